Source: an optimization exercise on an open RTL-to-GDS flow (aim: small area, a short achievable clock period and few clock cycles per item). Production flows keep margins and buffers that such runs may drop. Only simulation tests tie the RTL to the original design; equivalence was not proved. Runs are listed by start time; runs that overlapped did not see each other's results, and the first one shown may already differ from the original design. The series may have gaps, and a smaller design here may also do less where the tests do not look. No activity file was given, so power comes from the tool's default toggle rates.

==> flow/design.v <==
`default_nettype none
package fcfs_pkg;
  localparam int ID_W       = 7;
  localparam int OPND_W     = 7;
  localparam int TIME_W     = 14;
  localparam int SRV_W      = 3;
  localparam int NS_W       = 4;
  localparam int RESULT_CAP = 8;
  localparam int QUEUE_DEPTH = 2;
  localparam int IN_TDATA_W  = 24;
  localparam int OUT_TDATA_W = 32;
  localparam int OB_SRV_LSB  = 0;
  localparam int OB_BUSY     = 3;
  localparam int OB_ID_LSB   = 4;
  localparam int OB_LEFT_LSB = 11;
  localparam int OB_DROP     = 25;
  localparam int OB_DONE     = 26;
  localparam int OB_USED     = 27;
  localparam logic OP_ARRIVAL = 1'b0;
  localparam logic OP_TICK    = 1'b1;
  localparam logic KIND_ACK   = 1'b0;
  localparam logic KIND_SLOT  = 1'b1;
  localparam int CMD_W     = 1 + ID_W + TIME_W;
  localparam int C_OP      = ID_W + TIME_W;
  localparam int C_ID_LSB  = TIME_W;
  localparam int C_SVC_LSB = 0;
  localparam int ENT_W      = ID_W + TIME_W;
  localparam int E_ID_LSB   = TIME_W;
  localparam int E_LEFT_LSB = 0;
  localparam int RES_W      = 1 + SRV_W + 1 + ID_W + TIME_W + 3;
  localparam int R_KIND     = SRV_W + 1 + ID_W + TIME_W + 3;
  localparam int R_SRV_LSB  = 1 + ID_W + TIME_W + 3;
  localparam int R_BUSY     = ID_W + TIME_W + 3;
  localparam int R_ID_LSB   = TIME_W + 3;
  localparam int R_LEFT_LSB = 3;
  localparam int R_DROP     = 2;
  localparam int R_DONE     = 1;
  localparam int R_LAST     = 0;
endpackage
`default_nettype wire
`default_nettype none
module fcfs_front
(
  input  wire logic                  in_tvalid,
  output logic                       in_tready,
  input  wire logic [fcfs_pkg::IN_TDATA_W-1:0] in_tdata,
  input  wire logic                  in_tuser,
  output logic                       push_valid,
  input  wire logic                  push_ready,
  output logic [fcfs_pkg::CMD_W-1:0]                       push_cmd
);
  logic [fcfs_pkg::OPND_W-1:0]   weight;
  logic [fcfs_pkg::OPND_W-1:0]   amount;
  logic [2*fcfs_pkg::OPND_W-1:0] prod;
  assign weight = in_tdata[fcfs_pkg::ID_W +: fcfs_pkg::OPND_W];
  assign amount = in_tdata[fcfs_pkg::ID_W+fcfs_pkg::OPND_W +: fcfs_pkg::OPND_W];
  assign prod = weight * amount;
  assign in_tready  = push_ready;
  assign push_valid = in_tvalid;
  always_comb begin
    push_cmd[fcfs_pkg::C_OP]       = in_tuser;
    push_cmd[fcfs_pkg::C_ID_LSB +: fcfs_pkg::ID_W]   = in_tdata[fcfs_pkg::ID_W-1:0];
    push_cmd[fcfs_pkg::C_SVC_LSB +: fcfs_pkg::TIME_W] = prod[fcfs_pkg::TIME_W-1:0];
  end
endmodule
`default_nettype wire
`default_nettype none
module fcfs_queue
(
  input  wire logic clk,
  input  wire logic rst_n,
  input  wire logic push_valid,
  output logic      push_ready,
  input  wire logic [fcfs_pkg::CMD_W-1:0] push_cmd,
  output logic      pop_valid,
  input  wire logic pop_ready,
  output logic [fcfs_pkg::CMD_W-1:0]      pop_cmd
);
  localparam int PTR_W = $clog2(fcfs_pkg::QUEUE_DEPTH);
  localparam int CNT_W = $clog2(fcfs_pkg::QUEUE_DEPTH + 1);
  logic [fcfs_pkg::CMD_W-1:0]             slot_r [fcfs_pkg::QUEUE_DEPTH];
  logic [PTR_W-1:0] wr_ptr_r;
  logic [PTR_W-1:0] rd_ptr_r;
  logic [CNT_W-1:0] cnt_r;
  logic             do_push;
  logic             do_pop;
  assign push_ready = (cnt_r != CNT_W'(fcfs_pkg::QUEUE_DEPTH));
  assign pop_valid  = (cnt_r != '0);
  assign pop_cmd    = slot_r[rd_ptr_r];
  assign do_push    = push_valid && push_ready;
  assign do_pop     = pop_valid && pop_ready;
  always_ff @(posedge clk) begin
    if (do_push) begin
      slot_r[wr_ptr_r] <= push_cmd;
    end
  end
  always_ff @(posedge clk) begin
    if (!rst_n) begin
      wr_ptr_r <= '0;
      rd_ptr_r <= '0;
      cnt_r    <= '0;
    end else begin
      if (do_push) begin
        wr_ptr_r <= (wr_ptr_r == PTR_W'(fcfs_pkg::QUEUE_DEPTH - 1)) ? '0 : wr_ptr_r + 1'b1;
      end
      if (do_pop) begin
        rd_ptr_r <= (rd_ptr_r == PTR_W'(fcfs_pkg::QUEUE_DEPTH - 1)) ? '0 : rd_ptr_r + 1'b1;
      end
      if (do_push && !do_pop) begin
        cnt_r <= cnt_r + 1'b1;
      end else if (do_pop && !do_push) begin
        cnt_r <= cnt_r - 1'b1;
      end
    end
  end
endmodule
`default_nettype wire
`default_nettype none
module fcfs_back
#(
  parameter int MAX_JOBS    = 64,
  parameter int MAX_SERVERS = 8
) (
  input  wire logic            clk,
  input  wire logic            rst_n,
  input  wire logic            cmd_valid,
  output logic                 cmd_ready,
  input  wire logic [fcfs_pkg::CMD_W-1:0]            cmd,
  input  wire logic [fcfs_pkg::NS_W-1:0] num_servers,
  output logic                 res_valid,
  input  wire logic            res_ready,
  output logic [fcfs_pkg::RES_W-1:0]                 res
);
  localparam int IDX_W    = $clog2(MAX_JOBS);
  localparam int CNT_W    = $clog2(MAX_JOBS + 1);
  localparam int SLOT_CAP = (MAX_SERVERS < fcfs_pkg::RESULT_CAP) ? MAX_SERVERS : fcfs_pkg::RESULT_CAP;
  localparam int SLOT_W   = (SLOT_CAP > 1) ? $clog2(SLOT_CAP) : 1;
  typedef enum logic [2:0] {
    S_IDLE = 3'b001,
    S_SCAN = 3'b010,
    S_EMIT = 3'b100
  } state_t;
  state_t           state_r, state_nxt;
  logic [CNT_W-1:0] job_cnt_r, job_cnt_nxt;
  logic [CNT_W-1:0] busy_cnt_r, busy_cnt_nxt;
  logic [CNT_W-1:0] rd_ptr_r, rd_ptr_nxt;
  logic             rd_vld_r, rd_vld_nxt;
  logic [IDX_W-1:0] rd_idx_r, rd_idx_nxt;
  logic [fcfs_pkg::NS_W-1:0]  served_r, served_nxt;
  logic [fcfs_pkg::NS_W-1:0]  emit_r, emit_nxt;
  logic             out_vld_r, out_vld_nxt;
  logic [fcfs_pkg::RES_W-1:0]             out_res_r, out_res_nxt;
  logic [fcfs_pkg::ENT_W-1:0]           table_mem [MAX_JOBS];
  logic [fcfs_pkg::ENT_W-1:0]           rd_data_r;
  logic [fcfs_pkg::ENT_W-1:0]           slot_buf_r [SLOT_CAP];
  logic [fcfs_pkg::ENT_W-1:0]           slot_sel;
  logic             mem_we;
  logic [IDX_W-1:0] mem_widx;
  logic [fcfs_pkg::ENT_W-1:0]           mem_wdata;
  logic             mem_re;
  logic             buf_we;
  logic             issue;
  logic             out_free;
  logic [fcfs_pkg::NS_W-1:0]  lim;
  always_comb begin
    lim = num_servers;
    if (lim == '0) begin
      lim = fcfs_pkg::NS_W'(1);
    end
    if (lim > fcfs_pkg::NS_W'(SLOT_CAP)) begin
      lim = fcfs_pkg::NS_W'(SLOT_CAP);
    end
  end
  assign out_free  = !out_vld_r || res_ready;
  assign res_valid = out_vld_r;
  assign res       = out_res_r;
  always_comb begin
    state_nxt    = state_r;
    job_cnt_nxt  = job_cnt_r;
    busy_cnt_nxt = busy_cnt_r;
    rd_ptr_nxt   = rd_ptr_r;
    rd_vld_nxt   = rd_vld_r;
    rd_idx_nxt   = rd_idx_r;
    served_nxt   = served_r;
    emit_nxt     = emit_r;
    out_vld_nxt  = out_vld_r && !res_ready;
    out_res_nxt  = out_res_r;
    cmd_ready    = 1'b0;
    mem_we       = 1'b0;
    mem_widx     = '0;
    mem_wdata    = '0;
    mem_re       = 1'b0;
    buf_we       = 1'b0;
    issue        = 1'b0;
    slot_sel     = '0;
    unique case (state_r)
      S_IDLE: begin
        if (cmd_valid) begin
          if (cmd[fcfs_pkg::C_OP] == fcfs_pkg::OP_TICK) begin
            cmd_ready  = 1'b1;
            rd_ptr_nxt = '0;
            rd_vld_nxt = 1'b0;
            served_nxt = '0;
            state_nxt  = S_SCAN;
          end else if (out_free) begin
            cmd_ready             = 1'b1;
            out_res_nxt           = '0;
            out_res_nxt[fcfs_pkg::R_KIND]      = fcfs_pkg::KIND_ACK;
            out_res_nxt[fcfs_pkg::R_ID_LSB +: fcfs_pkg::ID_W] = cmd[fcfs_pkg::C_ID_LSB +: fcfs_pkg::ID_W];
            out_res_nxt[fcfs_pkg::R_LAST]      = 1'b1;
            if (job_cnt_r == CNT_W'(MAX_JOBS)) begin
              out_res_nxt[fcfs_pkg::R_DROP] = 1'b1;
            end else begin
              mem_we                = 1'b1;
              mem_widx              = job_cnt_r[IDX_W-1:0];
              mem_wdata[fcfs_pkg::E_ID_LSB +: fcfs_pkg::ID_W]          = cmd[fcfs_pkg::C_ID_LSB +: fcfs_pkg::ID_W];
              mem_wdata[fcfs_pkg::E_LEFT_LSB +: fcfs_pkg::TIME_W]        = cmd[fcfs_pkg::C_SVC_LSB +: fcfs_pkg::TIME_W];
              job_cnt_nxt           = job_cnt_r + 1'b1;
              out_res_nxt[fcfs_pkg::R_LEFT_LSB +: fcfs_pkg::TIME_W] = cmd[fcfs_pkg::C_SVC_LSB +: fcfs_pkg::TIME_W];
              if (cmd[fcfs_pkg::C_SVC_LSB +: fcfs_pkg::TIME_W] != '0) begin
                busy_cnt_nxt = busy_cnt_r + 1'b1;
              end
            end
            out_res_nxt[fcfs_pkg::R_DONE] = (busy_cnt_nxt == '0);
            out_vld_nxt          = 1'b1;
          end
        end
      end
      S_SCAN: begin
        if (rd_vld_r && (rd_data_r[fcfs_pkg::E_LEFT_LSB +: fcfs_pkg::TIME_W] != '0) && (served_r < lim)) begin
          buf_we         = 1'b1;
          served_nxt     = served_r + 1'b1;
          mem_we         = 1'b1;
          mem_widx       = rd_idx_r;
          mem_wdata[fcfs_pkg::E_ID_LSB +: fcfs_pkg::ID_W]   = rd_data_r[fcfs_pkg::E_ID_LSB +: fcfs_pkg::ID_W];
          mem_wdata[fcfs_pkg::E_LEFT_LSB +: fcfs_pkg::TIME_W] = rd_data_r[fcfs_pkg::E_LEFT_LSB +: fcfs_pkg::TIME_W] - 1'b1;
          if (rd_data_r[fcfs_pkg::E_LEFT_LSB +: fcfs_pkg::TIME_W] == fcfs_pkg::TIME_W'(1)) begin
            busy_cnt_nxt = busy_cnt_r - 1'b1;
          end
        end
        issue = (rd_ptr_r < job_cnt_r) && (served_nxt < lim);
        if (issue) begin
          mem_re     = 1'b1;
          rd_idx_nxt = rd_ptr_r[IDX_W-1:0];
          rd_ptr_nxt = rd_ptr_r + 1'b1;
        end
        rd_vld_nxt = issue;
        if (!rd_vld_r && !issue) begin
          emit_nxt  = '0;
          state_nxt = S_EMIT;
        end
      end
      S_EMIT: begin
        if (out_free) begin
          out_res_nxt        = '0;
          out_res_nxt[fcfs_pkg::R_KIND]   = fcfs_pkg::KIND_SLOT;
          out_res_nxt[fcfs_pkg::R_SRV_LSB +: fcfs_pkg::SRV_W] = emit_r[fcfs_pkg::SRV_W-1:0];
          if (emit_r < served_r) begin
            slot_sel                = slot_buf_r[emit_r[SLOT_W-1:0]];
            out_res_nxt[fcfs_pkg::R_BUSY]   = 1'b1;
            out_res_nxt[fcfs_pkg::R_ID_LSB +: fcfs_pkg::ID_W]   = slot_sel[fcfs_pkg::E_ID_LSB +: fcfs_pkg::ID_W];
            out_res_nxt[fcfs_pkg::R_LEFT_LSB +: fcfs_pkg::TIME_W]   = slot_sel[fcfs_pkg::E_LEFT_LSB +: fcfs_pkg::TIME_W];
          end
          out_res_nxt[fcfs_pkg::R_DONE] = (busy_cnt_r == '0);
          out_res_nxt[fcfs_pkg::R_LAST]     = (emit_r == lim - 1'b1);
          out_vld_nxt          = 1'b1;
          emit_nxt             = emit_r + 1'b1;
          if (emit_r == lim - 1'b1) begin
            state_nxt = S_IDLE;
          end
        end
      end
      default: begin
        state_nxt = S_IDLE;
      end
    endcase
  end
  always_ff @(posedge clk) begin
    if (mem_we) begin
      table_mem[mem_widx] <= mem_wdata;
    end
    if (mem_re) begin
      rd_data_r <= table_mem[rd_ptr_r[IDX_W-1:0]];
    end
  end
  always_ff @(posedge clk) begin
    if (buf_we) begin
      slot_buf_r[served_r[SLOT_W-1:0]] <= rd_data_r;
    end
  end
  always_ff @(posedge clk) begin
    if (!rst_n) begin
      state_r    <= S_IDLE;
      job_cnt_r  <= '0;
      busy_cnt_r <= '0;
      rd_vld_r   <= 1'b0;
      out_vld_r  <= 1'b0;
    end else begin
      state_r    <= state_nxt;
      job_cnt_r  <= job_cnt_nxt;
      busy_cnt_r <= busy_cnt_nxt;
      rd_vld_r   <= rd_vld_nxt;
      out_vld_r  <= out_vld_nxt;
    end
  end
  always_ff @(posedge clk) begin
    rd_ptr_r  <= rd_ptr_nxt;
    rd_idx_r  <= rd_idx_nxt;
    served_r  <= served_nxt;
    emit_r    <= emit_nxt;
    out_res_r <= out_res_nxt;
  end
endmodule
`default_nettype wire
`default_nettype none
module fcfs_multi_server_job_scheduler
#(
  parameter int MAX_JOBS    = 64,
  parameter int MAX_SERVERS = 8
) (
  input  wire logic                   clk,
  input  wire logic                   rst_n,
  input  wire logic                   cfg_we,
  input  wire logic [fcfs_pkg::NS_W-1:0]        cfg_wdata,
  input  wire logic                   in_tvalid,
  output logic                        in_tready,
  input  wire logic [fcfs_pkg::IN_TDATA_W-1:0]  in_tdata,
  input  wire logic                   in_tuser,
  output logic                        out_tvalid,
  input  wire logic                   out_tready,
  output logic [fcfs_pkg::OUT_TDATA_W-1:0]      out_tdata,
  output logic                        out_tuser,
  output logic                        out_tlast
);
  logic [fcfs_pkg::NS_W-1:0] ns_r;
  logic            push_valid;
  logic            push_ready;
  logic [fcfs_pkg::CMD_W-1:0]            push_cmd;
  logic            pop_valid;
  logic            pop_ready;
  logic [fcfs_pkg::CMD_W-1:0]            pop_cmd;
  logic [fcfs_pkg::RES_W-1:0]            res;
  always_ff @(posedge clk) begin
    if (!rst_n) begin
      ns_r <= fcfs_pkg::NS_W'(1);
    end else if (cfg_we) begin
      ns_r <= cfg_wdata;
    end
  end
  fcfs_front u_front (
    .in_tvalid  (in_tvalid),
    .in_tready  (in_tready),
    .in_tdata   (in_tdata),
    .in_tuser   (in_tuser),
    .push_valid (push_valid),
    .push_ready (push_ready),
    .push_cmd   (push_cmd)
  );
  fcfs_queue u_queue (
    .clk        (clk),
    .rst_n      (rst_n),
    .push_valid (push_valid),
    .push_ready (push_ready),
    .push_cmd   (push_cmd),
    .pop_valid  (pop_valid),
    .pop_ready  (pop_ready),
    .pop_cmd    (pop_cmd)
  );
  fcfs_back #(
    .MAX_JOBS    (MAX_JOBS),
    .MAX_SERVERS (MAX_SERVERS)
  ) u_back (
    .clk         (clk),
    .rst_n       (rst_n),
    .cmd_valid   (pop_valid),
    .cmd_ready   (pop_ready),
    .cmd         (pop_cmd),
    .num_servers (ns_r),
    .res_valid   (out_tvalid),
    .res_ready   (out_tready),
    .res         (res)
  );
  always_comb begin
    out_tdata                             = '0;
    out_tdata[fcfs_pkg::OB_SRV_LSB +: fcfs_pkg::SRV_W]        = res[fcfs_pkg::R_SRV_LSB +: fcfs_pkg::SRV_W];
    out_tdata[fcfs_pkg::OB_BUSY]                    = res[fcfs_pkg::R_BUSY];
    out_tdata[fcfs_pkg::OB_ID_LSB +: fcfs_pkg::ID_W]          = res[fcfs_pkg::R_ID_LSB +: fcfs_pkg::ID_W];
    out_tdata[fcfs_pkg::OB_LEFT_LSB +: fcfs_pkg::TIME_W]      = res[fcfs_pkg::R_LEFT_LSB +: fcfs_pkg::TIME_W];
    out_tdata[fcfs_pkg::OB_DROP]                    = res[fcfs_pkg::R_DROP];
    out_tdata[fcfs_pkg::OB_DONE]                    = res[fcfs_pkg::R_DONE];
  end
  assign out_tuser = res[fcfs_pkg::R_KIND];
  assign out_tlast = res[fcfs_pkg::R_LAST];
endmodule
`default_nettype wire
==> flow/run.sh <==
#!/bin/bash
# synth_recipe.tcl (not shown) runs the flow's synth.tcl, then flattens the netlist and writes it again
# the make line also repeats each setting of config.mk as NAME=value (left out here)
make -C /OpenROAD-flow-scripts/flow DESIGN_CONFIG=/design/flow/config.mk WORK_HOME=/design/flow/orfs CLKGATE_MAP_FILE= SYNTH_SCRIPT=/design/flow/synth_recipe.tcl finish
==> flow/config.mk <==
export PLATFORM = sky130hd
export DESIGN_NAME = fcfs_multi_server_job_scheduler
export DESIGN_NICKNAME = fcfs_multi_server_job_scheduler
export VERILOG_FILES = /design/flow/design.v
export SDC_FILE = /design/flow/constraint.sdc
export NUM_CORES = 4
export LEC_CHECK = 0
export CAP_MARGIN = 20
export CORE_MARGIN = 2
export CORE_UTILIZATION = 40
export SLEW_MARGIN = 20
==> flow/constraint.sdc <==
create_clock -name core_clock -period 6.5 [get_ports {clk}]
set_input_delay 1.3000 -clock core_clock [delete_from_list [all_inputs] [get_ports {clk}]]
set_output_delay 1.3000 -clock core_clock [all_outputs]
set_load 0.01 [all_outputs]
==> results.cfg, run 1 <==
[run_status]
run_status = no timing/DRC/antenna violations

[synth]
synth_xor_area_share_pct = 0.623
synthSimpleGateAreaFrac_pct = 2.67
synth.most_common_cell = edfxtp_1
synth_top_cells_by_count = edfxtp_1 (1627), mux4_2 (483), nor2_1 (114)
synth_cell_types = 67
syn_area_per_cell_um2 = 21.9
synth_cells = 3023
synth-compound-area-share_pct = 1.35
syn_area_um2 = 66100
synth_ff_type = edfxtp_1
synth-seq-area-share_pct = 74.9
synth_top_area_share_pct = 74.0
synthMuxAreaShare_pct = 17.3
synth_comb_area_leader = multiplexers
ys_ff_latch = 1658
synthAdderAreaFrac_pct = 1.86
yosysWarningCount = 4
synth_largest_area_cell = edfxtp_1
synthTopCellsByArea = edfxtp_1 (74%), mux4_2 (16%), ha_1 (1.1%), dfxtp_1 (0.94%), mux2i_1 (0.77%)
synth_edf_count = 1627
synthArstFlopShare_pct = 0

[sta]
setup_viol = 0
period_share_pct = 79.2
rsz0062_at_grt = no
max_freq_mhz = 194
worstMarginPinSlew_ps = 1100
relSlewSlack_pct = 26.1
drv_slew = 0
hold_viol = 0
clock_skew_ps = 52.2
fin_crit_ps = 5150
tns_ps = 0

[grt]
grt_max_degree = 110
grt_first_pass_wirelength_um = 228000
grt_overflow = 0
track_usage_pct = 18.8
grtUsageMet3_pct = 3.08
grt_use_met1_pct = 26.2
grt.busiest_layer = met2
grt_pass1_vias = 31600
antenna_found_initial = 11
met2_usage_pct = 30.9

[drt]
drt_iter0_markers = 3659
routed_wl_um = 157000
drt_pre_antenna_iters = 5
num_vias = 31300
drc = 0
viasPerCell = 5.62
wl_per_cell_um = 28.2
drtAntennaViolNets = 0

[clock_tree]
htreeDepth = 4
clk_pin_slew_ps = 50
postCtsSetupRepairBufs = 0
numCtsBuffers = 168
hold_buffers = 0
tritoncts = built
worstSkewPairLatency_ps = 830
cts_root_buf = clkbuf_16
clock-sinks = 1658
cts.repair.resized = 0
clockBufferDepth = 3

[worst_setup_path]
r2r_slack_ps = 2060
reg2regPathDepth = 11
required_ps = 7010
start_kind = input pin
worstPathArrival_ps = 5660
path_class = in2reg
reg2reg_from = ns_r[3]
worstPathMaxFanout = 7
r2r_end = u_back.table_mem[32][9]
worstSetupEndpointType = flop

[floorplan]
die_w_um = 410
die_area_um2 = 168000
core-area_um2 = 164000
fp.dieH_um = 410
ios = 70
floorplan.initialDensity_pct = 40.2
num_rows = 149

[min_path]
hold_class = reg2reg
hp-start = ns_r[0]
hold_depth = 2
worstHoldEndpoint = ns_r[0]

[place]
gp_congestion = 0.830
placed_area_um2 = 70400
portBuffers = 61
dp_hpwl_um = 91300

[layout]
area_growth_pct = 14.8
fin_nets = 3353
fin_area_um2 = 75800
layout-drive-gt1-share_pct = 28.4

[flow_run]
maxCapViolCount = 0

[power]
static-leakage-power_nw = 23.9
power.density_nw_per_um2 = 366
ir_drop_mv = 0.225
==> sequential cells by signal, summed over array words and instances, names as in the netlist, named ones only <==
register,cells
u_back.rd_vld_r,1
u_back.out_vld_r,1
u_queue.slot_r,44
u_back.out_res_r,29
u_queue.rd_ptr_r,1
u_back.served_r,4
u_back.rd_idx_r,6
u_back.state_r,3
u_back.busy_cnt_r,7
ns_r,4
u_back.rd_ptr_r,7
u_back.emit_r,4
u_queue.cnt_r,2
u_queue.wr_ptr_r,1
u_back.table_mem,1344
u_back.job_cnt_r,7
u_back.slot_buf_r,168
u_back.rd_data_r,21
==> critical path, stage by stage <==
cell and delay (ps):
clkdlybuf4s50_1 550, and2_1 230, fa_1 510, inv_1 60, fa_1 500, fa_1 500, inv_1 50, fa_1 440
ha_1 340, nor3_1 150, nor2_1 70, a31oi_1 250, nor2b_1 80, o21a_1 190, o41ai_1 310, xnor2_1 150
==> cells by family (layout without fill, tap and decap cells) <==
family | count (synthesis) | after routing
compound gates | 136 | 136
simple gates | 358 | 358
buf+inv | 201 | 544
flops | 1658 | 1658
xor+xnor | 47 | 47
mux | 538 | 538
other cells | 1 | 12
fa+ha+maj | 84 | 84
==> worst max path at each step <==
stage            startpoint                      end  slack (ps)  cells past startpoint
6_report       in_tdata[11]    u_queue.slot_r[1][13]        1350                     16
5_1_grt        in_tdata[11]    u_queue.slot_r[1][13]        1060                     16
4_1_cts        in_tdata[12]    u_queue.slot_r[1][13]        1390                     16
3_5_place_dp   in_tdata[11]    u_queue.slot_r[1][12]         570                     16
3_3_place_gp   in_tdata[12]    u_queue.slot_r[0][13]         540                     16
2_1_floorplan    out_tready  u_back.table_mem[0][19]        1300                      5
==> power breakdown <==
| part | switching (W) | internal [W] | total (W) | leakage [nW] |
|---|---|---|---|---|
| sequential | 0.000159 | 0.0126 | 0.0128 | 15.2 |
| clock | 0.00410 | 0.00527 | 0.00937 | 2.59 |
| combinational | 0.00332 | 0.00227 | 0.00559 | 6.11 |
==> layout make-up <==
type | instances | area [um^2]
well taps | 2189 | 2740
flip-flops and latches | 1658 | 49500
multi-input cells | 1168 | 16300
clock buffers | 213 | 4450
inverters | 49 | 184
clock inverters | 92 | 905
diodes | 7 | 17.5
repair buffers | 190 | 1770
fillers | 13600 | 88600
==> cell usage in the layout (no fill, tap or decap), types with 17 or more instances in the layout <==
| master | netlist | layout |
|---|---|---|
| nor3_2 | 0 | 17 |
| ha_1 | 60 | 60 |
| o22ai_1 | 39 | 25 |
| nor3_1 | 34 | 17 |
| clkdlybuf4s50_1 | 0 | 61 |
| and2_1 | 35 | 35 |
| dfxtp_1 | 31 | 29 |
| xnor2_1 | 30 | 30 |
| edfxtp_1 | 1627 | 1627 |
| clkinv_1 | 0 | 39 |
| buf_4 | 5 | 114 |
| nor2_1 | 114 | 60 |
| mux2i_1 | 51 | 51 |
| inv_1 | 49 | 49 |
| nor2_2 | 0 | 52 |
| nand2_1 | 80 | 78 |
| fa_1 | 24 | 24 |
| nand3_1 | 21 | 21 |
| clkbuf_1 | 93 | 40 |
| mux4_2 | 483 | 483 |
| a21oi_1 | 25 | 25 |
| clkinv_2 | 0 | 24 |
| xor2_1 | 17 | 17 |
| clkbuf_16 | 0 | 170 |
==> per-stage QoR <==
| step | util (%) | total power [W] | setup slack (ps) | instances | hold WS [ps] |
|---|---|---|---|---|---|
| global route | 46.1 | 0.0287 | 1060 | 5560 | 518 |
| global placement | 42.8 | 0.0186 | 544 | 5250 | 484 |
| detailed placement | 42.8 | 0.0187 | 570 | 5253 | 491 |
| CTS | 46.1 | 0.0280 | 1390 | 5558 | 507 |
| floorplan | - | 0.0164 | 1300 | 3027 | 432 |
| finish | 46.1 | 0.0277 | 1350 | 5566 | 488 |
==> metal layers <==
| metal | share of wire (%) | wire, um |
|---|---|---|
| met5 | 0.017 | 27 |
| met4 | 2.2 | 3490 |
| met1 | 42 | 65400 |
| met3 | 6.2 | 9810 |
| met2 | 50 | 78300 |
Testbench counts, summed over its fixed seeds: cycles 113,373, items 4,000.
==> run 2, diff against run 1 <==
==> flow/design.v (replaced) <==
`default_nettype none
module fcfs_multi_server_job_scheduler
#(
  parameter int MAX_JOBS    = 64,
  parameter int MAX_SERVERS = 8
) (
  input  wire logic        clk,
  input  wire logic        rst_n,
  input  wire logic        cfg_we,
  input  wire logic [3:0]  cfg_wdata,
  input  wire logic        in_tvalid,
  output logic             in_tready,
  input  wire logic [23:0] in_tdata,
  input  wire logic        in_tuser,
  output logic             out_tvalid,
  input  wire logic        out_tready,
  output logic [31:0]      out_tdata,
  output logic             out_tuser,
  output logic             out_tlast
);
  localparam int N = 64;
  logic [2:0] lm1_r;
  always_ff @(posedge clk) begin
    if (!rst_n) begin
      lm1_r <= 3'd0;
    end else if (cfg_we) begin
      if (cfg_wdata == 4'd0)
        lm1_r <= 3'd0;
      else if (cfg_wdata[3])
        lm1_r <= 3'd7;
      else
        lm1_r <= 3'(cfg_wdata - 4'd1);
    end
  end
  logic clr_r;
  always_ff @(posedge clk) clr_r <= !rst_n;
  logic        q0_v, q1_v;
  logic        q0_op, q1_op;
  logic [20:0] q0_d, q1_d;
  logic        push, pop;
  logic        adv;
  assign in_tready = !q1_v;
  assign push      = in_tvalid && !q1_v;
  always_ff @(posedge clk) begin
    if (!rst_n) begin
      q0_v <= 1'b0;
      q1_v <= 1'b0;
    end else begin
      if (pop) begin
        q0_v <= q1_v || push;
        q1_v <= q1_v && push;
      end else if (push) begin
        q0_v <= 1'b1;
        q1_v <= q0_v;
      end
    end
  end
  always_ff @(posedge clk) begin
    if (pop ? (q1_v || push) : (push && !q0_v)) begin
      q0_op <= (pop && q1_v) ? q1_op : in_tuser;
      q0_d  <= (pop && q1_v) ? q1_d  : in_tdata[20:0];
    end
    if (push && (pop ? q1_v : q0_v)) begin
      q1_op <= in_tuser;
      q1_d  <= in_tdata[20:0];
    end
  end
  logic [6:0]  id_mem   [N];
  logic [13:0] left_mem [N];
  logic [N-1:0] nz_c, one_c;
  always_comb begin
    for (int i = 0; i < N; i++) begin
      nz_c[i]  = (left_mem[i] != 14'd0);
      one_c[i] = (left_mem[i] == 14'd1);
    end
  end
  logic         b_v;
  logic         b_tick;
  logic [N-1:0] b_pick;
  logic         b_busy;
  logic [2:0]   b_s;
  logic         b_first;
  logic         b_last;
  logic [6:0]   b_id;
  logic [13:0]  b_svc;
  logic [6:0]   cnt_r;     
  logic [6:0]   busy_r;    
  logic [6:0]   big_r;     
  logic         tdone_r;   
  logic         full;
  logic         store;
  logic [N-1:0] arr_dec;
  logic         svc_nz;
  assign full   = cnt_r[6];
  assign store  = b_v && !b_tick && !full;
  assign svc_nz = (b_svc != 14'd0);
  always_comb begin
    for (int i = 0; i < N; i++) begin
      arr_dec[i] = (cnt_r[5:0] == 6'(i));
    end
  end
  logic [2:0]   s_r;
  logic [N-1:0] m_r;
  logic [N-1:0] nz_eff;
  logic [N-1:0] m_in;
  logic [N-1:0] pre;
  logic [N-1:0] pick;
  logic         a_fire;
  logic         a_first;
  logic         a_last;
  always_comb begin
    for (int i = 0; i < N; i++) begin
      nz_eff[i] = (nz_c[i] && !(b_v && b_pick[i] && one_c[i])) ||
                  (store && arr_dec[i] && svc_nz);
    end
  end
  assign a_first = (s_r == 3'd0);
  assign a_last  = (s_r == lm1_r);
  assign m_in    = a_first ? nz_eff : m_r;
  always_comb begin
    pre[0] = 1'b0;
    for (int i = 1; i < N; i++) begin
      pre[i] = pre[i-1] || m_in[i-1];
    end
  end
  assign pick   = m_in & ~pre;
  assign a_fire = q0_v && adv;
  assign pop    = a_fire && (!q0_op || a_last);
  always_ff @(posedge clk) begin
    if (!rst_n) begin
      s_r <= 3'd0;
    end else if (a_fire && q0_op) begin
      s_r <= a_last ? 3'd0 : s_r + 3'd1;
    end
  end
  always_ff @(posedge clk) begin
    if (a_fire && q0_op) begin
      m_r <= m_in & pre;
    end
  end
  always_ff @(posedge clk) begin
    if (!rst_n) begin
      b_v <= 1'b0;
    end else if (adv) begin
      b_v <= a_fire;
    end
  end
  always_ff @(posedge clk) begin
    if (adv) begin
      b_tick  <= q0_op;
      b_pick  <= (a_fire && q0_op) ? pick : '0;
      b_busy  <= pre[N-1] || m_in[N-1];
      b_s     <= s_r;
      b_first <= a_first;
      b_last  <= a_last;
      b_id    <= q0_d[6:0];
      b_svc   <= 14'(q0_d[13:7] * q0_d[20:14]);
    end
  end
  logic [6:0]  rd_id;
  logic [13:0] rd_left;
  logic        one_b, two_b;
  logic        b_fire;
  logic [13:0] wdata;
  always_comb begin
    rd_id   = '0;
    rd_left = '0;
    for (int i = 0; i < N; i++) begin
      rd_id   = rd_id   | ({7{b_pick[i]}}  & id_mem[i]);
      rd_left = rd_left | ({14{b_pick[i]}} & left_mem[i]);
    end
  end
  assign one_b  = (rd_left == 14'd1);
  assign two_b  = (rd_left == 14'd2);
  assign b_fire = b_v && adv;
  assign wdata  = clr_r ? 14'd0 : (b_tick ? rd_left - 14'd1 : b_svc);
  always_ff @(posedge clk) begin
    for (int i = 0; i < N; i++) begin
      if (b_fire && store && arr_dec[i]) begin
        id_mem[i] <= b_id;
      end
      if (clr_r || (b_fire && ((b_tick && b_pick[i]) || (store && arr_dec[i])))) begin
        left_mem[i] <= wdata;
      end
    end
  end
  logic tick_done;
  logic ack_done;
  assign tick_done = b_first ? ((big_r == 7'd0) && (busy_r <= {4'd0, lm1_r} + 7'd1)) : tdone_r;
  assign ack_done  = (busy_r == 7'd0) && !(store && svc_nz);
  always_ff @(posedge clk) begin
    if (!rst_n) begin
      cnt_r  <= '0;
      busy_r <= '0;
      big_r  <= '0;
    end else if (b_fire) begin
      if (b_tick) begin
        busy_r <= busy_r - 7'(one_b);
        big_r  <= big_r - 7'(two_b);
      end else if (!full) begin
        cnt_r  <= cnt_r + 7'd1;
        busy_r <= busy_r + 7'(svc_nz);
        big_r  <= big_r + 7'(b_svc > 14'd1);
      end
    end
  end
  always_ff @(posedge clk) begin
    if (b_fire && b_tick && b_first) begin
      tdone_r <= tick_done;
    end
  end
  logic [28:0] item;
  always_comb begin
    if (b_tick) begin
      item = {1'b1, b_last, tick_done, 1'b0, rd_left, rd_id, b_busy, b_s};
    end else begin
      item = {1'b0, 1'b1, ack_done, full, full ? 14'd0 : b_svc, b_id, 1'b0, 3'd0};
    end
  end
  logic        out_v, sk_v;
  logic [28:0] out_d, sk_d;
  assign adv = !sk_v;
  always_ff @(posedge clk) begin
    if (!rst_n) begin
      out_v <= 1'b0;
      sk_v  <= 1'b0;
    end else begin
      if (sk_v) begin
        if (out_tready) sk_v <= 1'b0;
      end else if (b_v) begin
        if (!out_v || out_tready) out_v <= 1'b1;
        else sk_v <= 1'b1;
      end else if (out_tready) begin
        out_v <= 1'b0;
      end
    end
  end
  always_ff @(posedge clk) begin
    if (sk_v ? out_tready : (b_v && (!out_v || out_tready))) begin
      out_d <= sk_v ? sk_d : item;
    end
    if (!sk_v && b_v && out_v && !out_tready) begin
      sk_d <= item;
    end
  end
  assign out_tvalid = out_v;
  assign out_tuser  = out_d[28];
  assign out_tlast  = out_d[27];
  assign out_tdata  = {5'd0, out_d[26:0]};
endmodule
`default_nettype wire
==> run 2 against run 1 <==
Against the previous run:
- still clean on timing, DRC and antenna
- clock skew increased by 6.6 ps
- core utilization increased by 0.67 points
- die area increased by 1.6%
- critical endpoint is now big_r[6]
- highest routed layer unchanged
==> results.cfg, run 2 <==
[floorplan]
core-area_um2 = 167000
die_area_um2 = 171000
fp.dieH_um = 414
num_rows = 150
floorplan.initialDensity_pct = 40.2
ios = 70
die_w_um = 414

[synth]
synth-seq-area-share_pct = 72.7
yosysWarningCount = 3
synthArstFlopShare_pct = 0
synth_ff_type = edfxtp_1
synth_edf_count = 1602
synth_cell_types = 83
synth_top_area_share_pct = 71.7
synth_largest_area_cell = edfxtp_1
synth_cells = 4427
synthTopCellsByArea = edfxtp_1 (72%), a221oi_1 (3.2%), a22o_1 (3.1%), a22oi_1 (2.0%), nand2_1 (1.5%)
syn_area_um2 = 67100
syn_area_per_cell_um2 = 15.2
synth.most_common_cell = edfxtp_1
synth_top_cells_by_count = edfxtp_1 (1602), nand2_1 (263), a221oi_1 (242)
ys_ff_latch = 1635

[worst_setup_path]
cp_slowest_cell = or4_1
worstPathArrival_ps = 6890
crit_path_max_incr_delay_ps = 850
reg2reg_from = b_pick[33]
r2r_end = big_r[6]
worstPathCellList = buf_4 -> a22o_1 -> a221oi_1 -> nand4_1 -> or4_1 -> nor3_2 -> and4_1 -> nand3_1 -> o21ai_0 -> ha_1 -> inv_1 -> fa_1 -> a21o_1 -> a21o_1 -> a21o_1 -> a21oi_1 -> xor2_1 -> or3_1 -> a21oi_1
worstSetupEndpointType = flop
worstPathMaxFanout = 9
r2r_slack_ps = 360
required_ps = 7250
path_common_cell = a21o_1
path_class = reg2reg
start_kind = flop
reg2regPathDepth = 19

[power]
power.density_nw_per_um2 = 356
static-leakage-power_nw = 26.1
power.total_w = 0.0278
ir_drop_mv = 0.315

[place]
dp_hpwl_um = 238000
portBuffers = 61
gp_congestion = 1.06
preCtsSetupSlack_ps = 672

[flow_run]
maxCapViolCount = 0

[drt]
drc = 0
wl_per_cell_um = 46.1
routed_wl_um = 326000
viasPerCell = 6.99
drtAntennaViolNets = 0
num_vias = 49400
drt_iter0_markers = 10100
drt_pre_antenna_iters = 6

[clock_tree]
clock-sinks = 1635
clockBufferDepth = 3
cts_root_buf = clkbuf_16
postCtsSetupRepairBufs = 0
tritoncts = built
hold_buffers = 0
cts.repair.resized = 0
worstSkewPairLatency_ps = 880
clk_pin_slew_ps = 60
numCtsBuffers = 174
htreeDepth = 4

[min_path]
hold_class = reg2reg
hp-start = q0_d[3]
hold_depth = 0
worstHoldEndpoint = b_id[3]

[layout]
final_cell_mix = edfxtp_1 (1602), buf_4 (276), nand2_1 (257)
layout-drive-gt1-share_pct = 14.9
largest_reg_flops = 896
layout_commonest_cell = edfxtp_1
regMostFlops = left_mem
fin_nets = 4829
area_growth_pct = 16.3

[grt]
grt_pass1_vias = 45100
grt_first_pass_wirelength_um = 423000
antenna_found_initial = 23
track_usage_pct = 37.7
grt_max_degree = 74
grt_overflow = 0

[sta]
relSlewSlack_pct = 7.84
clock_skew_ps = 58.8
max_freq_mhz = 163
period_share_pct = 94.5
setup_viol = 0
rsz0062_at_grt = no
drv_slew = 0
worstMarginPinSlew_ps = 1370
hold_viol = 0
tns_ps = 0
setup_slack_ps = 360
fin_crit_ps = 6140

[run_status]
run_status = no timing/DRC/antenna violations
[run 2: cell types whose count changed in the layout (fill, tap and decap cells not counted), sizes merged, moves of 104 or more]
cell	previous run	this run
a22oi	1	182
nor4	16	126
buf	129	303
a22o	1	237
mux4	483	0
a221oi	1	242
nand2	80	264
nand4	9	128
a21oi	25	129
nor3	35	194
[run 2: worst max path at each step]
stage | startpoint | end | slack, ps | cells after the start
after floorplan | b_pick[22] | left_mem[0][10] | 760 | 10
after global placement | b_pick[33] | big_r[6] | 660 | 19
after detailed placement | b_pick[33] | big_r[6] | 670 | 19
after CTS | b_pick[33] | big_r[6] | 630 | 19
after global routing | b_pick[33] | big_r[6] | 330 | 19
final | b_pick[33] | big_r[6] | 360 | 19
[run 2: routing by layer]
layer / up-vias / global-route usage (%) / routed length [um]
met5: - / 1.41 / 543
met4: 28 / 14.7 / 15100
met3: 739 / 20.0 / 58200
met2: 4557 / 51.2 / 132000
met1: 25400 / 50.3 / 121000
li1: 18700 / - / -
[run 2: layout make-up]
| cell class | instances | area [um^2] |
|---|---|---|
| fill | 14400 | 88800 |
| sequential | 1635 | 48800 |
| clock buffer | 214 | 4600 |
| timing repair buffer | 365 | 3240 |
| clock inverter | 109 | 898 |
| antenna | 8 | 20.0 |
| tap | 2204 | 2760 |
| inverter | 68 | 263 |
| multi-input combinational | 2466 | 17500 |
[run 2: through the flow]
stage	hold slack, ps	cell area, um^2	std cells	utilization [%]
3_5_place_dp	406	72500	6737	43.4
4_1_cts	422	78000	7060	46.7
6_report	420	78100	7069	46.8
3_3_place_gp	404	72400	6733	43.4
5_1_grt	429	78000	7062	46.8
2_1_floorplan	400	67100	4431	-
[run 2: kinds of logic (layout without fill, tap and decap cells)]
group	Yosys count	in the layout	share of synthesized area [%]
xor gates and xnor gates	45	45	0.587
DFF	1635	1635	72.7
adders and majority gates	85	85	1.88
AOI/OAI and AO/OA	1101	1101	12.6
buffers and inverters	330	756	1.99
muxes	57	57	0.943
and+or+nand+nor	1173	1173	9.31
other	1	13	0.00559
[run 2: critical path: cells and delay by family, from the launching register on]
| family | cells | cell delay (ps) |
|---|---|---|
| AO/OA/AOI/OAI | 8 | 2170 |
| flip-flops | 1 | 670 |
| adder cells (fa/ha/maj) | 2 | 580 |
| AND/OR/NAND/NOR | 6 | 2120 |
| buffers and inverters | 2 | 370 |
| XOR/XNOR | 1 | 100 |
[run 2: power by group]
part           internal, W  leakage, nW  switching [W]
sequential          0.0135         15.9        0.00137
combinational     0.000860         7.48        0.00229
clock              0.00536         2.69        0.00448
Testbench counts for the RTL of run 2, summed over its fixed seeds: cycles 16,929, items 4,000.
==> run 3, diff against run 2 <==
==> flow/design.v (replaced) <==
`default_nettype none
module fcfs_multi_server_job_scheduler
#(
  parameter int MAX_JOBS    = 64,
  parameter int MAX_SERVERS = 8
) (
  input  wire logic        clk,
  input  wire logic        rst_n,
  input  wire logic        cfg_we,
  input  wire logic [3:0]  cfg_wdata,
  input  wire logic        in_tvalid,
  output logic             in_tready,
  input  wire logic [23:0] in_tdata,
  input  wire logic        in_tuser,
  output logic             out_tvalid,
  input  wire logic        out_tready,
  output logic [31:0]      out_tdata,
  output logic             out_tuser,
  output logic             out_tlast
);
  localparam int N = 64;
  logic [2:0] lm1_r;
  always_ff @(posedge clk) begin
    if (!rst_n) begin
      lm1_r <= 3'd0;
    end else if (cfg_we) begin
      if (cfg_wdata == 4'd0)
        lm1_r <= 3'd0;
      else if (cfg_wdata[3])
        lm1_r <= 3'd7;
      else
        lm1_r <= 3'(cfg_wdata - 4'd1);
    end
  end
  logic clr_r;
  always_ff @(posedge clk) clr_r <= !rst_n;
  logic        q0_v, q1_v;
  logic        q0_op, q1_op;
  logic [20:0] q0_d, q1_d;
  logic        push, pop;
  logic        adv;
  assign in_tready = !q1_v;
  assign push      = in_tvalid && !q1_v;
  always_ff @(posedge clk) begin
    if (!rst_n) begin
      q0_v <= 1'b0;
      q1_v <= 1'b0;
    end else begin
      if (pop) begin
        q0_v <= q1_v || push;
        q1_v <= q1_v && push;
      end else if (push) begin
        q0_v <= 1'b1;
        q1_v <= q0_v;
      end
    end
  end
  always_ff @(posedge clk) begin
    if (pop ? (q1_v || push) : (push && !q0_v)) begin
      q0_op <= (pop && q1_v) ? q1_op : in_tuser;
      q0_d  <= (pop && q1_v) ? q1_d  : in_tdata[20:0];
    end
    if (push && (pop ? q1_v : q0_v)) begin
      q1_op <= in_tuser;
      q1_d  <= in_tdata[20:0];
    end
  end
  logic [6:0]  id_mem   [N];
  logic [13:0] left_mem [N];
  logic [N-1:0] nz_c, one_c;
  always_comb begin
    for (int i = 0; i < N; i++) begin
      nz_c[i]  = (left_mem[i] != 14'd0);
      one_c[i] = (left_mem[i] == 14'd1);
    end
  end
  logic         b_v, c_v;
  logic         b_tick, c_tick;
  logic [N-1:0] b_keep;               
  logic [N-1:0] b_pick, c_pick;
  logic         b_busy, c_busy;
  logic [2:0]   b_s, c_s;
  logic         b_first, c_first;
  logic         b_last, c_last;
  logic [6:0]   b_id, c_id;
  logic         b_store, c_store;    
  logic [5:0]   b_idx, c_idx;        
  logic         b_snz, c_snz;        
  logic         b_sone, c_sone;      
  logic [10:0]  b_pp_lo;             
  logic [9:0]   b_pp_hi;             
  logic [13:0]  c_svc;
  logic [13:0]  c_left;
  logic         c_one, c_two;        
  logic [6:0]   a_cnt;     
  logic [6:0]   busy_r;    
  logic [6:0]   big_r;     
  logic         tdone_r;   
  logic [N-1:0] c_dec, b_dec;
  logic [N-1:0] c_we;
  logic         c_fire;
  logic [13:0]  w_left;
  logic         w_one;
  assign w_left = c_tick ? c_left - 14'd1 : c_svc;
  assign w_one  = c_tick ? c_two : c_sone;
  always_comb begin
    for (int i = 0; i < N; i++) begin
      c_dec[i] = (c_idx == 6'(i));
      b_dec[i] = (b_idx == 6'(i));
      c_we[i]  = (c_v && c_tick && c_pick[i]) || (c_store && c_dec[i]);
    end
  end
  logic [2:0]   s_r;
  logic [N-1:0] nz_mid, nz_eff;
  logic [N-1:0] m_in;
  logic [N-1:0] pre;
  logic         a_fire;
  logic         a_first;
  logic         a_last;
  logic         a_store;
  logic [6:0]   a_w, a_a;
  always_comb begin
    for (int i = 0; i < N; i++) begin
      nz_mid[i] = (nz_c[i] && !(c_v && c_tick && c_pick[i] && c_one)) ||
                  (c_store && c_dec[i] && c_snz);
      nz_eff[i] = (nz_mid[i] && !(b_v && b_tick && b_pick[i] && (c_we[i] ? w_one : one_c[i]))) ||
                  (b_store && b_dec[i] && b_snz);
    end
  end
  assign a_first = (s_r == 3'd0);
  assign a_last  = (s_r == lm1_r);
  assign m_in    = a_first ? nz_eff : (nz_eff & b_keep);
  always_comb begin
    pre[0] = 1'b0;
    for (int i = 1; i < N; i++) begin
      pre[i] = pre[i-1] || m_in[i-1];
    end
  end
  assign a_fire  = q0_v && adv;
  assign pop     = a_fire && (!q0_op || a_last);
  assign a_store = a_fire && !q0_op && !a_cnt[6];
  assign a_w     = q0_d[13:7];
  assign a_a     = q0_d[20:14];
  always_ff @(posedge clk) begin
    if (!rst_n) begin
      s_r   <= 3'd0;
      a_cnt <= 7'd0;
    end else begin
      if (a_fire && q0_op) begin
        s_r <= a_last ? 3'd0 : s_r + 3'd1;
      end
      if (a_store) begin
        a_cnt <= a_cnt + 7'd1;
      end
    end
  end
  always_ff @(posedge clk) begin
    if (!rst_n) begin
      b_v     <= 1'b0;
      c_v     <= 1'b0;
      b_store <= 1'b0;
      c_store <= 1'b0;
    end else if (adv) begin
      b_v     <= a_fire;
      c_v     <= b_v;
      b_store <= a_store;
      c_store <= b_store;
    end
  end
  always_ff @(posedge clk) begin
    if (adv) begin
      b_keep  <= pre;
      b_tick  <= q0_op;
      b_busy  <= pre[N-1] || m_in[N-1];
      b_s     <= s_r;
      b_first <= a_first;
      b_last  <= a_last;
      b_id    <= q0_d[6:0];
      b_idx   <= a_cnt[5:0];
      b_snz   <= (a_w != 7'd0) && (a_a != 7'd0);
      b_sone  <= (a_w == 7'd1) && (a_a == 7'd1);
      b_pp_lo <= 11'(a_w * a_a[3:0]);
      b_pp_hi <= 10'(a_w * a_a[6:4]);
    end
  end
  logic [6:0]  rd_id;
  logic [13:0] rd_left;
  logic        fwd;
  logic [13:0] d_left;
  always_comb begin
    rd_id   = '0;
    rd_left = '0;
    for (int i = 0; i < N; i++) begin
      rd_id   = rd_id   | ({7{b_pick[i]}}  & id_mem[i]);
      rd_left = rd_left | ({14{b_pick[i]}} & left_mem[i]);
    end
  end
  assign fwd    = |(b_pick & c_we);
  assign d_left = fwd ? w_left : rd_left;
  assign b_pick = {b_busy, b_keep[N-1:1]} & ~b_keep;
  always_ff @(posedge clk) begin
    if (adv) begin
      c_pick  <= b_pick;
      c_tick  <= b_tick;
      c_busy  <= b_busy;
      c_s     <= b_s;
      c_first <= b_first;
      c_last  <= b_last;
      c_id    <= b_tick ? (fwd ? c_id : rd_id) : b_id;
      c_left  <= d_left;
      c_one   <= (d_left == 14'd1);
      c_two   <= (d_left == 14'd2);
      c_idx   <= b_idx;
      c_snz   <= b_snz;
      c_sone  <= b_sone;
      c_svc   <= 14'({3'd0, b_pp_lo} + {b_pp_hi, 4'd0});
    end
  end
  assign c_fire = c_v && adv;
  always_ff @(posedge clk) begin
    for (int i = 0; i < N; i++) begin
      if (c_fire && c_store && c_dec[i]) begin
        id_mem[i] <= c_id;
      end
      if (clr_r || (adv && c_we[i])) begin
        left_mem[i] <= clr_r ? 14'd0 : w_left;
      end
    end
  end
  logic tick_done;
  logic ack_done;
  assign tick_done = c_first ? ((big_r == 7'd0) && (busy_r <= {4'd0, lm1_r} + 7'd1)) : tdone_r;
  assign ack_done  = (busy_r == 7'd0) && !(c_store && c_snz);
  always_ff @(posedge clk) begin
    if (!rst_n) begin
      busy_r <= '0;
      big_r  <= '0;
    end else if (c_fire) begin
      if (c_tick) begin
        if (c_one) busy_r <= busy_r - 7'd1;
        if (c_two) big_r  <= big_r - 7'd1;
      end else if (c_store) begin
        if (c_snz)            busy_r <= busy_r + 7'd1;
        if (c_snz && !c_sone) big_r  <= big_r + 7'd1;
      end
    end
  end
  always_ff @(posedge clk) begin
    if (c_fire && c_tick && c_first) begin
      tdone_r <= tick_done;
    end
  end
  logic [28:0] item;
  always_comb begin
    if (c_tick) begin
      item = {1'b1, c_last, tick_done, 1'b0, c_left, c_id, c_busy, c_s};
    end else begin
      item = {1'b0, 1'b1, ack_done, !c_store, c_store ? c_svc : 14'd0, c_id, 1'b0, 3'd0};
    end
  end
  logic        out_v, sk_v;
  logic [28:0] out_d, sk_d;
  assign adv = !sk_v;
  always_ff @(posedge clk) begin
    if (!rst_n) begin
      out_v <= 1'b0;
      sk_v  <= 1'b0;
    end else begin
      if (sk_v) begin
        if (out_tready) sk_v <= 1'b0;
      end else if (c_v) begin
        if (!out_v || out_tready) out_v <= 1'b1;
        else sk_v <= 1'b1;
      end else if (out_tready) begin
        out_v <= 1'b0;
      end
    end
  end
  always_ff @(posedge clk) begin
    if (sk_v ? out_tready : (c_v && (!out_v || out_tready))) begin
      out_d <= sk_v ? sk_d : item;
    end
    if (!sk_v && c_v && out_v && !out_tready) begin
      sk_d <= item;
    end
  end
  assign out_tvalid = out_v;
  assign out_tuser  = out_d[28];
  assign out_tlast  = out_d[27];
  assign out_tdata  = {5'd0, out_d[26:0]};
endmodule
`default_nettype wire
--- a/flow/config.mk
+++ b/flow/config.mk
@@ -9,3 +9,4 @@
 export CORE_MARGIN = 2
 export CORE_UTILIZATION = 40
+export SETUP_SLACK_MARGIN = 3.0
 export SLEW_MARGIN = 20
==> run 3 against run 2 <==
Against the previous run:
- flip-flop and latch count grew 70
- final cell count is 15% higher
- critical path depth fell by 8
- sequential power hardly changed
- worst setup slack better by 2400 ps
- sequential share of layout area decreased by 4.7 points
- global-route usage increased by 7.4 points
- area after synthesis is 8.0% higher
- via count rose by 16%
- synthesized cell count grew 15%
==> results.cfg, run 3 <==
[sta]
drv_slew = 0
fin_crit_ps = 3770
hold_viol = 0
tns_ps = 0
setup_viol = 0
relSlewSlack_pct = 14.5
worstMarginPinSlew_ps = 1270
clock_skew_ps = 57.5
period_share_pct = 58.0
rsz0062_at_grt = yes
max_freq_mhz = 265

[worst_setup_path]
worstPathCellList = nor4_2 -> nand4_1 -> mux2i_1 -> a221oi_1 -> a211oi_2 -> nand4_1 -> buf_4 -> nor4_4 -> buf_4 -> buf_12 -> nand4b_1
critical-path-top-delay-family = simple AND/OR/NAND/NOR gates
worstPathArrival_ps = 4350
r2r_end = b_keep[47]
start_kind = flop
cp_num_buf_inv = 3
required_ps = 7080
reg2reg_from = left_mem[26][2]
reg2regPathDepth = 11
path_class = reg2reg
worst-path-stages = 11
worstPathMaxFanout = 11
crit_path_max_incr_delay_ps = 670
worstSetupEndpointType = flop
cp_slowest_cell = nor4_2
r2r_slack_ps = 2730

[layout]
area_growth_pct = 21.5
layout-drive-gt1-share_pct = 22.6
layout_commonest_cell = edfxtp_1
regMostFlops = left_mem
final_cell_mix = edfxtp_1 (1669), a22oi_1 (543), buf_4 (451)
fin_nets = 5712
largest_reg_flops = 896
n_fill_cell = 15800
final_util_pct = 48.8

[place]
gp_congestion = 1.09
dp_hpwl_um = 317000
portBuffers = 61

[synth]
synth_edf_count = 1669
yosysWarningCount = 3
synth_cell_types = 100
synth_cells = 5093
syn_area_per_cell_um2 = 14.2
synth_ff_type = edfxtp_1
synth_top_area_share_pct = 69.2
syn_area_um2 = 72400
synth_top_cells_by_count = edfxtp_1 (1669), a22oi_1 (622), nor2_1 (323)
synth.most_common_cell = edfxtp_1
synth-seq-area-share_pct = 70.2
ys_ff_latch = 1705
synthArstFlopShare_pct = 0
synth_largest_area_cell = edfxtp_1
synthTopCellsByArea = edfxtp_1 (69%), a22oi_1 (6.4%), nor2_1 (1.7%), nand4_1 (1.6%), nor4_1 (1.6%)

[clock_tree]
htreeDepth = 4
clockBufferDepth = 3
clock-sinks = 1705
tritoncts = built
worstSkewPairLatency_ps = 890
clk_pin_slew_ps = 70
hold_buffers = 0
numCtsBuffers = 184
cts_root_buf = clkbuf_16

[floorplan]
floorplan.initialDensity_pct = 40.2
core-area_um2 = 180000
fp.dieH_um = 430
die_w_um = 430
num_rows = 156
die_area_um2 = 185000
ios = 70

[drt]
viasPerCell = 7.06
drt_iter0_markers = 11400
drc = 0
wl_per_cell_um = 52.5
drtAntennaViolNets = 0
drt_pre_antenna_iters = 6
num_vias = 57500
routed_wl_um = 428000

[flow_run]
maxCapViolCount = 0

[min_path]
hp-start = q0_d[5]
hold_depth = 0
worstHoldEndpoint = b_id[5]
hold_class = reg2reg

[grt]
grt_pass1_vias = 51100
antenna_found_initial = 48
track_usage_pct = 45.1
grt_overflow = 0
grt_max_degree = 119
grt_first_pass_wirelength_um = 535000

[power]
ir_drop_mv = 0.295
power.density_nw_per_um2 = 321
static-leakage-power_nw = 30.1

[run_status]
run_status = no timing/DRC/antenna violations
-- run 3: cell type report --
| cell class | instances | area, um^2 | share of cell area [%] |
|---|---|---|---|
| Antenna cell | 20 | 50.0 | 0.0569 |
| Clock buffer | 233 | 4880 | 5.55 |
| Clock inverter | 107 | 1120 | 1.27 |
| Inverter | 147 | 658 | 0.748 |
| Multi-Input combinational cell | 2974 | 22100 | 25.1 |
| Sequential cell | 1705 | 50800 | 57.8 |
| Tap cell | 2370 | 2970 | 3.37 |
| Timing Repair Buffer | 596 | 5360 | 6.09 |
-- run 3: cell families after synthesis --
family	after synthesis	share of synthesized area [%]
AOI/OAI and AO/OA	1209	12.3
buffers and inverters	419	2.44
other	1	0.00518
and+or+nand+nor	1549	11.7
muxes	93	1.39
DFF	1705	70.2
xor gates and xnor gates	47	0.568
adders and majority gates	70	1.41
-- run 3: power by group --
part | internal (W) | switching [W]
logic | 0.000731 | 0.00202
clock network | 0.00595 | 0.00474
registers | 0.0135 | 0.00128
-- run 3: stage by stage --
step / area [um^2] / hold slack [ps] / total power (W) / instances / setup WS [ps]
global placement: 77700 / 401 / 0.0173 / 7562 / 1680
CTS: 86600 / 418 / 0.0279 / 8065 / 2810
global route: 88000 / 423 / 0.0287 / 8132 / 2840
finish: 88000 / 417 / 0.0283 / 8152 / 2730
floorplan: 72500 / 400 / 0.0152 / 5097 / 3100
detailed placement: 77800 / 405 / 0.0173 / 7565 / 1640
-- run 3: how the worst max path moves through the flow --
stage               startpoint              to  slack (ps)
6_report       left_mem[26][2]      b_keep[47]        2730
5_1_grt             b_keep[11]           c_two        2840
4_1_cts              b_keep[7]           c_one        2810
3_5_place_dp          c_idx[4]         c_id[5]        1640
3_3_place_gp          c_idx[4]         c_id[5]        1680
2_1_floorplan        c_left[0]  left_mem[0][4]        3100
-- run 3: repair_timing --
| item | CTS | global route |
|---|---|---|
| endpoints found under the hold margin | 0 | 0 |
| pin swaps | 79 | 57 |
| setup endpoints to repair | 187 | 231 |
| gates cloned | 2 | 6 |
| setup buffers | 158 | 61 |
| gates resized for setup | 317 | 144 |
-- run 3: routing by layer --
layer / vias up / global-route usage, % / routed length [um]
met2: 5105 / 61.5 / 171000
li1: 21600 / - / -
met1: 29800 / 60.2 / 160000
met3: 1043 / 16.6 / 61800
met5: - / 1.09 / 456
met4: 28 / 29.0 / 35100
Testbench counts for the RTL of run 3, summed over its fixed seeds: cycles 16,945, items 4,000.
==> run 4, diff against run 3 <==
--- a/flow/design.v
+++ b/flow/design.v
@@ -35,33 +35,23 @@
   logic clr_r;
   always_ff @(posedge clk) clr_r <= !rst_n;
-  logic        q0_v, q1_v;
-  logic        q0_op, q1_op;
-  logic [20:0] q0_d, q1_d;
+  logic        q0_v;
+  logic        q0_op;
+  logic [20:0] q0_d;
   logic        push, pop;
   logic        adv;
-  assign in_tready = !q1_v;
-  assign push      = in_tvalid && !q1_v;
+  logic        a_last;
+  assign in_tready = !q0_v || (adv && (!q0_op || a_last));
+  assign push      = in_tvalid && in_tready;
   always_ff @(posedge clk) begin
     if (!rst_n) begin
       q0_v <= 1'b0;
-      q1_v <= 1'b0;
-    end else begin
-      if (pop) begin
-        q0_v <= q1_v || push;
-        q1_v <= q1_v && push;
-      end else if (push) begin
-        q0_v <= 1'b1;
-        q1_v <= q0_v;
-      end
-    end
-  end
-  always_ff @(posedge clk) begin
-    if (pop ? (q1_v || push) : (push && !q0_v)) begin
-      q0_op <= (pop && q1_v) ? q1_op : in_tuser;
-      q0_d  <= (pop && q1_v) ? q1_d  : in_tdata[20:0];
-    end
-    if (push && (pop ? q1_v : q0_v)) begin
-      q1_op <= in_tuser;
-      q1_d  <= in_tdata[20:0];
+    end else if (push || pop) begin
+      q0_v <= push;
+    end
+  end
+  always_ff @(posedge clk) begin
+    if (push) begin
+      q0_op <= in_tuser;
+      q0_d  <= in_tdata[20:0];
     end
   end
@@ -78,5 +68,8 @@
   logic         b_tick, c_tick;
   logic [N-1:0] b_keep;               
-  logic [N-1:0] b_pick, c_pick;
+  logic [N-1:0] b_pick;
+  logic [5:0]   b_penc;              
+  logic         c_wen;               
+  logic [5:0]   c_widx;              
   logic         b_busy, c_busy;
   logic [2:0]   b_s, c_s;
@@ -85,5 +78,5 @@
   logic [6:0]   b_id, c_id;
   logic         b_store, c_store;    
-  logic [5:0]   b_idx, c_idx;        
+  logic [5:0]   b_idx;               
   logic         b_snz, c_snz;        
   logic         b_sone, c_sone;      
@@ -97,16 +90,17 @@
   logic [6:0]   big_r;     
   logic         tdone_r;   
-  logic [N-1:0] c_dec, b_dec;
+  logic [N-1:0] b_dec;
   logic [N-1:0] c_we;
   logic         c_fire;
   logic [13:0]  w_left;
   logic         w_one;
+  logic         w_nz;
   assign w_left = c_tick ? c_left - 14'd1 : c_svc;
   assign w_one  = c_tick ? c_two : c_sone;
-  always_comb begin
-    for (int i = 0; i < N; i++) begin
-      c_dec[i] = (c_idx == 6'(i));
+  assign w_nz   = c_tick ? !c_one : c_snz;
+  always_comb begin
+    for (int i = 0; i < N; i++) begin
       b_dec[i] = (b_idx == 6'(i));
-      c_we[i]  = (c_v && c_tick && c_pick[i]) || (c_store && c_dec[i]);
+      c_we[i]  = c_wen && (c_widx == 6'(i));
     end
   end
@@ -117,11 +111,9 @@
   logic         a_fire;
   logic         a_first;
-  logic         a_last;
   logic         a_store;
   logic [6:0]   a_w, a_a;
   always_comb begin
     for (int i = 0; i < N; i++) begin
-      nz_mid[i] = (nz_c[i] && !(c_v && c_tick && c_pick[i] && c_one)) ||
-                  (c_store && c_dec[i] && c_snz);
+      nz_mid[i] = c_we[i] ? w_nz : nz_c[i];
       nz_eff[i] = (nz_mid[i] && !(b_v && b_tick && b_pick[i] && (c_we[i] ? w_one : one_c[i]))) ||
                   (b_store && b_dec[i] && b_snz);
@@ -161,4 +153,5 @@
       b_store <= 1'b0;
       c_store <= 1'b0;
+      c_wen   <= 1'b0;
     end else if (adv) begin
       b_v     <= a_fire;
@@ -166,4 +159,5 @@
       b_store <= a_store;
       c_store <= b_store;
+      c_wen   <= b_v && (b_tick ? b_busy : b_store);
     end
   end
@@ -199,7 +193,13 @@
   assign d_left = fwd ? w_left : rd_left;
   assign b_pick = {b_busy, b_keep[N-1:1]} & ~b_keep;
+  always_comb begin
+    b_penc = '0;
+    for (int i = 0; i < N; i++) begin
+      b_penc = b_penc | ({6{b_pick[i]}} & 6'(i));
+    end
+  end
   always_ff @(posedge clk) begin
     if (adv) begin
-      c_pick  <= b_pick;
+      c_widx  <= b_tick ? b_penc : b_idx;
       c_tick  <= b_tick;
       c_busy  <= b_busy;
@@ -211,5 +211,4 @@
       c_one   <= (d_left == 14'd1);
       c_two   <= (d_left == 14'd2);
-      c_idx   <= b_idx;
       c_snz   <= b_snz;
       c_sone  <= b_sone;
@@ -220,5 +219,5 @@
   always_ff @(posedge clk) begin
     for (int i = 0; i < N; i++) begin
-      if (c_fire && c_store && c_dec[i]) begin
+      if (adv && c_we[i] && !c_tick) begin
         id_mem[i] <= c_id;
       end
--- a/flow/config.mk
+++ b/flow/config.mk
@@ -9,4 +9,7 @@
 export CORE_MARGIN = 2
 export CORE_UTILIZATION = 40
+export CTS_BUF_LIST = sky130_fd_sc_hd__clkbuf_16
+export CTS_CLUSTER_DIAMETER = 60
+export CTS_CLUSTER_SIZE = 30
 export SETUP_SLACK_MARGIN = 3.0
 export SLEW_MARGIN = 20
==> run 4 against run 3 <==
Against the previous run:
- still clean on timing, DRC and antenna
- die area decreased by 6.1%
- critical path depth unchanged
- core utilization increased by 0.48 points
- non-clock buffer count increased by 45
- design area decreased by 5.3%
- routed wire length decreased by 7.4%
- via count decreased by 3.7%
- first-iteration DRC count increased by 3.9%
- worst setup slack got worse by 290 ps
- sequential share of layout area increased by 0.16 points
- area after synthesis decreased by 6.1%
- combinational power decreased by 13%
- highest routed layer unchanged
==> results.cfg, run 4 <==
[layout]
largest_reg_flops = 896
n_fill_cell = 14500
layout-drive-gt1-share_pct = 24.5
fin_nets = 5288
layout_commonest_cell = edfxtp_1
final_cell_mix = edfxtp_1 (1583), buf_4 (492), a22oi_1 (330)
area_growth_pct = 22.5
final_cells = 7552
regMostFlops = left_mem

[synth]
synthTopCellsByArea = edfxtp_1 (70%), a22oi_1 (4.0%), a22o_1 (1.8%), a221oi_1 (1.8%), nor2_1 (1.7%)
yosysWarningCount = 3
synth_top_cells_by_count = edfxtp_1 (1583), a22oi_1 (366), nor2_1 (306)
synth-seq-area-share_pct = 70.9
synthArstFlopShare_pct = 0
synth_top_area_share_pct = 69.9
synth_cells = 4676
synth_largest_area_cell = edfxtp_1
syn_area_per_cell_um2 = 14.5
ys_ff_latch = 1619
synth_cell_types = 74
synth.most_common_cell = edfxtp_1
syn_area_um2 = 68000
synth_edf_count = 1583
synth_ff_type = edfxtp_1

[sta]
rsz0062_at_grt = yes
clock_skew_ps = 73.2
max_freq_mhz = 246
drv_slew = 0
relSlewSlack_pct = 13.9
hold_viol = 0
worstMarginPinSlew_ps = 1290
setup_viol = 0
fin_crit_ps = 4060
period_share_pct = 62.5
tns_ps = 0

[drt]
drt_pre_antenna_iters = 9
routed_wl_um = 396000
num_vias = 55400
drc = 0
viasPerCell = 7.33
drtAntennaViolNets = 0
wl_per_cell_um = 52.5
drt_iter0_markers = 11900

[worst_setup_path]
crit_path_max_incr_delay_ps = 610
start_kind = flop
path_common_cell = nand4_1
critical-path-top-delay-family = simple AND/OR/NAND/NOR gates
worstPathCellList = nor4_2 -> nand4_1 -> a211oi_1 -> a221oi_1 -> a311oi_1 -> nand4_1 -> nor3_4 -> buf_12 -> buf_6 -> clkbuf_16 -> nand2_1
worstPathMaxFanout = 5
worstPathArrival_ps = 4650
cp_slowest_cell = nor4_2
worstSetupEndpointType = flop
cp_num_buf_inv = 3
path_class = reg2reg
required_ps = 7080

[power]
power.density_nw_per_um2 = 301
power.total_w = 0.0250
ir_drop_mv = 0.289
static-leakage-power_nw = 28.8

[place]
portBuffers = 61
dp_hpwl_um = 280000
dp_cells = 6990
gp_congestion = 1.18

[clock_tree]
hold_buffers = 0
worstSkewPairLatency_ps = 880
clk_pin_slew_ps = 70
tritoncts = built
clockBufferDepth = 3
numCtsBuffers = 135
cts_root_buf = clkbuf_16
htreeDepth = 4
clock-sinks = 1619

[floorplan]
num_rows = 151
core-area_um2 = 169000
die_area_um2 = 173000
fp.dieH_um = 416
die_w_um = 416
floorplan.initialDensity_pct = 40.2
ios = 70

[grt]
grt_overflow = 0
grt_max_degree = 88
grt_pass1_vias = 49700
antenna_found_initial = 65
track_usage_pct = 44.8
grt_first_pass_wirelength_um = 501000

[min_path]
hold_class = reg2reg

[flow_run]
maxCapViolCount = 0

[run_status]
run_status = no timing/DRC/antenna violations
run 4: cell count changes after synthesis, sizes merged, moves of 36 or more:
cell,change
buf,-39
a21o,+36
clkbuf,+42
inv,-73
and3b,+63
edfxtp,-86
a21boi,+40
a22oi,-267
o21bai,-38
a22o,+83
o21ai,-47
nand2,-85
a221oi,+77
run 4: worst paths after layout:
| check | start | end | slack, ps | cells past startpoint |
|---|---|---|---|---|
| worst max-delay path | left_mem[38][6] | b_keep[61] | 2440 | 11 |
| worst min-delay path | b_s[1] | c_s[1] | 420 | 0 |
| worst max register to register | left_mem[38][6] | b_keep[61] | 2440 | 11 |
| worst min register to register | b_s[1] | c_s[1] | 420 | 0 |
run 4: final cells by class:
type,instances,area (um^2),area share [%]
Sequential cell,1619,48300,57.9
Tap cell,2218,2780,3.33
Inverter,75,304,0.365
Clock buffer,138,3450,4.14
Timing Repair Buffer,641,5700,6.85
Multi-Input combinational cell,2712,21400,25.7
Clock inverter,112,1310,1.58
Antenna cell,37,92.6,0.111
run 4: through the flow:
stage               hold slack, ps  util, %  cell area (um^2)  worst slack, ps
detailed placement             406     43.5             73500             1240
CTS                            416     48.5             82100             2790
global route                   418     49.2             83200             2580
global placement               402     43.4             73400             1300
finish                         419     49.3             83300             2440
floorplan                      400        -             68100             3000
run 4: logic make-up after synthesis:
logic type,Yosys count,synth area share (%)
buffers and inverters,350,1.99
adders and majority gates,70,1.50
AOI/OAI and AO/OA,1100,12.3
muxes,58,0.911
other,1,0.00551
DFF,1619,70.9
and+or+nand+nor,1429,11.7
xor gates and xnor gates,49,0.631
run 4: metal layers:
metal / vias up / part of all wire, % / track usage [%]
met4: 36 / 9.4 / 32.2
met2: 5693 / 39 / 59.4
li1: 20100 / - / -
met3: 1505 / 17 / 25.6
met5: - / 0.13 / 1.11
met1: 28000 / 34 / 53.8
run 4: repair_timing:
action                     CTS  global route
cloned                       2             2
setup buffers              215            51
gates resized for setup    377           124
setup endpoints to repair  442           425
pin swaps                   90            44
run 4: report_power, final:
part | leakage (nW) | switching [W] | internal [W] | total (W)
Combinational | 10.7 | 0.00176 | 0.000614 | 0.00238
Sequential | 15.7 | 0.000995 | 0.0127 | 0.0137
Clock | 2.34 | 0.00455 | 0.00443 | 0.00897
Total | 28.8 | 0.00731 | 0.0177 | 0.0250
Testbench counts for the RTL of run 4, summed over its fixed seeds: cycles 16,945, items 4,000.
==> run 5, diff against run 4 <==
--- a/flow/design.v
+++ b/flow/design.v
@@ -20,37 +20,41 @@
 );
   localparam int N = 64;
-  logic [2:0] lm1_r;
-  always_ff @(posedge clk) begin
-    if (!rst_n) begin
-      lm1_r <= 3'd0;
+  logic [2:0] lm1_r, lm1_n;
+  always_comb begin
+    lm1_n = lm1_r;
+    if (!rst_n) begin
+      lm1_n = 3'd0;
     end else if (cfg_we) begin
       if (cfg_wdata == 4'd0)
-        lm1_r <= 3'd0;
+        lm1_n = 3'd0;
       else if (cfg_wdata[3])
-        lm1_r <= 3'd7;
+        lm1_n = 3'd7;
       else
-        lm1_r <= 3'(cfg_wdata - 4'd1);
-    end
-  end
+        lm1_n = 3'(cfg_wdata - 4'd1);
+    end
+  end
+  always_ff @(posedge clk) lm1_r <= lm1_n;
   logic clr_r;
   always_ff @(posedge clk) clr_r <= !rst_n;
-  logic        q0_v;
-  logic        q0_op;
+  logic        q0_v, q0_v_n;
+  logic        q0_op, q0_op_n;
   logic [20:0] q0_d;
   logic        push, pop;
   logic        adv;
   logic        a_last;
-  assign in_tready = !q0_v || (adv && (!q0_op || a_last));
+  logic        hold1, hold1_n;
+  logic [2:0]  s_r, s_n;
+  logic        q0_fin_r;
+  assign in_tready = !q0_v || (adv && q0_fin_r);
   assign push      = in_tvalid && in_tready;
-  always_ff @(posedge clk) begin
-    if (!rst_n) begin
-      q0_v <= 1'b0;
-    end else if (push || pop) begin
-      q0_v <= push;
-    end
+  assign q0_v_n    = rst_n && ((push || pop) ? push : q0_v);
+  assign q0_op_n   = push ? in_tuser : q0_op;
+  always_ff @(posedge clk) begin
+    q0_v     <= q0_v_n;
+    q0_op    <= q0_op_n;
+    q0_fin_r <= !hold1_n && (!q0_op_n || (s_n == lm1_n));
   end
   always_ff @(posedge clk) begin
     if (push) begin
-      q0_op <= in_tuser;
       q0_d  <= in_tdata[20:0];
     end
@@ -59,17 +63,11 @@
   logic [13:0] left_mem [N];
   logic [N-1:0] nz_c, one_c;
-  always_comb begin
-    for (int i = 0; i < N; i++) begin
-      nz_c[i]  = (left_mem[i] != 14'd0);
-      one_c[i] = (left_mem[i] == 14'd1);
-    end
-  end
   logic         b_v, c_v;
   logic         b_tick, c_tick;
   logic [N-1:0] b_keep;               
   logic [N-1:0] b_pick;
-  logic [5:0]   b_penc;              
   logic         c_wen;               
-  logic [5:0]   c_widx;              
+  logic [7:0]   c_whi, c_wlo;        
+  logic [7:0]   b_whi, b_wlo;
   logic         b_busy, c_busy;
   logic [2:0]   b_s, c_s;
@@ -78,12 +76,14 @@
   logic [6:0]   b_id, c_id;
   logic         b_store, c_store;    
-  logic [5:0]   b_idx;               
+  logic [7:0]   b_ihi, b_ilo;        
   logic         b_snz, c_snz;        
   logic         b_sone, c_sone;      
-  logic [10:0]  b_pp_lo;             
-  logic [9:0]   b_pp_hi;             
+  logic [8:0]   b_pp0;               
+  logic [8:0]   b_pp1;               
+  logic [9:0]   b_pp2;               
   logic [13:0]  c_svc;
   logic [13:0]  c_left;
   logic         c_one, c_two;        
+  assign c_two = (c_left == 14'd2);
   logic [6:0]   a_cnt;     
   logic [6:0]   busy_r;    
@@ -101,9 +101,8 @@
   always_comb begin
     for (int i = 0; i < N; i++) begin
-      b_dec[i] = (b_idx == 6'(i));
-      c_we[i]  = c_wen && (c_widx == 6'(i));
-    end
-  end
-  logic [2:0]   s_r;
+      b_dec[i] = b_ihi[i/8] && b_ilo[i%8];
+      c_we[i]  = c_wen && c_whi[i/8] && c_wlo[i%8];
+    end
+  end
   logic [N-1:0] nz_mid, nz_eff;
   logic [N-1:0] m_in;
@@ -116,5 +115,5 @@
     for (int i = 0; i < N; i++) begin
       nz_mid[i] = c_we[i] ? w_nz : nz_c[i];
-      nz_eff[i] = (nz_mid[i] && !(b_v && b_tick && b_pick[i] && (c_we[i] ? w_one : one_c[i]))) ||
+      nz_eff[i] = (nz_mid[i] && !(b_v && b_tick && b_pick[i] && one_c[i])) ||
                   (b_store && b_dec[i] && b_snz);
     end
@@ -123,23 +122,29 @@
   assign a_last  = (s_r == lm1_r);
   assign m_in    = a_first ? nz_eff : (nz_eff & b_keep);
-  always_comb begin
-    pre[0] = 1'b0;
-    for (int i = 1; i < N; i++) begin
-      pre[i] = pre[i-1] || m_in[i-1];
-    end
-  end
-  assign a_fire  = q0_v && adv;
+  logic [N-1:0] ks [7];
+  always_comb begin
+    ks[0] = {m_in[N-2:0], 1'b0};
+    for (int l = 0; l < 6; l++) begin
+      for (int i = 0; i < N; i++) begin
+        ks[l+1][i] = (i >= (1 << l)) ? (ks[l][i] || ks[l][i - (1 << l)]) : ks[l][i];
+      end
+    end
+    pre = ks[6];
+  end
+  assign a_fire  = q0_v && adv && !hold1;
   assign pop     = a_fire && (!q0_op || a_last);
   assign a_store = a_fire && !q0_op && !a_cnt[6];
   assign a_w     = q0_d[13:7];
   assign a_a     = q0_d[20:14];
-  always_ff @(posedge clk) begin
-    if (!rst_n) begin
-      s_r   <= 3'd0;
+  assign s_n     = !rst_n ? 3'd0 : (a_fire && q0_op) ? (a_last ? 3'd0 : s_r + 3'd1) : s_r;
+  assign hold1_n = rst_n && (adv ? (a_fire && q0_op && (lm1_r == 3'd0)) : hold1);
+  always_ff @(posedge clk) begin
+    s_r   <= s_n;
+    hold1 <= hold1_n;
+  end
+  always_ff @(posedge clk) begin
+    if (!rst_n) begin
       a_cnt <= 7'd0;
     end else begin
-      if (a_fire && q0_op) begin
-        s_r <= a_last ? 3'd0 : s_r + 3'd1;
-      end
       if (a_store) begin
         a_cnt <= a_cnt + 7'd1;
@@ -171,9 +176,13 @@
       b_last  <= a_last;
       b_id    <= q0_d[6:0];
-      b_idx   <= a_cnt[5:0];
+      for (int g = 0; g < 8; g++) begin
+        b_ihi[g] <= (a_cnt[5:3] == 3'(g));
+        b_ilo[g] <= (a_cnt[2:0] == 3'(g));
+      end
       b_snz   <= (a_w != 7'd0) && (a_a != 7'd0);
       b_sone  <= (a_w == 7'd1) && (a_a == 7'd1);
-      b_pp_lo <= 11'(a_w * a_a[3:0]);
-      b_pp_hi <= 10'(a_w * a_a[6:4]);
+      b_pp0   <= 9'(a_w * a_a[1:0]);
+      b_pp1   <= 9'(a_w * a_a[3:2]);
+      b_pp2   <= 10'(a_w * a_a[6:4]);
     end
   end
@@ -182,8 +191,11 @@
   logic        fwd;
   logic [13:0] d_left;
+  logic        rd_one;
   always_comb begin
     rd_id   = '0;
     rd_left = '0;
-    for (int i = 0; i < N; i++) begin
+    rd_one  = 1'b0;
+    for (int i = 0; i < N; i++) begin
+      rd_one  = rd_one  | (b_pick[i] && one_c[i]);
       rd_id   = rd_id   | ({7{b_pick[i]}}  & id_mem[i]);
       rd_left = rd_left | ({14{b_pick[i]}} & left_mem[i]);
@@ -194,12 +206,15 @@
   assign b_pick = {b_busy, b_keep[N-1:1]} & ~b_keep;
   always_comb begin
-    b_penc = '0;
-    for (int i = 0; i < N; i++) begin
-      b_penc = b_penc | ({6{b_pick[i]}} & 6'(i));
+    b_whi = '0;
+    b_wlo = '0;
+    for (int i = 0; i < N; i++) begin
+      b_whi[i/8] = b_whi[i/8] | b_pick[i];
+      b_wlo[i%8] = b_wlo[i%8] | b_pick[i];
     end
   end
   always_ff @(posedge clk) begin
     if (adv) begin
-      c_widx  <= b_tick ? b_penc : b_idx;
+      c_whi   <= b_tick ? b_whi : b_ihi;
+      c_wlo   <= b_tick ? b_wlo : b_ilo;
       c_tick  <= b_tick;
       c_busy  <= b_busy;
@@ -209,9 +224,8 @@
       c_id    <= b_tick ? (fwd ? c_id : rd_id) : b_id;
       c_left  <= d_left;
-      c_one   <= (d_left == 14'd1);
-      c_two   <= (d_left == 14'd2);
+      c_one   <= fwd ? w_one : rd_one;
       c_snz   <= b_snz;
       c_sone  <= b_sone;
-      c_svc   <= 14'({3'd0, b_pp_lo} + {b_pp_hi, 4'd0});
+      c_svc   <= 14'({5'd0, b_pp0} + {3'd0, b_pp1, 2'd0} + {b_pp2, 4'd0});
     end
   end
@@ -224,4 +238,6 @@
       if (clr_r || (adv && c_we[i])) begin
         left_mem[i] <= clr_r ? 14'd0 : w_left;
+        nz_c[i]     <= !clr_r && w_nz;
+        one_c[i]    <= !clr_r && w_one;
       end
     end
@@ -258,28 +274,17 @@
     end
   end
-  logic        out_v, sk_v;
-  logic [28:0] out_d, sk_d;
-  assign adv = !sk_v;
+  logic        out_v;
+  logic [28:0] out_d;
+  assign adv = !out_v || out_tready;
   always_ff @(posedge clk) begin
     if (!rst_n) begin
       out_v <= 1'b0;
-      sk_v  <= 1'b0;
-    end else begin
-      if (sk_v) begin
-        if (out_tready) sk_v <= 1'b0;
-      end else if (c_v) begin
-        if (!out_v || out_tready) out_v <= 1'b1;
-        else sk_v <= 1'b1;
-      end else if (out_tready) begin
-        out_v <= 1'b0;
-      end
-    end
-  end
-  always_ff @(posedge clk) begin
-    if (sk_v ? out_tready : (c_v && (!out_v || out_tready))) begin
-      out_d <= sk_v ? sk_d : item;
-    end
-    if (!sk_v && c_v && out_v && !out_tready) begin
-      sk_d <= item;
+    end else if (adv) begin
+      out_v <= c_v;
+    end
+  end
+  always_ff @(posedge clk) begin
+    if (adv && c_v) begin
+      out_d <= item;
     end
   end
--- a/flow/config.mk
+++ b/flow/config.mk
@@ -8,8 +8,8 @@
 export CAP_MARGIN = 20
 export CORE_MARGIN = 2
-export CORE_UTILIZATION = 40
+export CORE_UTILIZATION = 35
 export CTS_BUF_LIST = sky130_fd_sc_hd__clkbuf_16
 export CTS_CLUSTER_DIAMETER = 60
 export CTS_CLUSTER_SIZE = 30
-export SETUP_SLACK_MARGIN = 3.0
+export SETUP_SLACK_MARGIN = 3.5
 export SLEW_MARGIN = 20
==> run 5 against run 4 <==
Against the previous run:
- hold slack better by 6.5 ps
- worst setup slack improved by 690 ps
- design area is 1.8% lower
- routed wire length shrank 29%
- largest cell class unchanged
- largest power group unchanged
- non-clock buffer count shrank 181
- combinational power up 21%
==> results.cfg, run 5 <==
[worst_setup_path]
path_class = reg2reg
critical-path-top-delay-family = simple AND/OR/NAND/NOR gates
worstPathMaxFanout = 21
cp_slowest_cell = or4b_1
worstPathArrival_ps = 3900
worstSetupEndpointType = flop
crit_path_max_incr_delay_ps = 520
required_ps = 7020
worstPathCellList = buf_4 -> nand3_1 -> a21oi_1 -> o21ai_0 -> a222oi_1 -> nor4b_4 -> and4bb_4 -> nand3_4 -> or4b_1
start_kind = flop
cp_num_buf_inv = 1

[synth]
yosysWarningCount = 4
synth_top_area_share_pct = 73.8
ys_ff_latch = 1745
synth_cells = 4402
synth_largest_area_cell = edfxtp_1
syn_area_per_cell_um2 = 15.8
synth_edf_count = 1707
synthArstFlopShare_pct = 0
synthMuxAreaShare_pct = 0.494
synthSimpleGateAreaFrac_pct = 7.56
syn_area_um2 = 69500
synth.most_common_cell = edfxtp_1
synth_xor_area_share_pct = 0.656
synth-seq-area-share_pct = 74.9
synthTopCellsByArea = edfxtp_1 (74%), a22o_1 (3.2%), a221oi_1 (3.1%), a22oi_1 (2.3%), clkbuf_1 (1.3%)
synth_ff_type = edfxtp_1
synthAdderAreaFrac_pct = 1.56
synth_cell_types = 84
synth-compound-area-share_pct = 12.7
synth_comb_area_leader = compound AO/OA/AOI/OAI gates
synth_top_cells_by_count = edfxtp_1 (1707), a22o_1 (257), a221oi_1 (245)

[sta]
rsz0062_at_grt = yes
hold_viol = 0
relSlewSlack_pct = 14.6
drv_slew = 0
clock_skew_ps = 37.6
fin_crit_ps = 3380
tns_ps = 0
period_share_pct = 51.9
setup_viol = 0
max_freq_mhz = 296
worstMarginPinSlew_ps = 1280

[floorplan]
fp.dieH_um = 449
ios = 70
die_w_um = 449
core-area_um2 = 197000
floorplan.initialDensity_pct = 35.2
die_area_um2 = 202000
num_rows = 163

[flow_run]
maxCapViolCount = 0

[layout]
final_cell_mix = edfxtp_1 (1707), buf_4 (284), a22o_1 (257)
largest_reg_flops = 896
layout_commonest_cell = edfxtp_1
multi_input_area_um2 = 17700
fin_nets = 4784
final-seq-area_um2 = 52000
n_fill_cell = 17600
final_cells = 7417
area_growth_pct = 17.8
regMostFlops = left_mem
fin_area_um2 = 81800
layout-drive-gt1-share_pct = 18.4
final_util_pct = 41.5

[clock_tree]
cts_root_buf = clkbuf_16
tritoncts = built
clock-sinks = 1745
htreeDepth = 3
hold_buffers = 0
worstSkewPairLatency_ps = 810
numCtsBuffers = 112
clk_pin_slew_ps = 80
clockBufferDepth = 3

[grt]
track_usage_pct = 26.8
grt_first_pass_wirelength_um = 373000
grt_max_degree = 78
grt_pass1_vias = 43200
antenna_found_initial = 15
grt_overflow = 0

[place]
placed_area_um2 = 74900
gp_congestion = 0.989
dp_hpwl_um = 166000
portBuffers = 61
dp_cells = 7006

[run_status]
run_status = no timing/DRC/antenna violations

[drt]
drt_iter0_markers = 10000
drc = 0
routed_wl_um = 281000
drt_pre_antenna_iters = 11
wl_per_cell_um = 37.9
viasPerCell = 6.50
num_vias = 48200
drtAntennaViolNets = 0

[min_path]
hold_class = reg2reg

[power]
ir_drop_mv = 0.233
static-leakage-power_nw = 28.3
power.density_nw_per_um2 = 312
## run 5: changes by cell type in the layout (fill, tap and decap cells not counted), moves of 117 or more
| cell | previous run | this run |
|---|---|---|
| buf_4 | 492 | 284 |
| nor2_1 | 275 | 143 |
| edfxtp_1 | 1583 | 1707 |
| a221oi_1 | 102 | 224 |
| a22o_1 | 135 | 257 |
| a22oi_1 | 330 | 213 |
## run 5: worst reg2reg max path, stage by stage, from the launching register on
cell	delay, ps
edfxtp_1	320
buf_4	330
nand3_1	410
a21oi_1	230
o21ai_0	220
a222oi_1	360
nor4b_4	290
and4bb_4	330
nand3_4	110
or4b_1	520
## run 5: cell type report
cell class                 instances  share of cell area (%)
timing repair buffer             460                    5.42
inverter                          69                   0.358
antenna                            4                  0.0122
clock inverter                   101                    1.52
timing repair inverter             2                  0.0168
tap                             2640                    4.04
clock buffer                     113                    3.46
multi-input combinational       2283                    21.6
sequential                      1745                    63.6
## run 5: cells by family after synthesis
family / after synthesis
flip-flops: 1745
AND/OR/NAND/NOR: 996
multiplexers: 34
AO/OA/AOI/OAI: 1119
other: 1
buffers and inverters: 378
adder cells (fa/ha/maj): 77
XOR/XNOR: 52
## run 5: power by group
part	internal (W)	switching, W
clock network	0.00366	0.00441
logic	0.000768	0.00212
registers	0.0141	0.000471
## run 5: per-stage QoR
| step | total power, W | setup WS, ps | hold WS [ps] |
|---|---|---|---|
| 3_5_place_dp | 0.0174 | 2130 | 405 |
| 5_1_grt | 0.0261 | 3120 | 436 |
| 2_1_floorplan | 0.0160 | 3210 | 400 |
| 6_report | 0.0256 | 3120 | 425 |
| 3_3_place_gp | 0.0173 | 2180 | 405 |
| 4_1_cts | 0.0253 | 3270 | 420 |
## run 5: repair_timing
action | in CTS | in global routing
pin swaps | 43 | 32
gates cloned | 6 | 2
resized for setup | 192 | 118
endpoints found under the setup margin | 1306 | 271
setup buffers | 108 | 75
## run 5: final timing paths
path	depth (start not counted)	slack [ps]	to	startpoint
max	9	3120	b_keep[63]	c_whi[4]
min	0	430	c_s[0]	b_s[0]
max reg2reg	9	3120	b_keep[63]	c_whi[4]
min reg2reg	0	430	c_s[0]	b_s[0]
## run 5: metal layers
metal | GRT usage (%) | vias up | share of wire, %
met5 | 0.663 | - | 0.13
met4 | 13.3 | 23 | 7.0
met3 | 10.6 | 1100 | 17
met2 | 38.1 | 4554 | 41
met1 | 35.3 | 24200 | 35
li1 | - | 18400 | -
Testbench counts for the RTL of run 5, summed over its fixed seeds: cycles 16,945, items 4,000.
==> run 6, diff against run 5 <==
--- a/flow/config.mk
+++ b/flow/config.mk
@@ -9,7 +9,4 @@
 export CORE_MARGIN = 2
 export CORE_UTILIZATION = 35
-export CTS_BUF_LIST = sky130_fd_sc_hd__clkbuf_16
-export CTS_CLUSTER_DIAMETER = 60
-export CTS_CLUSTER_SIZE = 30
-export SETUP_SLACK_MARGIN = 3.5
+export SETUP_SLACK_MARGIN = 3.0
 export SLEW_MARGIN = 20
==> run 6 against run 5 <==
Against the previous run:
- sequential power barely moved
- worst setup slack got worse by 210 ps
- count of clock-buffer cells in the layout rose by 119
- total power rose by 7.2%
- die area did not move
- register-to-register slack got worse by 210 ps
- non-clock buffer count fell by 93
- critical endpoint is now c_id[1]
- largest power group unchanged
- highest routed layer unchanged
==> results.cfg, run 6 <==
[sta]
setup_viol = 0
clock_skew_ps = 56.5
drv_slew = 0
worstMarginPinSlew_ps = 1230
relSlewSlack_pct = 17.7
period_share_pct = 55.2
rsz0062_at_grt = yes
fin_crit_ps = 3590
tns_ps = 0
max_freq_mhz = 279
hold_viol = 0
setup_slack_ps = 2920
hold_ws_ps = 416

[clock_tree]
tritoncts = built
htreeDepth = 4
clk_pin_slew_ps = 60
clockBufferDepth = 3
hold_buffers = 0
numCtsBuffers = 175
worstSkewPairLatency_ps = 830
cts_root_buf = clkbuf_16
clock-sinks = 1745

[floorplan]
ios = 70
die_w_um = 449
core-area_um2 = 197000
fp.dieH_um = 449
die_area_um2 = 202000
num_rows = 163
floorplan.initialDensity_pct = 35.2

[synth]
synth_largest_area_cell = edfxtp_1
synth_top_cells_by_count = edfxtp_1 (1707), a22o_1 (257), a221oi_1 (245)
synth.most_common_cell = edfxtp_1
syn_area_per_cell_um2 = 15.8
synthTopCellsByArea = edfxtp_1 (74%), a22o_1 (3.2%), a221oi_1 (3.1%), a22oi_1 (2.3%), clkbuf_1 (1.3%)
synth-seq-area-share_pct = 74.9
synth_top_area_share_pct = 73.8
synth_edf_count = 1707
synth_cells = 4402
syn_area_um2 = 69500
yosysWarningCount = 4
synthArstFlopShare_pct = 0
ys_ff_latch = 1745
synth_ff_type = edfxtp_1
synth_cell_types = 84

[worst_setup_path]
required_ps = 7060
reg2regPathDepth = 9
path_class = reg2reg
crit_path_end = c_id[1]
r2r_slack_ps = 2920
worstPathArrival_ps = 4140
start_kind = flop
r2r_end = c_id[1]
worstPathMaxFanout = 17
setup.worst_path.start = b_keep[6]
reg2reg_from = b_keep[6]
worstSetupEndpointType = flop

[place]
gp_congestion = 0.999
preCtsSetupSlack_ps = 1770
portBuffers = 61
dp_hpwl_um = 168000

[grt]
grt_overflow = 0
grt_pass1_vias = 43600
antenna_found_initial = 10
grt_max_degree = 69
grt_first_pass_wirelength_um = 372000
track_usage_pct = 26.7

[drt]
num_vias = 47800
routed_wl_um = 279000
drc = 0
wl_per_cell_um = 37.6
drt_iter0_markers = 9234
drtAntennaViolNets = 0
drt_pre_antenna_iters = 22
viasPerCell = 6.44

[power]
ir_drop_mv = 0.312
power.density_nw_per_um2 = 336
static-leakage-power_nw = 28.2

[layout]
layout-drive-gt1-share_pct = 16.1
multi_input_area_um2 = 17200
regMostFlops = left_mem
fin_nets = 4755
area_growth_pct = 17.5
final-seq-area_um2 = 52000
largest_reg_flops = 896
n_fill_cell = 17700
final_cell_mix = edfxtp_1 (1707), buf_4 (268), a22o_1 (257)
layout_commonest_cell = edfxtp_1

[run_status]
run_status = no timing/DRC/antenna violations

[flow_run]
maxCapViolCount = 0

[min_path]
hold_class = reg2reg
-- run 6: cell counts after synthesis --
Identical to the previous run, type by type.
-- run 6: cell families (layout without fill, tap and decap cells) --
kind of cell | count (synthesis) | count (layout) | share of synthesized area (%)
and+or+nand+nor | 996 | 998 | 7.56
adders and majority gates | 77 | 77 | 1.56
muxes | 34 | 34 | 0.494
xor gates and xnor gates | 52 | 52 | 0.656
buffers and inverters | 378 | 754 | 2.17
DFF | 1745 | 1745 | 74.9
other | 1 | 11 | 0.00540
AOI/OAI and AO/OA | 1119 | 1119 | 12.7
-- run 6: repair_timing --
action | in CTS | in global routing
cloned | 4 | 2
gates resized for setup | 56 | 51
hold endpoints to repair | 0 | 0
setup buffers | 46 | 31
setup endpoints to repair | 62 | 90
pin swaps | 12 | 19
-- run 6: through the flow --
step                      cell area [um^2]  power [W]  util, %  instances
after global routing                 81600     0.0280     41.4       7424
after detailed placement             74800     0.0173     37.9       7021
after floorplan                      69600     0.0160        -       4406
after CTS                            81000     0.0272     41.1       7388
final                                81600     0.0274     41.4       7430
after global placement               74700     0.0172     37.9       7018
-- run 6: worst min path at each step --
stage               startpoint        to  slack (ps)  cells past startpoint
floorplan              q0_d[0]   b_id[0]         400                      0
detailed placement     q0_d[6]   b_id[6]         410                      0
finish                b_pp0[0]  c_svc[0]         420                      0
global route           q0_d[1]   b_id[1]         430                      0
global placement        b_last    c_last         400                      0
CTS                   b_pp0[0]  c_svc[0]         420                      0
-- run 6: report_power, final --
part           internal (W)  total (W)  switching [W]
logic              0.000710    0.00274        0.00203
registers            0.0141     0.0146       0.000500
clock network       0.00565     0.0100        0.00437
-- run 6: cell type report --
| cell class | count | area share, % |
|---|---|---|
| flip-flops and latches | 1745 | 63.7 |
| multi-input cells | 2285 | 21.0 |
| clock buffers | 232 | 5.77 |
| well taps | 2640 | 4.05 |
| repair buffers | 367 | 4.01 |
| clock inverters | 85 | 1.03 |
| inverters | 69 | 0.333 |
| diodes | 6 | 0.0184 |
| repair inverters | 1 | 0.00766 |
-- run 6: critical path, cell delays in order (launching register included) --
cell	delay [ps]
edfxtp_1	480
nor2b_4	170
buf_4	230
buf_4	320
a22o_1	330
a221oi_1	200
nand3_1	190
nor4_2	630
nand4_1	270
o32a_1	430
-- run 6: layer usage --
layer | global-route usage (%) | share of wire [%] | vias to the layer above
met2 | 38.4 | 42 | 4268
met5 | 0 | 0.18 | -
li1 | - | - | 18300
met3 | 10.2 | 16 | 1029
met4 | 14.4 | 6.7 | 19
met1 | 34.7 | 36 | 24200

## afterwards: timing with drivers on the ports
The flow's constraints put no driver on any port. The routed layouts listed below were extracted and timed again, unchanged, in two steps.
Step 1 (the two cells are an assumption about what drives the block):
set clk [get_ports {clk}]
set_driving_cell -lib_cell sky130_fd_sc_hd__clkbuf_16 $clk
set_driving_cell -lib_cell sky130_fd_sc_hd__buf_2 [delete_from_list [all_inputs] $clk]
Step 2 times the ports against the registers' clock, not the clock port: input delays grow and output delays shrink by t, the midpoint of the rising clock arrivals with the driver on.
Slacks: no drivers / after step 1 / after step 2; pairs: no drivers / after step 1.
run | t, ns | setup WS [ns] | worst setup path after step 2
run 1 | 0.880 | 1.353 / 1.409 / 0.529 | input to register
run 2 | 0.943 | 0.360 / 0.360 / 0.360 | register to register
run 3 | 0.954 | 2.731 / 2.731 / 2.731 | register to register
run 4 | 0.945 | 2.437 / 2.437 / 2.437 | register to register
run 5 | 0.851 | 3.124 / 3.124 / 2.647 | input to register
run 6 | 0.879 | 2.915 / 2.915 / 2.422 | input to register
After both steps every run listed still meets setup and hold. The setup slack of run 1, which loses most, moves by +0.056 ns with the drivers and by -0.824 ns with both steps.
